Background: an optimization exercise with open tools, aiming at a short achievable clock period and few clock cycles. Do not read the settings as production practice.
The RTL was checked by simulation tests, not by an equivalence proof against the original design.
Runs are listed by start time; runs that overlapped did not see each other's results, and the first one shown may already differ from the original design.
The series may have gaps, and a smaller design here may also do less where the tests do not look.
No activity file was given, so power comes from the tool's default toggle rates.

==> design/flow/design.v <==
package cpuPkg;
	localparam int wordW = 16;
	localparam int opW = 5;
	localparam int regSelW = 3;
	localparam int numRegs = 8;
	localparam int immW = 8;
	localparam int labelW = 11;
	localparam int imemDepth = 64;
	localparam int dmemDepth = 64;
	localparam int memAddrW = 6;
	localparam logic [memAddrW-1:0] spReset = 6'd63;  
	localparam logic [opW-1:0] opPush = 5'b00000;
	localparam logic [opW-1:0] opPop  = 5'b00001;
	localparam logic [opW-1:0] opAdd  = 5'b00010;
	localparam logic [opW-1:0] opOr   = 5'b00011;
	localparam logic [opW-1:0] opNot  = 5'b00100;
	localparam logic [opW-1:0] opNeg  = 5'b00101;
	localparam logic [opW-1:0] opInc  = 5'b00110;
	localparam logic [opW-1:0] opDec  = 5'b00111;
	localparam logic [opW-1:0] opCall = 5'b01000;
	localparam logic [opW-1:0] opRet  = 5'b01001;
	localparam logic [opW-1:0] opLdi  = 5'b01010;
	localparam logic [3:0] ccAlways = 4'd0;
	localparam logic [3:0] ccZ  = 4'd1;
	localparam logic [3:0] ccNz = 4'd2;
	localparam logic [3:0] ccC  = 4'd3;
	localparam logic [3:0] ccNc = 4'd4;
	localparam logic [3:0] ccS  = 4'd5;
	localparam logic [3:0] ccNs = 4'd6;
	localparam logic [3:0] ccV  = 4'd7;
	localparam logic [3:0] ccNv = 4'd8;
	localparam logic [2:0] passX = 3'd0;
	localparam logic [2:0] add   = 3'd1;
	localparam logic [2:0] orOp  = 3'd2;
	localparam logic [2:0] notX  = 3'd3;
	localparam logic [2:0] negX  = 3'd4;
	localparam logic [2:0] incX  = 3'd5;
	localparam logic [2:0] decX  = 3'd6;
	localparam logic [1:0] pcNext  = 2'd0;
	localparam logic [1:0] pcLabel = 2'd1;
	localparam logic [1:0] pcStack = 2'd2;
	localparam int flagZ = 3;
	localparam int flagC = 2;
	localparam int flagS = 1;
	localparam int flagV = 0;
endpackage
`timescale 1ns/1ps
import cpuPkg::*;
module cpuTop (
	input  logic ldSig,
	input  logic resetN,
	input  logic run,
	input  logic progWe,
	input  logic [5:0] progAddr,
	input  logic [15:0] progData,
	output logic [15:0] pc,
	output logic memWe,
	output logic [5:0] memAddr,
	output logic [15:0] memWdata,
	output logic [3:0] flags  
);
	logic [wordW-1:0] imem [imemDepth];
	logic [wordW-1:0] dmem [dmemDepth];
	logic [wordW-1:0] regQ [numRegs];
	logic [wordW-1:0] ir;        
	logic wePend;                
	logic [wordW-1:0] tos;       
	logic [memAddrW-1:0] sp;
	logic [opW-1:0] op;
	logic [regSelW-1:0] rSel;
	logic isBranch, isPush, isPop, isCall, isRet, isLdi, isAlu;
	logic condTrue;
	logic takeLabel;
	assign op = ir[15:11];
	assign rSel = ir[10:8];
	assign isBranch = op[opW-1];
	assign isPush = (op == opPush);
	assign isPop = (op == opPop);
	assign isCall = (op == opCall);
	assign isRet = (op == opRet);
	assign isLdi = (op == opLdi);
	assign isAlu = (op >= opAdd) && (op <= opDec);
	always_comb begin
		case (op[3:0])
			ccAlways: condTrue = 1'b1;
			ccZ:      condTrue = flags[flagZ];
			ccNz:     condTrue = !flags[flagZ];
			ccC:      condTrue = flags[flagC];
			ccNc:     condTrue = !flags[flagC];
			ccS:      condTrue = flags[flagS];
			ccNs:     condTrue = !flags[flagS];
			ccV:      condTrue = flags[flagV];
			ccNv:     condTrue = !flags[flagV];
			default:  condTrue = 1'b0;
		endcase
	end
	assign takeLabel = isCall || (isBranch && condTrue);
	logic [wordW-1:0] regOut;
	logic [wordW-1:0] pcInc;
	assign regOut = regQ[rSel];
	assign pcInc = pc + 1'b1;
	logic [wordW-1:0] aluZ;
	logic aluC, aluV;
	logic [wordW:0] addW;
	logic [wordW-1:0] negR, incR, decR;
	assign addW = {1'b0, tos} + {1'b0, regOut};
	assign negR = '0 - tos;
	assign incR = tos + 1'b1;
	assign decR = tos - 1'b1;
	always_comb begin
		aluZ = addW[wordW-1:0];
		aluC = 1'b0;
		aluV = 1'b0;
		case (op)
			opAdd: begin
				aluZ = addW[wordW-1:0];
				aluC = addW[wordW];
				aluV = (tos[15] == regOut[15]) && (addW[15] != tos[15]);
			end
			opOr:  aluZ = tos | regOut;
			opNot: aluZ = ~tos;
			opNeg: begin
				aluZ = negR;
				aluC = (tos != '0);
				aluV = (tos == 16'h8000);
			end
			opInc: begin
				aluZ = incR;
				aluC = (tos == 16'hffff);
				aluV = (tos == 16'h7fff);
			end
			default: begin  
				aluZ = decR;
				aluC = (tos == '0);
				aluV = (tos == 16'h8000);
			end
		endcase
	end
	assign memWe = run & wePend;
	assign memAddr = sp;
	assign memWdata = isCall ? pcInc : regOut;
	always_ff @(posedge ldSig) begin
		if (wePend)
			dmem[sp] <= memWdata;
	end
	always_ff @(posedge ldSig) begin
		if (progWe)
			imem[progAddr] <= progData;
	end
	logic [wordW-1:0] irSeq, irLabel, irRet, irHold, irNext;
	logic [memAddrW-1:0] spUp2;
	assign irSeq = imem[pcInc[memAddrW-1:0]];
	assign irLabel = imem[ir[memAddrW-1:0]];
	assign irRet = imem[tos[memAddrW-1:0]];
	assign irHold = (progWe && progAddr == pc[memAddrW-1:0]) ? progData : imem[pc[memAddrW-1:0]];
	always_comb begin
		if (!run)
			irNext = irHold;
		else if (takeLabel)
			irNext = irLabel;
		else if (isRet)
			irNext = irRet;
		else
			irNext = irSeq;
	end
	always_ff @(posedge ldSig) begin
		ir <= irNext;
	end
	always_ff @(posedge ldSig or negedge resetN) begin
		if (!resetN)
			wePend <= 1'b0;
		else
			wePend <= (irNext[15:11] == opPush) || (irNext[15:11] == opCall);
	end
	assign spUp2 = sp + 2'd2;
	always_ff @(posedge ldSig or negedge resetN) begin
		if (!resetN) begin
			pc <= '0;
			sp <= spReset;
			flags <= '0;
			tos <= '0;
		end else if (run) begin
			if (takeLabel)
				pc <= {{(wordW-labelW){1'b0}}, ir[labelW-1:0]};
			else if (isRet)
				pc <= tos;
			else
				pc <= pcInc;
			if (isPush || isCall)
				sp <= sp - 1'b1;
			else if (isPop || isRet)
				sp <= sp + 1'b1;
			if (isAlu)
				flags <= {aluZ == '0, aluC, aluZ[wordW-1], aluV};
			if (isPush)
				tos <= regOut;
			else if (isCall)
				tos <= pcInc;
			else if (isPop || isRet)
				tos <= dmem[spUp2];
		end
	end
	for (genvar i = 0; i < numRegs; i++) begin : gReg
		always_ff @(posedge ldSig or negedge resetN) begin
			if (!resetN)
				regQ[i] <= '0;
			else if (run && rSel == i && (isPop || isLdi || isAlu))
				regQ[i] <= isPop ? tos :
					isLdi ? {{(wordW-immW){1'b0}}, ir[immW-1:0]} : aluZ;
		end
	end
endmodule
==> design/flow/run.sh <==
#!/bin/bash
# synth_recipe.tcl (not shown) runs the flow's synth.tcl, then flattens the netlist and writes it again
# the make line also repeats each setting of config.mk as NAME=value (left out here)
make -C /OpenROAD-flow-scripts/flow DESIGN_CONFIG=/design/flow/config.mk WORK_HOME=/design/flow/orfs CLKGATE_MAP_FILE= SYNTH_SCRIPT=/design/flow/synth_recipe.tcl finish
==> design/flow/config.mk <==
export PLATFORM = sky130hd
export DESIGN_NAME = cpuTop
export DESIGN_NICKNAME = cpuTop
export VERILOG_FILES = /design/flow/design.v
export SDC_FILE = /design/flow/constraint.sdc
export NUM_CORES = 4
export LEC_CHECK = 0
export CAP_MARGIN = 20
export CORE_MARGIN = 2
export CORE_UTILIZATION = 40
export SLEW_MARGIN = 20
==> design/flow/constraint.sdc <==
create_clock -name core_clock -period 11.0 [get_ports {ldSig}]
set_input_delay 2.2000 -clock core_clock [delete_from_list [all_inputs] [get_ports {ldSig}]]
set_output_delay 2.2000 -clock core_clock [all_outputs]
set_load 0.01 [all_outputs]
==> results of run 1 <==
area by class of cell:
type                       count  area, sq um
fill                       24080       156300
multi-input combinational   3350        46820
timing repair buffer         340         2828
clock buffer                 273         6075
inverter                      67        256.5
tap                         3762         4707
antenna                       22        55.05
sequential                  2235        66160
clock inverter               163         1757
logic make-up after synthesis:
kind of cell,after synthesis
compound gates,669
xor+xnor,63
fa+ha+maj,60
buf+inv,574
flops,2235
mux,1687
simple gates,871
tightest hold or removal path: cells and delay by family, from the launching register on:
family / cells / cell delay [ns]
AO/OA/AOI/OAI: 1 / 0.06
AND/OR/NAND/NOR: 1 / 0.05
flip-flops: 1 / 0.33
worst paths after layout:
kind / slack [ns] / end / cells past startpoint / from
setup reg to reg: 4.85 / wePend$_DFF_PN0_ / 9 / pc[1]$_DFFE_PN0P_
min in group asynchronous: 1.31 / pc[1]$_DFFE_PN0P_ / 1 / resetN
hold / removal: 0.47 / regQ[0][8]$_DFFE_PN0P_ / 2 / regQ[0][8]$_DFFE_PN0P_
hold reg to reg: 0.47 / regQ[0][8]$_DFFE_PN0P_ / 2 / regQ[0][8]$_DFFE_PN0P_
max in group asynchronous: 8.41 / regQ[7][12]$_DFFE_PN0P_ / 2 / resetN
setup / recovery: 3.43 / memWdata[15] / 8 / pc[0]$_DFFE_PN0P_
synth_stat cells (39+ instances only):
cell type | n | area [sq um]
edfxtp_1 | 2048 | 61500
mux4_2 | 1570 | 35360
nand2_1 | 330 | 1239
clkbuf_1 | 319 | 1197
nor2_1 | 259 | 972.2
o21ai_0 | 195 | 975.9
dfrtp_1 | 165 | 4129
buf_1 | 129 | 484.2
a21oi_1 | 119 | 595.6
mux2i_1 | 90 | 900.9
a22oi_1 | 72 | 540.5
nand3_1 | 65 | 325.3
inv_1 | 63 | 236.5
ha_1 | 57 | 713.2
buf_2 | 56 | 280.3
a211oi_1 | 50 | 375.4
nor3_1 | 42 | 210.2
nor2b_1 | 39 | 244.0
xnor2_1 | 39 | 341.6
metal layers:
layer  track usage (%)  vias up  share of wire, %
li1                  -    26670                 -
met1             34.19    36480                38
met2             37.81     4300                46
met3             6.665      784                11
met4             9.379        0               4.4
met5                 0        -                 0
registers in the layout, summed over array words and instances (netlist names):
signal  flops
dmem     1024
imem     1024
regQ      128
ir         16
pc         16
tos        16
sp          6
flags       4
wePend      1
stage by stage:
step	hold WS, ns	std cells	setup slack, ns	area [sq um]	util (%)
final	0.4743	10210	3.430	128700	45.15
after global routing	0.5077	10210	3.119	128600	45.15
after CTS	0.4800	10190	3.304	128600	45.11
after detailed placement	0.4657	9753	4.269	120700	42.37
after global placement	0.4584	9745	3.738	120600	42.31
after floorplan	0.4444	6159	4.136	114500	-
power groups by stage:
stage,clock network (uW),registers [uW],logic [uW]
finish,8150,11800,21200
global route,8600,11800,22200
CTS,8280,11700,20900
detailed placement,0,11900,20900
global placement,0,11900,20700
floorplan,0,11500,13800
==> metrics.md, run 1 <==
| Metric | Value |
|---|---|
| Area grow syn2layout | `12.38%` |
| Netlist cell types | `86` |
| Number of setup buffers added after CTS | `0` |
| Die X | `539.0 um` |
| Iteration count of the initial detailed-routing pass | `7` |
| Gr ovfl total | `0` |
| Yosys warns | `2` |
| Num CTS Buffers | `236` |
| Pwr Total | `41090 uW` |
| Ports | `69` |
| HP Class | `register to register` |
| Endpoint class of the critical path | `output port` |
| I/O Buffers | `68` |
| Global-route wire length before repair | `517100 um` |
| DR vias | `68240` |
| Post-synthesis async set-or-reset flop share | `7.651%` |
| Mux share of post-synthesis cell area | `31.94%` |
| CTS root buf | `clkbuf_16` |
| MaxCap Viol Count | `0` |
| Syn_nets | `6245` |
| GRT Total Usage | `24.82%` |
| Fin nets | `6316` |
| Final wirelength | `365200 um` |
| Post-Synthesis Cells | `6159` |
| Compound-Gate Fraction of Synth Area | `3.762%` |
| Avg Cell Area, Syn | `18.59 sq um` |
| Xor/xnor cell area share of the yosys netlist | `0.4820%` |
| Adder-cell share of the synthesized area | `0.6754%` |
| Residual DRC count | `0` |
| Hold Fails Final Rpt | `0` |
| Min Clock Period, post-route | `7.570 ns` |
| Setup violations, final | `0` |
| Mapped cell area | `0.1145 sq mm` |
| Post-DR wirelength/cell | `35.76 um` |
| Pwr dens | `319.4 mW/mm^2` |
| Synth Register Bits | `2235` |
| Final worst-path cycle share | `68.82%` |
| Clock Sinks | `2235` |
| Switching power total | `16570 uW` |
| Reg power frac | `28.6%` |
| RSZ-0062 raised after global routing | `no` |
| CORE AREA | `0.2850 sq mm` |
| CP bufs+invs | `3` |
| Share of cells above drive strength 1 | `37.74%` |
| Rel. slew slack | `20.50%` |
| Crit-path cells | `buf_4 -> nand4_1 -> or4_1 -> nor3_1 -> xnor2_1 -> o21ai_4 -> buf_4 -> clkdlybuf4s50_1` |
| Post-route ant nets | `0` |
| Main synth FF type | `edfxtp_1` |
| Largest family of logic cells by synthesized area | `multiplexers` |
| Maximum vdd drop | `0.3718 mV` |
| Logic pwr share | `51.6%` |
| TritonCTS clock tree | `built` |
| Leak | `0.04076 uW` |
| Initial core utilization | `40.17%` |
| Commonest non-fill, non-tap cell in the layout | `edfxtp_1` |
| Max stage delay on crit path | `0.78 ns` |
| Vias in the first global route | `66960` |
| Seq/Total Area, Yosys | `57.75%` |
| Clk_skew | `0.09932 ns` |
| Initial antenna violation count | `19` |
| # hold bufs at CTS | `0` |
| Crit path max-delay cell type | `dfrtp_4` |
| TNS Setup | `0 ns` |
| Slew @ Worst Pin | `1.162 ns` |
| # rows | `196` |
| Simple-gate area share of the yosys netlist | `3.436%` |
| Die H | `539.0 um` |
| Most numerous cell on the critical path | `buf_4` |
| Later-pin clock latency in the skew report | `0.95 ns` |
| Routability Congestion | `0.8970` |
| Setup CP Type | `register to output port` |
| Post-DP HPWL | `215900 um` |
| Post-CTS sizing | `0` |
| Vias per Instance | `6.682` |
| DIE AREA | `0.2905 sq mm` |
| Fmax | `132.1 MHz` |
| CP arrival | `5.37 ns` |
| EDFF count, synth | `2048` |
| CP top delay family | `buffers and inverters` |
| CTS max path bufs | `4` |
| Fin. max-slew vios | `0` |
| Largest net degree at the start of global routing | `132` |
| Worst setup SP type | `register` |
| Starting DRC count in detailed routing | `9761` |
| Switching Share | `40.33%` |
| Status | `no timing/DRC/antenna violations` |
| Internal Pwr Total | `24520 uW` |
| Worst-path clk slew | `0.06 ns` |
| Worst Path Required | `8.80 ns` |
| H-Tree Level Count | `4` |
| Most frequent cells in the layout | `edfxtp_1, mux4_2, nand2_1` |
| Critical Path Fanout Max | `65` |
| Power share of the clock group | `19.8%` |
Testbench counts, summed over its fixed seeds: cycles 52,802.
==> run 2, diff against run 1 <==
--- a/design/flow/design.v
+++ b/design/flow/design.v
@@ -62,13 +62,18 @@
 	logic [wordW-1:0] imem [imemDepth];
 	logic [wordW-1:0] dmem [dmemDepth];
 	logic [wordW-1:0] regQ [numRegs];
-	logic [wordW-1:0] ir;        
-	logic wePend;                
-	logic [wordW-1:0] tos;       
+	logic [wordW-1:0] ir;            
+	logic [wordW-1:0] regOut;        
+	logic [wordW-1:0] wdQ;           
+	logic wePend;                    
+	logic needFetch;                 
+	logic [memAddrW-1:0] fetchA;     
+	logic [wordW-1:0] tos;           
 	logic [memAddrW-1:0] sp;
+	logic [memAddrW-1:0] spUp2;      
 	logic [opW-1:0] op;
 	logic [regSelW-1:0] rSel;
-	logic isBranch, isPush, isPop, isCall, isRet, isLdi, isAlu;
+	logic isBranch, isPush, isPop, isCall, isRet, isLdi, isAlu, wrReg;
 	logic condTrue;
 	logic takeLabel;
 	assign op = ir[15:11];
@@ -80,6 +85,7 @@
 	assign isRet = (op == opRet);
 	assign isLdi = (op == opLdi);
 	assign isAlu = (op >= opAdd) && (op <= opDec);
+	assign wrReg = isPop || isLdi || isAlu;
 	always_comb begin
 		case (op[3:0])
 			ccAlways: condTrue = 1'b1;
@@ -95,10 +101,6 @@
 		endcase
 	end
 	assign takeLabel = isCall || (isBranch && condTrue);
-	logic [wordW-1:0] regOut;
-	logic [wordW-1:0] pcInc;
-	assign regOut = regQ[rSel];
-	assign pcInc = pc + 1'b1;
 	logic [wordW-1:0] aluZ;
 	logic aluC, aluV;
 	logic [wordW:0] addW;
@@ -136,66 +138,111 @@
 			end
 		endcase
 	end
+	logic [wordW-1:0] wData;
+	assign wData = isPop ? tos :
+		isLdi ? {{(wordW-immW){1'b0}}, ir[immW-1:0]} : aluZ;
+	logic [wordW-1:0] pcInc;
+	assign pcInc = pc + 1'b1;
 	assign memWe = run & wePend;
 	assign memAddr = sp;
-	assign memWdata = isCall ? pcInc : regOut;
+	assign memWdata = wdQ;
 	always_ff @(posedge ldSig) begin
 		if (wePend)
-			dmem[sp] <= memWdata;
+			dmem[sp] <= isCall ? pcInc : regOut;
 	end
 	always_ff @(posedge ldSig) begin
 		if (progWe)
 			imem[progAddr] <= progData;
 	end
 	logic [wordW-1:0] irSeq, irLabel, irRet, irHold, irNext;
-	logic [memAddrW-1:0] spUp2;
-	assign irSeq = imem[pcInc[memAddrW-1:0]];
+	assign irSeq = imem[fetchA];
 	assign irLabel = imem[ir[memAddrW-1:0]];
 	assign irRet = imem[tos[memAddrW-1:0]];
-	assign irHold = (progWe && progAddr == pc[memAddrW-1:0]) ? progData : imem[pc[memAddrW-1:0]];
+	assign irHold = (progWe && progAddr == pc[memAddrW-1:0]) ? progData :
+		needFetch ? irSeq : ir;
+	logic [wordW-1:0] rHold, rLabel, rRet, rSeq, regSel;
+	logic fwdLabel, fwdRet, fwdSeq, fwdSel;
+	assign rHold = regQ[irHold[10:8]];
+	assign rLabel = regQ[irLabel[10:8]];
+	assign rRet = regQ[irRet[10:8]];
+	assign rSeq = regQ[irSeq[10:8]];
+	assign fwdLabel = (irLabel[10:8] == rSel);
+	assign fwdRet = (irRet[10:8] == rSel);
+	assign fwdSeq = (irSeq[10:8] == rSel);
+	logic [wordW-1:0] pcNext, pcNextInc;
+	logic [labelW:0] labelInc;
+	logic [wordW-1:0] tosInc, pcInc2;
+	assign labelInc = {1'b0, ir[labelW-1:0]} + 1'b1;
+	assign tosInc = tos + 1'b1;
+	assign pcInc2 = pc + 2'd2;
 	always_comb begin
-		if (!run)
+		if (!run) begin
 			irNext = irHold;
-		else if (takeLabel)
+			regSel = rHold;
+			fwdSel = 1'b0;  
+			pcNext = pc;
+			pcNextInc = pcInc;
+		end else if (takeLabel) begin
 			irNext = irLabel;
-		else if (isRet)
+			regSel = rLabel;
+			fwdSel = fwdLabel;
+			pcNext = {{(wordW-labelW){1'b0}}, ir[labelW-1:0]};
+			pcNextInc = {{(wordW-labelW-1){1'b0}}, labelInc};
+		end else if (isRet) begin
 			irNext = irRet;
-		else
+			regSel = rRet;
+			fwdSel = fwdRet;
+			pcNext = tos;
+			pcNextInc = tosInc;
+		end else begin
 			irNext = irSeq;
-	end
+			regSel = rSeq;
+			fwdSel = fwdSeq;
+			pcNext = pcInc;
+			pcNextInc = pcInc2;
+		end
+	end
+	logic [wordW-1:0] regOutNext;
+	logic isCallNext;
+	assign isCallNext = (irNext[15:11] == opCall);
+	assign regOutNext = (wrReg && fwdSel) ? wData : regSel;
 	always_ff @(posedge ldSig) begin
 		ir <= irNext;
+		regOut <= regOutNext;
+		wdQ <= isCallNext ? pcNextInc : regOutNext;
 	end
 	always_ff @(posedge ldSig or negedge resetN) begin
-		if (!resetN)
+		if (!resetN) begin
 			wePend <= 1'b0;
-		else
-			wePend <= (irNext[15:11] == opPush) || (irNext[15:11] == opCall);
-	end
-	assign spUp2 = sp + 2'd2;
+			needFetch <= 1'b1;
+			fetchA <= '0;
+		end else begin
+			wePend <= (irNext[15:11] == opPush) || isCallNext;
+			needFetch <= 1'b0;
+			if (run || needFetch)
+				fetchA <= pcNextInc[memAddrW-1:0];
+		end
+	end
 	always_ff @(posedge ldSig or negedge resetN) begin
 		if (!resetN) begin
 			pc <= '0;
 			sp <= spReset;
+			spUp2 <= spReset + 2'd2;
 			flags <= '0;
 			tos <= '0;
 		end else if (run) begin
-			if (takeLabel)
-				pc <= {{(wordW-labelW){1'b0}}, ir[labelW-1:0]};
-			else if (isRet)
-				pc <= tos;
-			else
-				pc <= pcInc;
-			if (isPush || isCall)
+			pc <= pcNext;
+			if (isPush || isCall) begin
 				sp <= sp - 1'b1;
-			else if (isPop || isRet)
+				spUp2 <= spUp2 - 1'b1;
+			end else if (isPop || isRet) begin
 				sp <= sp + 1'b1;
+				spUp2 <= spUp2 + 1'b1;
+			end
 			if (isAlu)
 				flags <= {aluZ == '0, aluC, aluZ[wordW-1], aluV};
-			if (isPush)
-				tos <= regOut;
-			else if (isCall)
-				tos <= pcInc;
+			if (isPush || isCall)
+				tos <= wdQ;
 			else if (isPop || isRet)
 				tos <= dmem[spUp2];
 		end
@@ -204,9 +251,8 @@
 		always_ff @(posedge ldSig or negedge resetN) begin
 			if (!resetN)
 				regQ[i] <= '0;
-			else if (run && rSel == i && (isPop || isLdi || isAlu))
-				regQ[i] <= isPop ? tos :
-					isLdi ? {{(wordW-immW){1'b0}}, ir[immW-1:0]} : aluZ;
+			else if (run && wrReg && rSel == i)
+				regQ[i] <= wData;
 		end
 	end
 endmodule
==> design/flow/flow/run.sh (new file) <==
#!/bin/bash
set -euo pipefail
bash standard.sh SETUP_SLACK_MARGIN=6.5 finish > flow_make.log 2>&1
==> design/flow/standard.sh (new file) <==
#!/bin/bash
# synth_recipe.tcl (not shown) runs the flow's synth.tcl, then flattens the netlist and writes it again
# the make line also repeats each setting of config.mk as NAME=value (left out here)
make -C /OpenROAD-flow-scripts/flow DESIGN_CONFIG=/design/flow/config.mk WORK_HOME=/design/flow/orfs CLKGATE_MAP_FILE= SYNTH_SCRIPT=/design/flow/synth_recipe.tcl "${@:-finish}"
--- a/design/flow/config.mk
+++ b/design/flow/config.mk
@@ -5,7 +5,9 @@
 export SDC_FILE = /design/flow/constraint.sdc
 export NUM_CORES = 4
 export LEC_CHECK = 0
+export ABC_CLOCK_PERIOD_IN_PS = 3000
 export CAP_MARGIN = 20
 export CORE_MARGIN = 2
 export CORE_UTILIZATION = 40
 export SLEW_MARGIN = 20
+export TNS_END_PERCENT = 100
removed: design/flow/run.sh
==> run 2 against run 1 <==
Largest cell class unchanged. Sequential cell count rose by 51. Hold slack gained 0.038 ns. Total power decreased by 3.9%. Worst setup slack better by 2.7 ns. Synthesized area decreased by 0.72%. Clock skew is 0.0035 ns lower. Largest power group unchanged. Final cell count is 5.0% higher. Global-route usage increased by 1.3 points.
==> metrics.md, run 2 <==
| Metric | Value |
|---|---|
| Starting DRC count in detailed routing | `10330` |
| Top post-synthesis cells by area | `edfxtp_1, mux4_2, dfrtp_1` |
| Main synth FF type | `edfxtp_1` |
| Post-route ant nets | `0` |
| Die H | `537.1 um` |
| Min Clock Period, post-route | `4.831 ns` |
| Fmax | `207.0 MHz` |
| Fin nets | `6848` |
| Power share of the clock group | `20.7%` |
| Switching Share | `40.74%` |
| Synth top cells by count | `edfxtp_1, mux4_2, nand2_1` |
| Iteration count of the initial detailed-routing pass | `6` |
| Post-DR wirelength/cell | `35.57 um` |
| Clk_skew | `0.09582 ns` |
| Routability Congestion | `0.9617` |
| Vias in the first global route | `68910` |
| CTS max path bufs | `4` |
| Die X | `537.1 um` |
| Vias per Instance | `6.505` |
| Reg-to-reg critical path startpoint | `ir[15]$_DFF_P_` |
| Synth Register Bits | `2286` |
| Maximum vdd drop | `0.2707 mV` |
| Commonest non-fill, non-tap cell in the layout | `edfxtp_1` |
| Clock Sinks | `2286` |
| DIE AREA | `0.2884 sq mm` |
| Post-Synthesis Cells | `6614` |
| RSZ-0062 raised after global routing | `yes` |
| Gr busiest metal | `met2` |
| Hold WS | `0.5128 ns` |
| Mapped cell area | `0.1137 sq mm` |
| Ports | `69` |
| Reg power frac | `29.7%` |
| Initial core utilization | `40.23%` |
| Crit path max-delay cell type | `and2_4` |
| Num CTS Buffers | `245` |
| # hold bufs at CTS | `0` |
| Global-route wire length before repair | `535100 um` |
| DR vias | `69740` |
| GRT Total Usage | `26.17%` |
| TritonCTS clock tree | `built` |
| Internal Pwr Total | `23390 uW` |
| Logic pwr share | `49.6%` |
| Met1 track demand over resource | `35.20%` |
| Share of the synthesized area in the top cell type | `54.32%` |
| Status | `no timing/DRC/antenna violations` |
| Netlist cell types | `113` |
| Slew @ Worst Pin | `1.217 ns` |
| Endpoint class of the critical path | `output port` |
| TNS Setup | `0 ns` |
| Later-pin clock latency in the skew report | `0.93 ns` |
| Worst-path clk slew | `0.06 ns` |
| Share of cells above drive strength 1 | `32.83%` |
| EDFF count, synth | `2056` |
| Syn_nets | `6688` |
| CTS root buf | `clkbuf_16` |
| Hold Fails Final Rpt | `0` |
| Global Route met3 Usage | `5.544%` |
| Setup crit start | `run` |
| Pwr dens | `305.8 mW/mm^2` |
| Yosys warns | `2` |
| Gr ovfl total | `0` |
| # rows | `195` |
| Switching power total | `16080 uW` |
| Regs by FF count | `dmem: 1024 flops, imem: 1024 flops, regQ: 128 flops` |
| Most frequent cells in the layout | `edfxtp_1, mux4_2, nand2_1` |
| Max stage delay on crit path | `0.17 ns` |
| Final Core Density | `45.68%` |
| Most frequent cell after synthesis | `edfxtp_1` |
| Worst slack, placed | `4.263 ns` |
| Post-DP HPWL | `234100 um` |
| HP Class | `register to register` |
| Post-synth top area cell | `edfxtp_1` |
| Final worst-path cycle share | `43.92%` |
| Initial antenna violation count | `24` |
| Setup CP Type | `primary input to output port` |
| Rel. slew slack | `18.84%` |
| Avg Cell Area, Syn | `17.18 sq um` |
| Met2 usage | `41.28%` |
| Setup violations, final | `0` |
| Leak | `0.04166 uW` |
| Seq/Total Area, Yosys | `59.19%` |
| Crit-path cells | `buf_16 -> and2_4 -> buf_6` |
| Fin. max-slew vios | `0` |
| Final wirelength | `381400 um` |
| H-Tree Level Count | `4` |
| Largest net degree at the start of global routing | `124` |
| CORE AREA | `0.2825 sq mm` |
| MaxCap Viol Count | `0` |
| CP arrival | `2.63 ns` |
| Min-delay src | `regQ[5][5]$_DFFE_PN0P_` |
| Worst setup SP type | `primary input` |
| Critical Path Fanout Max | `3` |
| Residual DRC count | `0` |
| Worst Path Required | `8.80 ns` |
| Post-synthesis async set-or-reset flop share | `8.049%` |
| Area grow syn2layout | `13.55%` |
| I/O Buffers | `68` |
| Final worst slack | `6.169 ns` |
[run 2: cell count changes in the layout (fill, tap and decap cells not counted), sizes merged, moves of 23 or more]
cell,previous run,this run
a21oi,119,170
and3,9,33
buf,289,361
clkbuf,274,314
dfxtp,16,46
mux2,27,50
mux2i,90,239
mux4,1570,1228
nand2,330,517
nand3,65,101
nor2,259,307
o21ai,208,249
xnor2,39,75
[run 2: layout make-up]
type                       instances  area [sq um]
timing repair buffer             425          4458
clock inverter                   140          1318
clock buffer                     305          6502
multi-input combinational       3752         44480
inverter                          64         264.0
tap                             3743          4683
antenna                            6         15.01
fill                           24070        153500
sequential                      2286         67330
[run 2: kinds of logic (layout without fill, tap and decap cells)]
group,Yosys count,in the layout,synth area share [%]
simple gates,1186,1189,4.671
other cells,1,7,0.003299
buf+inv,581,934,2.564
flops,2286,2286,59.19
xor+xnor,99,99,0.7695
mux,1517,1517,26.93
fa+ha+maj,48,48,0.5482
compound gates,896,898,5.319
[run 2: routing by layer]
layer | wire, um | part of all wire (%) | up-vias
li1 | - | - | 27890
met1 | 144700 | 38 | 36700
met2 | 177900 | 47 | 4247
met3 | 38970 | 10 | 904
met4 | 19690 | 5.2 | 8
met5 | 55 | 0.014 | -
[run 2: critical path, delay by kind of cell]
| kind | cells | cell delay, ns |
|---|---|---|
| buffers and inverters | 2 | 0.25 |
| AND/OR/NAND/NOR | 1 | 0.17 |
[run 2: what timing repair did]
action,4_1_cts,5_1_grt
hold endpoints to repair,0,0
setup buffers,48,22
gates resized for setup,156,70
setup endpoints to repair,151,50
pin swaps,12,4
gates cloned,18,2
[run 2: metrics by stage]
stage	area, sq um	power [uW]	std cells
floorplan	113900	23700	6614
global placement	119100	29690	10180
detailed placement	119100	29830	10180
CTS	128600	38940	10690
global route	129000	40770	10720
finish	129100	39470	10720
[run 2: worst paths after layout]
check | end | depth (start not counted) | slack, ns
min | regQ[5][5]$_DFFE_PN0P_ | 2 | 0.51
max | memWe | 3 | 6.17
min reg2reg | regQ[5][5]$_DFFE_PN0P_ | 2 | 0.51
min in group asynchronous | regQ[6][5]$_DFFE_PN0P_ | 1 | 1.34
max in group asynchronous | regQ[0][1]$_DFFE_PN0P_ | 2 | 8.34
max reg2reg | wdQ[0]$_DFF_P_ | 10 | 6.40
[run 2: power by group through the flow]
stage	sequential (uW)	combinational, uW	clock (uW)
global placement	12100	17600	0
finish	11700	19600	8160
floorplan	11200	12500	0
CTS	11700	19000	8280
global route	11700	20400	8610
detailed placement	12100	17800	0
Testbench counts for the RTL of run 2, summed over its fixed seeds: cycles 52,802.
==> run 3, diff against run 2 <==
==> design/flow/run.sh (new file) <==
#!/bin/bash
# synth_recipe.tcl (not shown) runs the flow's synth.tcl, then flattens the netlist and writes it again
# the make line also repeats each setting of config.mk as NAME=value (left out here)
make -C /OpenROAD-flow-scripts/flow DESIGN_CONFIG=/design/flow/config.mk WORK_HOME=/design/flow/orfs CLKGATE_MAP_FILE= SYNTH_SCRIPT=/design/flow/synth_recipe.tcl finish
--- a/design/flow/config.mk
+++ b/design/flow/config.mk
@@ -9,5 +9,6 @@
 export CAP_MARGIN = 20
 export CORE_MARGIN = 2
 export CORE_UTILIZATION = 40
+export SETUP_SLACK_MARGIN = 5
 export SLEW_MARGIN = 20
 export TNS_END_PERCENT = 100
removed: design/flow/flow/run.sh
removed: design/flow/standard.sh
==> run 3 against run 2 <==
Clock skew is essentially flat. Critical endpoint unchanged. Still clean. Hold slack gained 0.0097 ns. Cell area shrank 1.4%. Non-clock buffer count shrank 96.
==> metrics.md, run 3 <==
| Metric | Value |
|---|---|
| Iteration count of the initial detailed-routing pass | `6` |
| Fmax | `167.3 MHz` |
| Largest net degree at the start of global routing | `148` |
| Min-delay src | `regQ[5][5]$_DFFE_PN0P_` |
| TritonCTS clock tree | `built` |
| Post-Synthesis Cells | `6614` |
| HP Class | `register to register` |
| Setup CP Type | `primary input to output port` |
| GRT Total Usage | `25.50%` |
| Area grow syn2layout | `11.92%` |
| Fin. max-slew vios | `0` |
| Switching Share | `40.38%` |
| H-Tree Level Count | `4` |
| Logic pwr share | `47.0%` |
| TNS Setup | `0 ns` |
| Vias in the first global route | `68260` |
| Syn_nets | `6688` |
| Status | `no timing/DRC/antenna violations` |
| Worst-path clk slew | `0.06 ns` |
| Pwr dens | `302.8 mW/mm^2` |
| # rows | `195` |
| Switching power total | `15550 uW` |
| CP arrival | `3.78 ns` |
| Setup violations, final | `0` |
| Worst setup SP type | `primary input` |
| FF-to-FF End | `wdQ[14]$_DFF_P_` |
| Hold Fails Final Rpt | `0` |
| Internal Pwr Total | `22970 uW` |
| Die X | `537.1 um` |
| Vias per Instance | `6.537` |
| Die H | `537.1 um` |
| Commonest non-fill, non-tap cell in the layout | `edfxtp_1` |
| R2r setup slk | `5.24 ns` |
| Initial antenna violation count | `18` |
| CTS root buf | `clkbuf_16` |
| Rel. slew slack | `22.58%` |
| CP bufs+invs | `3` |
| Hold Path Stages | `2` |
| Reg power frac | `31.0%` |
| Num CTS Buffers | `245` |
| Yosys warns | `2` |
| Regs by FF count | `dmem: 1024 flops, imem: 1024 flops, regQ: 128 flops` |
| Critical Path Fanout Max | `49` |
| Ports | `69` |
| Endpoint class of the critical path | `output port` |
| Routability Congestion | `0.9552` |
| Maximum vdd drop | `0.3516 mV` |
| Starting DRC count in detailed routing | `10500` |
| Seq/Total Area, Yosys | `59.19%` |
| Mapped cell area | `0.1137 sq mm` |
| Initial core utilization | `40.23%` |
| DIE AREA | `0.2884 sq mm` |
| Final Instance Count excl. Fillers | `10620` |
| Post-synth top area cell | `edfxtp_1` |
| Share of cells above drive strength 1 | `30.96%` |
| Area occupied by registers | `0.06733 sq mm` |
| Setup crit start | `run` |
| Share of the synthesized area in the top cell type | `54.32%` |
| RSZ-0062 raised after global routing | `no` |
| Clk_skew | `0.09590 ns` |
| CP top delay family | `buffers and inverters` |
| Gr ovfl total | `0` |
| CORE AREA | `0.2825 sq mm` |
| CTS max path bufs | `4` |
| Max stage delay on crit path | `0.55 ns` |
| EDFF count, synth | `2056` |
| Post-DP HPWL | `233800 um` |
| Netlist cell types | `113` |
| Later-pin clock latency in the skew report | `0.93 ns` |
| Avg Cell Area, Syn | `17.18 sq um` |
| Post-DR wirelength/cell | `35.01 um` |
| Placed cells | `10170` |
| Most frequent cell after synthesis | `edfxtp_1` |
| I/O Buffers | `68` |
| Fin nets | `6747` |
| # hold bufs at CTS | `0` |
| Worst R2R Path Depth | `12` |
| Min Clock Period, post-route | `5.976 ns` |
| Power share of the clock group | `22.0%` |
| Post-synthesis async set-or-reset flop share | `8.049%` |
| Worst Path Required | `8.80 ns` |
| Worst slack, placed | `4.401 ns` |
| Multi-input gate area | `0.04401 sq mm` |
| Residual DRC count | `0` |
| Final worst-path cycle share | `54.33%` |
| Final wirelength | `371900 um` |
| Slew @ Worst Pin | `1.161 ns` |
| Crit path max-delay cell type | `clkdlybuf4s50_1` |
| Reg-to-reg critical path startpoint | `tos[1]$_DFFE_PN0P_` |
| DR vias | `69430` |
| Synth top cells by count | `edfxtp_1, mux4_2, nand2_1` |
| Top post-synthesis cells by area | `edfxtp_1, mux4_2, dfrtp_1` |
| Global-route wire length before repair | `525100 um` |
| Clock Sinks | `2286` |
| Synth Register Bits | `2286` |
| Fillers | `24170` |
| Most frequent cells in the layout | `edfxtp_1, mux4_2, nand2_1` |
| WHS Endpoint | `regQ[5][5]$_DFFE_PN0P_` |
| Pwr Total | `38520 uW` |
| MaxCap Viol Count | `0` |
| Leak | `0.04074 uW` |
| Post-route ant nets | `0` |
| Crit-path cells | `buf_6 -> buf_8 -> and2_1 -> clkdlybuf4s50_1` |
| Main synth FF type | `edfxtp_1` |
| Final worst slack | `5.024 ns` |
-- run 3: cell counts after synthesis --
Identical to the previous run, type by type.
-- run 3: repair_timing --
item	CTS	global route
gates cloned	0	2
resized for setup	2	6
endpoints found under the setup margin	1	31
setup buffers	0	0
-- run 3: cells by family (layout without fill, tap and decap cells) --
logic type	Yosys count	count (layout)	share of synthesized area, %
other	1	6	0.003299
adder cells (fa/ha/maj)	48	48	0.5482
buffers and inverters	581	841	2.564
XOR/XNOR	99	99	0.7695
flip-flops	2286	2286	59.19
multiplexers	1517	1517	26.93
AND/OR/NAND/NOR	1186	1186	4.671
AO/OA/AOI/OAI	896	896	5.319
-- run 3: tightest hold or removal path: stages, from the launching register on --
cell and delay [ns]:
dfrtp_1 0.37, nand2_1 0.05, o21ai_0 0.06
-- run 3: how the worst max path moves through the flow --
| stage | endpoint | slack, ns | cells past startpoint |
|---|---|---|---|
| 6_report | memWe | 5.02 | 4 |
| 4_1_cts | wdQ[1]$_DFF_P_ | 5.00 | 12 |
| 2_1_floorplan | memWe | 5.35 | 5 |
| 3_3_place_gp | wdQ[2]$_DFF_P_ | 4.48 | 13 |
| 5_1_grt | memWe | 5.02 | 4 |
| 3_5_place_dp | wdQ[2]$_DFF_P_ | 4.40 | 13 |
-- run 3: power groups by stage --
stage / sequential (uW) / combinational, uW / clock (uW)
after global routing: 12000 / 18900 / 8920
final: 11900 / 18100 / 8480
after detailed placement: 12000 / 17800 / 0
after CTS: 11900 / 17800 / 8590
after floorplan: 11200 / 12500 / 0
after global placement: 12100 / 17600 / 0
-- run 3: stage by stage --
stage | utilization, % | hold WS (ns) | cell area (sq um)
final | 45.02 | 0.5225 | 127200
after global routing | 45.02 | 0.5749 | 127200
after CTS | 44.98 | 0.5232 | 127100
after detailed placement | 42.08 | 0.5122 | 118900
after global placement | 42.07 | 0.5034 | 118900
after floorplan | - | 0.4659 | 113700
-- run 3: layout make-up --
| type | count | share of cell area (%) |
|---|---|---|
| Clock inverter | 154 | 1.318 |
| Tap cell | 3743 | 3.682 |
| Inverter | 64 | 0.1948 |
| Sequential cell | 2286 | 52.93 |
| Antenna cell | 5 | 0.009837 |
| Multi-Input combinational cell | 3747 | 34.60 |
| Timing Repair Buffer | 329 | 2.143 |
| Clock buffer | 294 | 5.121 |
-- run 3: per-layer routing --
metal  vias up  global-route usage, %  routed length (um)
met2      4180                  39.53              170900
li1      27640                      -                   -
met1     36740                  35.29              144400
met4         4                  10.75               18140
met5         -                      0                  26
met3       864                  5.040               38430
==> run 4, diff against run 3 <==
==> design/flow/flow/run.sh (new file) <==
#!/bin/bash
set -euo pipefail
bash standard.sh SETUP_SLACK_MARGIN=7 'PLACE_PINS_ARGS=-group_pins {run memWe}' finish > flow_make.log 2>&1
==> design/flow/standard.sh (new file) <==
#!/bin/bash
# synth_recipe.tcl (not shown) runs the flow's synth.tcl, then flattens the netlist and writes it again
# the make line also repeats each setting of config.mk as NAME=value (left out here)
make -C /OpenROAD-flow-scripts/flow DESIGN_CONFIG=/design/flow/config.mk WORK_HOME=/design/flow/orfs CLKGATE_MAP_FILE= SYNTH_SCRIPT=/design/flow/synth_recipe.tcl "${@:-finish}"
--- a/design/flow/config.mk
+++ b/design/flow/config.mk
@@ -9,6 +9,5 @@
 export CAP_MARGIN = 20
 export CORE_MARGIN = 2
 export CORE_UTILIZATION = 40
-export SETUP_SLACK_MARGIN = 5
 export SLEW_MARGIN = 20
 export TNS_END_PERCENT = 100
removed: design/flow/run.sh
==> run 4 against run 3 <==
Still clean on timing, DRC and antenna. Clock power fell by 3.5%. Largest power group unchanged. Hold slack improved by 0.0030 ns. Core utilization rose by 1.9 points.
==> metrics.md, run 4 <==
| Metric | Value |
|---|---|
| Status | `no timing/DRC/antenna violations` |
| Slew @ Worst Pin | `1.122 ns` |
| Reg power frac | `28.0%` |
| Hold Fails Final Rpt | `0` |
| Critical Path Fanout Max | `2` |
| I/O Buffers | `68` |
| H-Tree Level Count | `4` |
| Die H | `537.1 um` |
| Fin. max-slew vios | `0` |
| Post-route ant nets | `0` |
| GRT Total Usage | `27.09%` |
| RSZ-0062 raised after global routing | `yes` |
| Most frequent cell after synthesis | `edfxtp_1` |
| CTS max path bufs | `4` |
| FF-to-FF End | `wdQ[7]$_DFF_P_` |
| Leak | `0.04313 uW` |
| TNS Setup | `0 ns` |
| Pwr Total | `41610 uW` |
| Area grow syn2layout | `16.57%` |
| Final worst slack | `6.265 ns` |
| Post-DR wirelength/cell | `36.63 um` |
| Hold Path Stages | `2` |
| Initial core utilization | `40.23%` |
| TritonCTS clock tree | `built` |
| Num CTS Buffers | `243` |
| Post-DP HPWL | `233500 um` |
| Initial antenna violation count | `22` |
| Fmax | `211.2 MHz` |
| Later-pin clock latency in the skew report | `0.94 ns` |
| Gr ovfl total | `0` |
| Post-synth top area cell | `edfxtp_1` |
| Reg-to-reg critical path startpoint | `fetchA[0]$_DFFE_PN0P_` |
| Setup CP Type | `primary input to output port` |
| Syn_nets | `6688` |
| Post-Synthesis Cells | `6614` |
| Endpoint class of the critical path | `output port` |
| Top post-synthesis cells by area | `edfxtp_1, mux4_2, dfrtp_1` |
| CTS root buf | `clkbuf_16` |
| Commonest non-fill, non-tap cell in the layout | `edfxtp_1` |
| Global-route wire length before repair | `551900 um` |
| Rel. slew slack | `25.09%` |
| CORE AREA | `0.2825 sq mm` |
| Vias in the first global route | `69970` |
| R2r setup slk | `6.66 ns` |
| Netlist cell types | `113` |
| Synth top cells by count | `edfxtp_1, mux4_2, nand2_1` |
| Worst setup endpoint | `memWe` |
| Final wirelength | `398200 um` |
| Clk_skew | `0.07741 ns` |
| Main synth FF type | `edfxtp_1` |
| Clock Sinks | `2286` |
| Power share of the clock group | `19.7%` |
| Min Clock Period, post-route | `4.735 ns` |
| Pwr dens | `314.0 mW/mm^2` |
| Most frequent cells in the layout | `edfxtp_1, mux4_2, nand2_1` |
| Switching power total | `17010 uW` |
| Internal Pwr Total | `24590 uW` |
| Post-synthesis async set-or-reset flop share | `8.049%` |
| Share of the synthesized area in the top cell type | `54.32%` |
| Avg Cell Area, Syn | `17.18 sq um` |
| Seq/Total Area, Yosys | `59.19%` |
| HP Class | `register to register` |
| Share of cells above drive strength 1 | `36.66%` |
| Setup violations, final | `0` |
| Worst-path clk slew | `0.06 ns` |
| DR vias | `71990` |
| MaxCap Viol Count | `0` |
| Worst R2R Path Depth | `15` |
| Largest net degree at the start of global routing | `76` |
| Starting DRC count in detailed routing | `10730` |
| Vias per Instance | `6.621` |
| Residual DRC count | `0` |
| Worst setup SP type | `primary input` |
| Hold WS | `0.5254 ns` |
| CP arrival | `2.54 ns` |
| Setup crit start | `run` |
| Die X | `537.1 um` |
| Worst slack, placed | `4.170 ns` |
| Mapped cell area | `0.1137 sq mm` |
| Routability Congestion | `0.9517` |
| DIE AREA | `0.2884 sq mm` |
| Logic pwr share | `52.4%` |
| Ports | `69` |
| # rows | `195` |
| Worst Path Required | `8.80 ns` |
| Iteration count of the initial detailed-routing pass | `8` |
| Yosys warns | `2` |
| Synth Register Bits | `2286` |
| Final worst-path cycle share | `43.05%` |
| Switching Share | `40.89%` |
| Maximum vdd drop | `0.2893 mV` |
| Fin nets | `6997` |
| EDFF count, synth | `2056` |
| Regs by FF count | `dmem: 1024 flops, imem: 1024 flops, regQ: 128 flops` |
[run 4: layer usage]
layer / routed length, um / GRT usage, %
met1: 148100 / 35.81
met5: 89 / 0
met4: 26270 / 14.48
met2: 180900 / 41.72
met3: 42890 / 6.349
[run 4: worst max-delay path, cell delays in order]
cell    delay (ns)
buf_8         0.09
and2_4        0.13
buf_6         0.11
[run 4: repair_timing]
item                       CTS  global route
gates cloned                40            13
pin swaps                   48            64
setup endpoints to repair  426           138
gates resized for setup    508           133
setup buffers              128            60
hold buffers                 0             0
[run 4: how the worst min path moves through the flow]
stage,start,end
2_1_floorplan,regQ[4][3]$_DFFE_PN0P_,regQ[4][3]$_DFFE_PN0P_
3_3_place_gp,regQ[5][2]$_DFFE_PN0P_,regQ[5][2]$_DFFE_PN0P_
3_5_place_dp,regQ[0][0]$_DFFE_PN0P_,regQ[0][0]$_DFFE_PN0P_
4_1_cts,fetchA[4]$_DFFE_PN0P_,fetchA[4]$_DFFE_PN0P_
5_1_grt,regQ[5][2]$_DFFE_PN0P_,regQ[5][2]$_DFFE_PN0P_
6_report,regQ[5][2]$_DFFE_PN0P_,regQ[5][2]$_DFFE_PN0P_
[run 4: kinds of logic after synthesis]
family                   Yosys count  synth area share, %
flip-flops                      2286                59.19
multiplexers                    1517                26.93
AND/OR/NAND/NOR                 1186                4.671
AO/OA/AOI/OAI                    896                5.319
buffers and inverters            581                2.564
XOR/XNOR                          99               0.7695
adder cells (fa/ha/maj)           48               0.5482
other                              1             0.003299
[run 4: final cells by class]
| type | count | area [sq um] |
|---|---|---|
| Multi-Input combinational cell | 3758 | 45670 |
| Fill cell | 23790 | 150000 |
| Inverter | 64 | 267.8 |
| Timing Repair Buffer | 570 | 6608 |
| Antenna cell | 7 | 17.52 |
| Clock buffer | 288 | 6321 |
| Clock inverter | 156 | 1521 |
| Sequential cell | 2286 | 67400 |
| Tap cell | 3743 | 4683 |
[run 4: power by group through the flow]
stage / clock network, uW / registers, uW / logic (uW)
after floorplan: 0 / 11200 / 12500
after global placement: 0 / 12000 / 17600
after detailed placement: 0 / 12000 / 17800
after CTS: 8290 / 11600 / 20300
after global routing: 8620 / 11700 / 22500
final: 8180 / 11600 / 21800
[run 4: per-stage QoR]
stage	util (%)	instances	cell area (sq um)
4_1_cts	46.35	10790	131000
6_report	46.89	10870	132500
5_1_grt	46.89	10870	132500
3_5_place_dp	42.17	10180	119100
2_1_floorplan	-	6614	114000
3_3_place_gp	42.17	10180	119100
==> run 5, diff against run 4 <==
--- a/design/flow/design.v
+++ b/design/flow/design.v
@@ -74,8 +74,8 @@
 	logic [opW-1:0] op;
 	logic [regSelW-1:0] rSel;
 	logic isBranch, isPush, isPop, isCall, isRet, isLdi, isAlu, wrReg;
-	logic condTrue;
-	logic takeLabel;
+	logic takeLabel;   
+	logic takeRet;     
 	assign op = ir[15:11];
 	assign rSel = ir[10:8];
 	assign isBranch = op[opW-1];
@@ -86,21 +86,20 @@
 	assign isLdi = (op == opLdi);
 	assign isAlu = (op >= opAdd) && (op <= opDec);
 	assign wrReg = isPop || isLdi || isAlu;
-	always_comb begin
-		case (op[3:0])
-			ccAlways: condTrue = 1'b1;
-			ccZ:      condTrue = flags[flagZ];
-			ccNz:     condTrue = !flags[flagZ];
-			ccC:      condTrue = flags[flagC];
-			ccNc:     condTrue = !flags[flagC];
-			ccS:      condTrue = flags[flagS];
-			ccNs:     condTrue = !flags[flagS];
-			ccV:      condTrue = flags[flagV];
-			ccNv:     condTrue = !flags[flagV];
-			default:  condTrue = 1'b0;
+	function automatic logic condHolds(input logic [3:0] cc, input logic [3:0] f);
+		case (cc)
+			ccAlways: condHolds = 1'b1;
+			ccZ:      condHolds = f[flagZ];
+			ccNz:     condHolds = !f[flagZ];
+			ccC:      condHolds = f[flagC];
+			ccNc:     condHolds = !f[flagC];
+			ccS:      condHolds = f[flagS];
+			ccNs:     condHolds = !f[flagS];
+			ccV:      condHolds = f[flagV];
+			ccNv:     condHolds = !f[flagV];
+			default:  condHolds = 1'b0;
 		endcase
-	end
-	assign takeLabel = isCall || (isBranch && condTrue);
+	endfunction
 	logic [wordW-1:0] aluZ;
 	logic aluC, aluV;
 	logic [wordW:0] addW;
@@ -138,6 +137,9 @@
 			end
 		endcase
 	end
+	logic [3:0] aluFlags, flagsNext;
+	assign aluFlags = {aluZ == '0, aluC, aluZ[wordW-1], aluV};
+	assign flagsNext = isAlu ? aluFlags : flags;
 	logic [wordW-1:0] wData;
 	assign wData = isPop ? tos :
 		isLdi ? {{(wordW-immW){1'b0}}, ir[immW-1:0]} : aluZ;
@@ -154,70 +156,78 @@
 		if (progWe)
 			imem[progAddr] <= progData;
 	end
-	logic [wordW-1:0] irSeq, irLabel, irRet, irHold, irNext;
+	logic [wordW-1:0] irSeq, irLabel, irRet, irHold;
 	assign irSeq = imem[fetchA];
 	assign irLabel = imem[ir[memAddrW-1:0]];
 	assign irRet = imem[tos[memAddrW-1:0]];
 	assign irHold = (progWe && progAddr == pc[memAddrW-1:0]) ? progData :
 		needFetch ? irSeq : ir;
-	logic [wordW-1:0] rHold, rLabel, rRet, rSeq, regSel;
-	logic fwdLabel, fwdRet, fwdSeq, fwdSel;
-	assign rHold = regQ[irHold[10:8]];
-	assign rLabel = regQ[irLabel[10:8]];
-	assign rRet = regQ[irRet[10:8]];
-	assign rSeq = regQ[irSeq[10:8]];
-	assign fwdLabel = (irLabel[10:8] == rSel);
-	assign fwdRet = (irRet[10:8] == rSel);
-	assign fwdSeq = (irSeq[10:8] == rSel);
-	logic [wordW-1:0] pcNext, pcNextInc;
 	logic [labelW:0] labelInc;
 	logic [wordW-1:0] tosInc, pcInc2;
 	assign labelInc = {1'b0, ir[labelW-1:0]} + 1'b1;
 	assign tosInc = tos + 1'b1;
 	assign pcInc2 = pc + 2'd2;
+	logic [wordW-1:0] irCand [4];
+	logic [wordW-1:0] pcIncCand [4];
+	logic [3:0] flagsCand [4];
+	logic [wordW-1:0] regCand [4];
+	logic [wordW-1:0] wdCand [4];
+	logic [3:0] labelCand, retCand, weCand;
+	assign irCand[0] = irHold;
+	assign irCand[1] = irLabel;
+	assign irCand[2] = irRet;
+	assign irCand[3] = irSeq;
+	assign pcIncCand[0] = pcInc;
+	assign pcIncCand[1] = {{(wordW-labelW-1){1'b0}}, labelInc};
+	assign pcIncCand[2] = tosInc;
+	assign pcIncCand[3] = pcInc2;
+	assign flagsCand[0] = flags;  
+	assign flagsCand[1] = flagsNext;
+	assign flagsCand[2] = flagsNext;
+	assign flagsCand[3] = flagsNext;
+	for (genvar c = 0; c < 4; c++) begin : gCand
+		logic [opW-1:0] cOp;
+		logic cCall;
+		assign cOp = irCand[c][15:11];
+		assign cCall = (cOp == opCall);
+		if (c == 0) begin : gHold
+			assign regCand[c] = regQ[irCand[c][10:8]];
+		end else begin : gRun
+			assign regCand[c] = (wrReg && irCand[c][10:8] == rSel) ? wData : regQ[irCand[c][10:8]];
+		end
+		assign wdCand[c] = cCall ? pcIncCand[c] : regCand[c];
+		assign labelCand[c] = cCall || (cOp[opW-1] && condHolds(cOp[3:0], flagsCand[c]));
+		assign retCand[c] = (cOp == opRet);
+		assign weCand[c] = (cOp == opPush) || cCall;
+	end
+	logic [1:0] sel;
+	assign sel = !run ? 2'd0 : takeLabel ? 2'd1 : takeRet ? 2'd2 : 2'd3;
+	logic [wordW-1:0] pcNext, pcNextInc;
 	always_comb begin
-		if (!run) begin
-			irNext = irHold;
-			regSel = rHold;
-			fwdSel = 1'b0;  
-			pcNext = pc;
-			pcNextInc = pcInc;
-		end else if (takeLabel) begin
-			irNext = irLabel;
-			regSel = rLabel;
-			fwdSel = fwdLabel;
-			pcNext = {{(wordW-labelW){1'b0}}, ir[labelW-1:0]};
-			pcNextInc = {{(wordW-labelW-1){1'b0}}, labelInc};
-		end else if (isRet) begin
-			irNext = irRet;
-			regSel = rRet;
-			fwdSel = fwdRet;
-			pcNext = tos;
-			pcNextInc = tosInc;
-		end else begin
-			irNext = irSeq;
-			regSel = rSeq;
-			fwdSel = fwdSeq;
-			pcNext = pcInc;
-			pcNextInc = pcInc2;
-		end
-	end
-	logic [wordW-1:0] regOutNext;
-	logic isCallNext;
-	assign isCallNext = (irNext[15:11] == opCall);
-	assign regOutNext = (wrReg && fwdSel) ? wData : regSel;
+		case (sel)
+			2'd0: pcNext = pc;
+			2'd1: pcNext = {{(wordW-labelW){1'b0}}, ir[labelW-1:0]};
+			2'd2: pcNext = tos;
+			default: pcNext = pcInc;
+		endcase
+	end
+	assign pcNextInc = pcIncCand[sel];
 	always_ff @(posedge ldSig) begin
-		ir <= irNext;
-		regOut <= regOutNext;
-		wdQ <= isCallNext ? pcNextInc : regOutNext;
+		ir <= irCand[sel];
+		regOut <= regCand[sel];
+		wdQ <= wdCand[sel];
 	end
 	always_ff @(posedge ldSig or negedge resetN) begin
 		if (!resetN) begin
 			wePend <= 1'b0;
+			takeLabel <= 1'b0;
+			takeRet <= 1'b0;
 			needFetch <= 1'b1;
 			fetchA <= '0;
 		end else begin
-			wePend <= (irNext[15:11] == opPush) || isCallNext;
+			wePend <= weCand[sel];
+			takeLabel <= labelCand[sel];
+			takeRet <= retCand[sel];
 			needFetch <= 1'b0;
 			if (run || needFetch)
 				fetchA <= pcNextInc[memAddrW-1:0];
@@ -240,7 +250,7 @@
 				spUp2 <= spUp2 + 1'b1;
 			end
 			if (isAlu)
-				flags <= {aluZ == '0, aluC, aluZ[wordW-1], aluV};
+				flags <= aluFlags;
 			if (isPush || isCall)
 				tos <= wdQ;
 			else if (isPop || isRet)
==> run 5 against run 4 <==
Sequential share of layout area down 2.6 points. Synthesized area rose by 2.3%. Critical path depth is the same. Global-route usage up 2.9 points. Synthesized cell count grew 9.1%. Fmax is 3.9% lower. Hold slack got worse by 0.0015 ns. First-iteration DRC count grew 14%. Critical path type unchanged. Final cell count up 8.9%. Cell area grew 5.4%. Total power up 18%. Critical endpoint unchanged. Still clean. Routed wire length is 13% higher. Largest cell class unchanged.
==> metrics.md, run 5 <==
| Metric | Value |
|---|---|
| Crit-path cells | `buf_16 -> and2_4 -> buf_6` |
| Share of cells above drive strength 1 | `37.50%` |
| Post-Synthesis Cells | `7217` |
| Post-DR wirelength/cell | `38.05 um` |
| Gr ovfl total | `0` |
| Rel. slew slack | `20.78%` |
| Global-route wire length before repair | `620000 um` |
| Initial core utilization | `40.30%` |
| Post-synth top area cell | `edfxtp_1` |
| HP Class | `register to register` |
| CP arrival | `2.73 ns` |
| Post-route ant nets | `0` |
| Yosys warns | `7` |
| Initial antenna violation count | `24` |
| CTS root buf | `clkbuf_16` |
| DIE AREA | `0.2951 sq mm` |
| Final instance area | `0.1397 sq mm` |
| TNS Setup | `0 ns` |
| Regs by FF count | `dmem: 1024 flops, imem: 1024 flops, regQ: 128 flops` |
| Pwr Total | `49030 uW` |
| TritonCTS clock tree | `built` |
| DR vias | `79410` |
| Later-pin clock latency in the skew report | `0.91 ns` |
| Vias in the first global route | `76270` |
| GRT Total Usage | `30.00%` |
| Endpoint class of the critical path | `output port` |
| Leak | `0.04636 uW` |
| EDFF count, synth | `2056` |
| Vias per Instance | `6.709` |
| Setup violations, final | `0` |
| Post-synthesis async set-or-reset flop share | `8.129%` |
| Fin. max-slew vios | `0` |
| Synth top cells by count | `edfxtp_1, mux4_2, nand2_1` |
| Min Clock Period, post-route | `4.928 ns` |
| Iteration count of the initial detailed-routing pass | `6` |
| Crit path max-delay cell type | `and2_4` |
| Die H | `543.2 um` |
| Worst setup SP type | `primary input` |
| Post-DP HPWL | `274400 um` |
| Final wirelength | `450300 um` |
| Fin nets | `7820` |
| Num CTS Buffers | `262` |
| I/O Buffers | `68` |
| Die X | `543.2 um` |
| Pwr dens | `351.0 mW/mm^2` |
| Area after DPL | `0.1224 sq mm` |
| Placed cells | `10920` |
| Clk_skew | `0.06838 ns` |
| Critical Path Fanout Max | `2` |
| Synth Register Bits | `2288` |
| Mapped cell area | `0.1163 sq mm` |
| Most frequent cell after synthesis | `edfxtp_1` |
| Clock Sinks | `2288` |
| Commonest non-fill, non-tap cell in the layout | `edfxtp_1` |
| Largest net degree at the start of global routing | `72` |
| # rows | `197` |
| Worst Path Required | `8.80 ns` |
| Worst-path clk slew | `0.05 ns` |
| Hold Fails Final Rpt | `0` |
| Residual DRC count | `0` |
| Top post-synthesis cells by area | `edfxtp_1, mux4_2, dfrtp_1` |
| MaxCap Viol Count | `0` |
| Final Core Density | `48.39%` |
| Main synth FF type | `edfxtp_1` |
| Seq/Total Area, Yosys | `57.89%` |
| Netlist cell types | `118` |
| Setup CP Type | `primary input to output port` |
| Final Instance Count excl. Fillers | `11840` |
| CORE AREA | `0.2886 sq mm` |
| Avg Cell Area, Syn | `16.12 sq um` |
| Slew @ Worst Pin | `1.184 ns` |
| Status | `no timing/DRC/antenna violations` |
| RSZ-0062 raised after global routing | `yes` |
| Share of the synthesized area in the top cell type | `53.08%` |
| Most frequent cells in the layout | `edfxtp_1, mux4_2, buf_4` |
| Area grow syn2layout | `20.09%` |
| Syn_nets | `7292` |
| Ports | `69` |
| Max stage delay on crit path | `0.26 ns` |
| Starting DRC count in detailed routing | `12190` |
| Routability Congestion | `0.9874` |
| Fmax | `202.9 MHz` |
| CTS max path bufs | `4` |
| H-Tree Level Count | `5` |
| # hold bufs at CTS | `0` |
| Maximum vdd drop | `0.2919 mV` |
| Final worst-path cycle share | `44.80%` |
-- run 5: changes by cell type after synthesis, sizes merged, moves of 39 or more --
cell    before   now
nor2       307   424
o21ai      249   332
mux2i      239   316
mux4      1228  1153
o22ai       26    84
a21oi      170   224
a22oi       61   107
clkbuf     251   290
-- run 5: area by class of cell --
class | count | area [sq um]
Antenna cell | 15 | 37.54
Timing Repair inverter | 1 | 8.758
Clock inverter | 126 | 1112
Timing Repair Buffer | 818 | 9356
Inverter | 78 | 316.6
Multi-Input combinational cell | 4296 | 49430
Tap cell | 3880 | 4855
Sequential cell | 2288 | 67470
Clock buffer | 334 | 7078
Fill cell | 24070 | 149000
-- run 5: power breakdown --
part | switching (uW) | internal (uW)
Combinational | 16700 | 11800
Sequential | 1170 | 10800
Clock | 3600 | 4910
Total | 21500 | 27500
-- run 5: worst paths after layout --
path                               startpoint  depth (start not counted)                 endpoint  slack (ns)
hold reg to reg            tos[5]$_DFFE_PN0P_                          2       tos[5]$_DFFE_PN0P_        0.52
hold / removal             tos[5]$_DFFE_PN0P_                          2       tos[5]$_DFFE_PN0P_        0.52
min in group asynchronous              resetN                          1   regQ[7][3]$_DFFE_PN0P_        1.36
setup / recovery                          run                          3                    memWe        6.07
max in group asynchronous              resetN                          2  regQ[0][12]$_DFFE_PN0P_        8.25
setup reg to reg           tos[0]$_DFFE_PN0P_                         16        regOut[1]$_DFF_P_        6.61
-- run 5: layer usage --
layer	vias up	wire length, um	part of all wire [%]	GRT usage [%]
li1	31030	-	-	-
met1	41300	166400	37	40.06
met2	5736	198400	44	44.93
met3	1336	53090	12	7.397
met4	10	32250	7.2	16.87
met5	-	173	0.038	0.2760
-- run 5: cell families after synthesis --
group                      count (synthesis)  share of synthesized area, %
adders and majority gates                 49                        0.5465
buffers and inverters                    641                         2.581
xor gates and xnor gates                  94                        0.7079
AOI/OAI and AO/OA                       1209                         6.910
other                                      1                      0.003224
DFF                                     2288                         57.89
and+or+nand+nor                         1404                         5.630
muxes                                   1531                         25.74
-- run 5: critical path, delay by kind of cell --
| kind | cells | cell delay [ns] |
|---|---|---|
| buf+inv | 2 | 0.25 |
| simple gates | 1 | 0.26 |
-- run 5: what timing repair did --
item,4_1_cts,5_1_grt
endpoints found under the setup margin,573,136
pin swaps,125,101
setup buffers,314,65
cloned,55,8
hold endpoints to repair,0,0
resized for setup,847,179
-- run 5: per-stage QoR --
stage          hold slack [ns]  setup slack, ns
2_1_floorplan           0.4711            6.078
3_3_place_gp            0.4648            3.883
3_5_place_dp            0.4727            3.824
4_1_cts                 0.5276            6.106
5_1_grt                 0.5618            6.115
6_report                0.5240            6.072
Testbench counts for the RTL of run 5, summed over its fixed seeds: cycles 52,802.
==> run 6, diff against run 5 <==
--- a/design/flow/design.v
+++ b/design/flow/design.v
@@ -74,8 +74,8 @@
 	logic [opW-1:0] op;
 	logic [regSelW-1:0] rSel;
 	logic isBranch, isPush, isPop, isCall, isRet, isLdi, isAlu, wrReg;
-	logic takeLabel;   
-	logic takeRet;     
+	logic condTrue;
+	logic takeLabel;
 	assign op = ir[15:11];
 	assign rSel = ir[10:8];
 	assign isBranch = op[opW-1];
@@ -86,20 +86,21 @@
 	assign isLdi = (op == opLdi);
 	assign isAlu = (op >= opAdd) && (op <= opDec);
 	assign wrReg = isPop || isLdi || isAlu;
-	function automatic logic condHolds(input logic [3:0] cc, input logic [3:0] f);
-		case (cc)
-			ccAlways: condHolds = 1'b1;
-			ccZ:      condHolds = f[flagZ];
-			ccNz:     condHolds = !f[flagZ];
-			ccC:      condHolds = f[flagC];
-			ccNc:     condHolds = !f[flagC];
-			ccS:      condHolds = f[flagS];
-			ccNs:     condHolds = !f[flagS];
-			ccV:      condHolds = f[flagV];
-			ccNv:     condHolds = !f[flagV];
-			default:  condHolds = 1'b0;
+	always_comb begin
+		case (op[3:0])
+			ccAlways: condTrue = 1'b1;
+			ccZ:      condTrue = flags[flagZ];
+			ccNz:     condTrue = !flags[flagZ];
+			ccC:      condTrue = flags[flagC];
+			ccNc:     condTrue = !flags[flagC];
+			ccS:      condTrue = flags[flagS];
+			ccNs:     condTrue = !flags[flagS];
+			ccV:      condTrue = flags[flagV];
+			ccNv:     condTrue = !flags[flagV];
+			default:  condTrue = 1'b0;
 		endcase
-	endfunction
+	end
+	assign takeLabel = isCall || (isBranch && condTrue);
 	logic [wordW-1:0] aluZ;
 	logic aluC, aluV;
 	logic [wordW:0] addW;
@@ -137,9 +138,6 @@
 			end
 		endcase
 	end
-	logic [3:0] aluFlags, flagsNext;
-	assign aluFlags = {aluZ == '0, aluC, aluZ[wordW-1], aluV};
-	assign flagsNext = isAlu ? aluFlags : flags;
 	logic [wordW-1:0] wData;
 	assign wData = isPop ? tos :
 		isLdi ? {{(wordW-immW){1'b0}}, ir[immW-1:0]} : aluZ;
@@ -149,85 +147,77 @@
 	assign memAddr = sp;
 	assign memWdata = wdQ;
 	always_ff @(posedge ldSig) begin
-		if (wePend)
+		if (isPush || isCall)
 			dmem[sp] <= isCall ? pcInc : regOut;
 	end
 	always_ff @(posedge ldSig) begin
 		if (progWe)
 			imem[progAddr] <= progData;
 	end
-	logic [wordW-1:0] irSeq, irLabel, irRet, irHold;
+	logic [wordW-1:0] irSeq, irLabel, irRet, irHold, irNext;
 	assign irSeq = imem[fetchA];
 	assign irLabel = imem[ir[memAddrW-1:0]];
 	assign irRet = imem[tos[memAddrW-1:0]];
 	assign irHold = (progWe && progAddr == pc[memAddrW-1:0]) ? progData :
 		needFetch ? irSeq : ir;
+	logic [wordW-1:0] rHold, rLabel, rRet, rSeq, regSel;
+	logic fwdLabel, fwdRet, fwdSeq, fwdSel;
+	assign rHold = regQ[irHold[10:8]];
+	assign rLabel = regQ[irLabel[10:8]];
+	assign rRet = regQ[irRet[10:8]];
+	assign rSeq = regQ[irSeq[10:8]];
+	assign fwdLabel = (irLabel[10:8] == rSel);
+	assign fwdRet = (irRet[10:8] == rSel);
+	assign fwdSeq = (irSeq[10:8] == rSel);
+	logic [wordW-1:0] pcNext, pcNextInc;
 	logic [labelW:0] labelInc;
 	logic [wordW-1:0] tosInc, pcInc2;
 	assign labelInc = {1'b0, ir[labelW-1:0]} + 1'b1;
 	assign tosInc = tos + 1'b1;
 	assign pcInc2 = pc + 2'd2;
-	logic [wordW-1:0] irCand [4];
-	logic [wordW-1:0] pcIncCand [4];
-	logic [3:0] flagsCand [4];
-	logic [wordW-1:0] regCand [4];
-	logic [wordW-1:0] wdCand [4];
-	logic [3:0] labelCand, retCand, weCand;
-	assign irCand[0] = irHold;
-	assign irCand[1] = irLabel;
-	assign irCand[2] = irRet;
-	assign irCand[3] = irSeq;
-	assign pcIncCand[0] = pcInc;
-	assign pcIncCand[1] = {{(wordW-labelW-1){1'b0}}, labelInc};
-	assign pcIncCand[2] = tosInc;
-	assign pcIncCand[3] = pcInc2;
-	assign flagsCand[0] = flags;  
-	assign flagsCand[1] = flagsNext;
-	assign flagsCand[2] = flagsNext;
-	assign flagsCand[3] = flagsNext;
-	for (genvar c = 0; c < 4; c++) begin : gCand
-		logic [opW-1:0] cOp;
-		logic cCall;
-		assign cOp = irCand[c][15:11];
-		assign cCall = (cOp == opCall);
-		if (c == 0) begin : gHold
-			assign regCand[c] = regQ[irCand[c][10:8]];
-		end else begin : gRun
-			assign regCand[c] = (wrReg && irCand[c][10:8] == rSel) ? wData : regQ[irCand[c][10:8]];
-		end
-		assign wdCand[c] = cCall ? pcIncCand[c] : regCand[c];
-		assign labelCand[c] = cCall || (cOp[opW-1] && condHolds(cOp[3:0], flagsCand[c]));
-		assign retCand[c] = (cOp == opRet);
-		assign weCand[c] = (cOp == opPush) || cCall;
-	end
-	logic [1:0] sel;
-	assign sel = !run ? 2'd0 : takeLabel ? 2'd1 : takeRet ? 2'd2 : 2'd3;
-	logic [wordW-1:0] pcNext, pcNextInc;
 	always_comb begin
-		case (sel)
-			2'd0: pcNext = pc;
-			2'd1: pcNext = {{(wordW-labelW){1'b0}}, ir[labelW-1:0]};
-			2'd2: pcNext = tos;
-			default: pcNext = pcInc;
-		endcase
-	end
-	assign pcNextInc = pcIncCand[sel];
+		if (!run) begin
+			irNext = irHold;
+			regSel = rHold;
+			fwdSel = 1'b0;  
+			pcNext = pc;
+			pcNextInc = pcInc;
+		end else if (takeLabel) begin
+			irNext = irLabel;
+			regSel = rLabel;
+			fwdSel = fwdLabel;
+			pcNext = {{(wordW-labelW){1'b0}}, ir[labelW-1:0]};
+			pcNextInc = {{(wordW-labelW-1){1'b0}}, labelInc};
+		end else if (isRet) begin
+			irNext = irRet;
+			regSel = rRet;
+			fwdSel = fwdRet;
+			pcNext = tos;
+			pcNextInc = tosInc;
+		end else begin
+			irNext = irSeq;
+			regSel = rSeq;
+			fwdSel = fwdSeq;
+			pcNext = pcInc;
+			pcNextInc = pcInc2;
+		end
+	end
+	logic [wordW-1:0] regOutNext;
+	logic isCallNext;
+	assign isCallNext = (irNext[15:11] == opCall);
+	assign regOutNext = (wrReg && fwdSel) ? wData : regSel;
 	always_ff @(posedge ldSig) begin
-		ir <= irCand[sel];
-		regOut <= regCand[sel];
-		wdQ <= wdCand[sel];
+		ir <= irNext;
+		regOut <= regOutNext;
+		wdQ <= isCallNext ? pcNextInc : regOutNext;
 	end
 	always_ff @(posedge ldSig or negedge resetN) begin
 		if (!resetN) begin
 			wePend <= 1'b0;
-			takeLabel <= 1'b0;
-			takeRet <= 1'b0;
 			needFetch <= 1'b1;
 			fetchA <= '0;
 		end else begin
-			wePend <= weCand[sel];
-			takeLabel <= labelCand[sel];
-			takeRet <= retCand[sel];
+			wePend <= (irNext[15:11] == opPush) || isCallNext;
 			needFetch <= 1'b0;
 			if (run || needFetch)
 				fetchA <= pcNextInc[memAddrW-1:0];
@@ -250,7 +240,7 @@
 				spUp2 <= spUp2 + 1'b1;
 			end
 			if (isAlu)
-				flags <= aluFlags;
+				flags <= {aluZ == '0, aluC, aluZ[wordW-1], aluV};
 			if (isPush || isCall)
 				tos <= wdQ;
 			else if (isPop || isRet)
==> run 6 against run 5 <==
Non-clock buffer count decreased by 204. Fmax increased by 2.9%. Synthesized area decreased by 2.6%. Highest routed layer unchanged.
==> metrics.md, run 6 <==
| Metric | Value |
|---|---|
| CP top delay family | `buffers and inverters` |
| R2r setup slk | `6.69 ns` |
| CORE AREA | `0.2820 sq mm` |
| Later-pin clock latency in the skew report | `0.92 ns` |
| Endpoint class of the critical path | `output port` |
| Final worst slack | `6.213 ns` |
| Largest net degree at the start of global routing | `69` |
| Fin. max-slew vios | `0` |
| Fillers | `23630` |
| Initial core utilization | `40.17%` |
| Residual DRC count | `0` |
| Num CTS Buffers | `243` |
| Seq/Total Area, Yosys | `59.38%` |
| Fmax | `208.9 MHz` |
| Synth top cells by count | `edfxtp_1, mux4_2, nand2_1` |
| Critical Path Fanout Max | `2` |
| Worst slack, placed | `4.338 ns` |
| TritonCTS clock tree | `built` |
| Routability Congestion | `0.9268` |
| Initial antenna violation count | `23` |
| Setup violations, final | `0` |
| Multi-input gate area | `0.04543 sq mm` |
| Share of cells above drive strength 1 | `37.17%` |
| DIE AREA | `0.2875 sq mm` |
| Yosys warns | `2` |
| Avg Cell Area, Syn | `17.24 sq um` |
| Vias per Instance | `6.663` |
| Die H | `536.2 um` |
| Commonest non-fill, non-tap cell in the layout | `edfxtp_1` |
| RSZ-0062 raised after global routing | `yes` |
| Post-synth top area cell | `edfxtp_1` |
| Regs by FF count | `dmem: 1024 flops, imem: 1024 flops, regQ: 128 flops` |
| Area after DPL | `0.1193 sq mm` |
| TNS Setup | `0 ns` |
| Post-DP HPWL | `235000 um` |
| Global-route wire length before repair | `554100 um` |
| Area grow syn2layout | `17.07%` |
| I/O Buffers | `68` |
| Setup CP Type | `primary input to output port` |
| Area occupied by registers | `0.06744 sq mm` |
| Crit path max-delay cell type | `and2_4` |
| CP bufs+invs | `2` |
| Ports | `69` |
| Rel. slew slack | `20.89%` |
| Status | `no timing/DRC/antenna violations` |
| Netlist cell types | `95` |
| EDFF count, synth | `2056` |
| DR vias | `72340` |
| # rows | `195` |
| H-Tree Level Count | `4` |
| Post-route ant nets | `0` |
| Main synth FF type | `edfxtp_1` |
| Most frequent cells in the layout | `edfxtp_1, mux4_2, nand2_1` |
| Syn_nets | `6648` |
| Fin nets | `6984` |
| Starting DRC count in detailed routing | `11170` |
| Leak | `0.04309 uW` |
| GRT Total Usage | `27.26%` |
| Max stage delay on crit path | `0.15 ns` |
| CTS root buf | `clkbuf_16` |
| Clock Sinks | `2286` |
| Gr ovfl total | `0` |
| Pwr dens | `312.2 mW/mm^2` |
| # hold bufs at CTS | `0` |
| Iteration count of the initial detailed-routing pass | `9` |
| Final worst-path cycle share | `43.52%` |
| Mapped cell area | `0.1133 sq mm` |
| Slew @ Worst Pin | `1.187 ns` |
| Share of the synthesized area in the top cell type | `54.49%` |
| HP Class | `register to register` |
| Die X | `536.2 um` |
| Post-Synthesis Cells | `6574` |
| Top post-synthesis cells by area | `edfxtp_1, mux4_2, dfrtp_1` |
| Hold Fails Final Rpt | `0` |
| Worst Path Required | `8.80 ns` |
| Crit-path cells | `buf_12 -> and2_4 -> buf_6` |
| Post-DR wirelength/cell | `36.82 um` |
| Post-synthesis async set-or-reset flop share | `8.049%` |
| CP arrival | `2.59 ns` |
| Clk_skew | `0.1187 ns` |
| MaxCap Viol Count | `0` |
| Vias in the first global route | `69920` |
| Maximum vdd drop | `0.3081 mV` |
| Final instance area | `0.1326 sq mm` |
| Final wirelength | `399700 um` |
| Worst setup SP type | `primary input` |
| Worst-path clk slew | `0.06 ns` |
| Min Clock Period, post-route | `4.787 ns` |
| Most frequent cell after synthesis | `edfxtp_1` |
| CTS max path bufs | `4` |
| Synth Register Bits | `2286` |
==> run 6: kinds of logic (layout without fill, tap and decap cells) <==
| logic type | Yosys count | count (layout) | share of synthesized area [%] |
|---|---|---|---|
| AO/OA/AOI/OAI | 894 | 896 | 5.261 |
| XOR/XNOR | 99 | 99 | 0.7653 |
| adder cells (fa/ha/maj) | 48 | 48 | 0.5499 |
| flip-flops | 2286 | 2286 | 59.38 |
| multiplexers | 1540 | 1540 | 27.33 |
| buffers and inverters | 606 | 1127 | 2.374 |
| other | 1 | 15 | 0.003310 |
| AND/OR/NAND/NOR | 1100 | 1102 | 4.338 |
==> run 6: area by class of cell <==
cell class,count,area share [%]
antenna,14,0.02641
clock buffer,301,4.810
clock inverter,133,0.8735
inverter,79,0.2528
multi-input combinational,3686,34.25
sequential,2286,50.84
tap,3743,3.531
timing repair buffer,614,5.411
==> run 6: worst paths after layout <==
kind,end,startpoint,cells after the start
worst max-delay path,memWe,run,3
worst min-delay path,regQ[0][10]$_DFFE_PN0P_,regQ[0][10]$_DFFE_PN0P_,2
worst max register to register,wdQ[10]$_DFF_P_,ir[14]$_DFF_P_,14
worst min register to register,regQ[0][10]$_DFFE_PN0P_,regQ[0][10]$_DFFE_PN0P_,2
max in group asynchronous,spUp2[1]$_DFFE_PN0P_,resetN,2
min in group asynchronous,regQ[0][2]$_DFFE_PN0P_,resetN,1
==> run 6: timing repair <==
item                       in CTS  in global routing
resized for setup             492                162
pin swaps                      55                 74
setup endpoints to repair     654                120
cloned                         46                  9
setup buffers                 128                 92
==> run 6: per-stage QoR <==
| stage | hold slack [ns] | total power (uW) | instances | utilization [%] |
|---|---|---|---|---|
| after floorplan | 0.4498 | 23330 | 6574 | - |
| after global placement | 0.4666 | 29450 | 10130 | 42.27 |
| after detailed placement | 0.4805 | 29600 | 10130 | 42.29 |
| after CTS | 0.4941 | 39890 | 10740 | 46.43 |
| after global routing | 0.5250 | 42410 | 10840 | 47.02 |
| final | 0.4889 | 41410 | 10860 | 47.03 |
==> run 6: worst register-to-register path, delay by kind of cell (launching register included) <==
| family | cells | cell delay [ns] |
|---|---|---|
| flops | 1 | 0.67 |
| buf+inv | 5 | 1.35 |
| compound gates | 6 | 1.52 |
| simple gates | 3 | 0.70 |
==> run 6: routing by layer <==
layer	part of all wire (%)	GRT usage, %
met5	0.0090	0
met4	5.7	12.52
met3	12	6.839
met2	46	42.26
met1	37	36.25
==> run 6: where the power goes <==
group	leakage [uW]	switching (uW)	internal (uW)
clock network	0.00368	3470	4510
registers	0.0213	1010	10600
logic	0.0181	12500	9370
Testbench counts for the RTL of run 6, summed over its fixed seeds: cycles 52,802.
==> run 7, diff against run 6 <==
==> design/flow/flow/run.sh (replaced) <==
#!/bin/bash
set -euo pipefail
here=$(pwd)
bash standard.sh SETUP_SLACK_MARGIN=7 'PLACE_PINS_ARGS=-group_pins {run memWe}' \
  "PRE_DETAIL_PLACE_TCL=$here/flow/pin_cells.tcl" finish > flow_make.log 2>&1
==> design/flow/flow/pin_cells.tcl (new file) <==
# Before detailed placement: move the cells of the combinational run -> memWe
# path (run's input buffer, the and gate, memWe's output buffer) next to the
# two pins, which io placement put side by side. detailed_placement then
# legalizes them. Nothing else changes.
set pc_block [ord::get_db_block]

proc pc_driver {net} {
  foreach it [$net getITerms] {
    if {[$it isOutputSignal]} { return [$it getInst] }
  }
  return ""
}

proc pc_pin_spot {name} {
  # the pin's centre, and a point 4 um inside the core from it
  set bt [$::pc_block findBTerm $name]
  set bb [$bt getBBox]
  set x [expr {([$bb xMin] + [$bb xMax]) / 2}]
  set y [expr {([$bb yMin] + [$bb yMax]) / 2}]
  set core [$::pc_block getCoreArea]
  set in [expr {4000}]
  set cx [expr {max([$core xMin] + $in, min($x, [$core xMax] - $in))}]
  set cy [expr {max([$core yMin] + $in, min($y, [$core yMax] - $in))}]
  return [list $cx $cy]
}

set pc_we_net [[$pc_block findBTerm memWe] getNet]
set pc_obuf [pc_driver $pc_we_net]
set pc_and ""
foreach it [$pc_obuf getITerms] {
  if {[$it isInputSignal] && [$it getNet] ne "NULL"} { set pc_and [pc_driver [$it getNet]] }
}
set pc_run_net [[$pc_block findBTerm run] getNet]
set pc_ibufs {}
foreach it [$pc_run_net getITerms] { lappend pc_ibufs [$it getInst] }

lassign [pc_pin_spot memWe] wx wy
lassign [pc_pin_spot run] rx ry
puts "pin_cells: memWe spot $wx $wy, run spot $rx $ry"
set moves [list $pc_obuf $wx $wy]
if {$pc_and ne ""} {
  lappend moves $pc_and [expr {($wx + $rx) / 2}] [expr {($wy + $ry) / 2 + 0}]
}
foreach ib $pc_ibufs { lappend moves $ib $rx $ry }
foreach {inst x y} $moves {
  if {[$inst isFixed]} { continue }
  puts "pin_cells: [$inst getName] ([[$inst getMaster] getName]) from [$inst getLocation] to $x $y"
  $inst setLocation [expr {int($x)}] [expr {int($y)}]
  $inst setPlacementStatus PLACED
}
==> run 7 against run 6 <==
The flow now stops in 3_5_place_dp. Synthesized area did not move. Synthesized cell count did not move.
==> metrics.md, run 7 <==
| Metric | Value |
|---|---|
| Failing step | `3_5_place_dp` |
| Post-synth top area cell | `edfxtp_1` |
| Yosys warns | `2` |
| Ports | `69` |
| Synth top cells by count | `edfxtp_1, mux4_2, nand2_1` |
| Routability Congestion | `0.9268` |
| EDFF count, synth | `2056` |
| Synth Register Bits | `2286` |
| Mapped cell area | `0.1133 sq mm` |
| Die H | `536.2 um` |
| Main synth FF type | `edfxtp_1` |
| Most frequent cell after synthesis | `edfxtp_1` |
| Avg Cell Area, Syn | `17.24 sq um` |
| Tool Error | `Error: detail_place.tcl, 5 can't read "::pc_block": no such variable` |
| # rows | `195` |
| Syn_nets | `6648` |
| Die X | `536.2 um` |
| Netlist cell types | `95` |
| Status | `stopped before the end` |
| Top post-synthesis cells by area | `edfxtp_1, mux4_2, dfrtp_1` |
| Post-Synthesis Cells | `6574` |
| I/O Buffers | `68` |
| Post-synthesis async set-or-reset flop share | `8.049%` |
| Initial core utilization | `40.17%` |
| Share of the synthesized area in the top cell type | `54.49%` |
| Seq/Total Area, Yosys | `59.38%` |
run 7: cell counts after synthesis:
No cell type changed its count.
run 7: through the flow:
step | cell area, sq um | setup slack [ns] | hold WS (ns) | cells
3_3_place_gp | 119200 | 4.365 | 0.4666 | 10130
2_1_floorplan | 113900 | 5.735 | 0.4498 | 6574
run 7: cells by family after synthesis:
| kind of cell | after synthesis | share of synthesized area [%] |
|---|---|---|
| flops | 2286 | 59.38 |
| mux | 1540 | 27.33 |
| xor+xnor | 99 | 0.7653 |
| other cells | 1 | 0.003310 |
| simple gates | 1100 | 4.338 |
| fa+ha+maj | 48 | 0.5499 |
| buf+inv | 606 | 2.374 |
| compound gates | 894 | 5.261 |
run 7: worst min-delay path by stage:
stage,to,cells after the start,slack (ns),start
3_3_place_gp,regQ[4][15]$_DFFE_PN0P_,2,0.47,regQ[4][15]$_DFFE_PN0P_
2_1_floorplan,regQ[0][10]$_DFFE_PN0P_,2,0.45,regQ[0][10]$_DFFE_PN0P_
run 7: power groups by stage:
stage	clock network (uW)	logic, uW	registers (uW)
global placement	0	17400	12000
floorplan	0	12200	11100
==> run 8, diff against run 7 <==
--- a/design/flow/flow/pin_cells.tcl
+++ b/design/flow/flow/pin_cells.tcl
@@ -2,7 +2,7 @@
 # path (run's input buffer, the and gate, memWe's output buffer) next to the
 # two pins, which io placement put side by side. detailed_placement then
 # legalizes them. Nothing else changes.
-set pc_block [ord::get_db_block]
+set ::pc_block [ord::get_db_block]
 
 proc pc_driver {net} {
   foreach it [$net getITerms] {
@@ -24,13 +24,13 @@
   return [list $cx $cy]
 }
 
-set pc_we_net [[$pc_block findBTerm memWe] getNet]
+set pc_we_net [[$::pc_block findBTerm memWe] getNet]
 set pc_obuf [pc_driver $pc_we_net]
 set pc_and ""
 foreach it [$pc_obuf getITerms] {
   if {[$it isInputSignal] && [$it getNet] ne "NULL"} { set pc_and [pc_driver [$it getNet]] }
 }
-set pc_run_net [[$pc_block findBTerm run] getNet]
+set pc_run_net [[$::pc_block findBTerm run] getNet]
 set pc_ibufs {}
 foreach it [$pc_run_net getITerms] { lappend pc_ibufs [$it getInst] }
 
==> run 8 against run 7 <==
The run now finishes clean. Synthesized area unchanged. Synthesized cell count unchanged.
==> metrics.md, run 8 <==
| Metric | Value |
|---|---|
| HP Class | `register to register` |
| DR vias | `72040` |
| Final Instance Count excl. Fillers | `10850` |
| Placed cells | `10130` |
| Synth Register Bits | `2286` |
| FF-to-FF End | `wdQ[11]$_DFF_P_` |
| Min-delay src | `regQ[0][10]$_DFFE_PN0P_` |
| Initial antenna violation count | `25` |
| Setup violations, final | `0` |
| Min Clock Period, post-route | `4.735 ns` |
| Main synth FF type | `edfxtp_1` |
| Largest net degree at the start of global routing | `69` |
| CORE AREA | `0.2820 sq mm` |
| Post-synthesis async set-or-reset flop share | `8.049%` |
| MaxCap Viol Count | `0` |
| Setup crit start | `run` |
| Worst setup SP type | `primary input` |
| Final worst-path cycle share | `43.04%` |
| Post-synth top area cell | `edfxtp_1` |
| GRT Total Usage | `26.88%` |
| Slew @ Worst Pin | `1.219 ns` |
| Vias in the first global route | `69340` |
| Synth top cells by count | `edfxtp_1, mux4_2, nand2_1` |
| Reg-to-reg critical path startpoint | `tos[0]$_DFFE_PN0P_` |
| Later-pin clock latency in the skew report | `0.95 ns` |
| Clk_skew | `0.1175 ns` |
| Avg Cell Area, Syn | `17.24 sq um` |
| Die H | `536.2 um` |
| Most frequent cells in the layout | `edfxtp_1, mux4_2, nand2_1` |
| EDFF count, synth | `2056` |
| Critical Path Fanout Max | `2` |
| TritonCTS clock tree | `built` |
| Initial core utilization | `40.17%` |
| Met2 usage | `41.51%` |
| Pwr Total | `41310 uW` |
| Worst-path clk slew | `0.06 ns` |
| R2r setup slk | `6.53 ns` |
| DIE AREA | `0.2875 sq mm` |
| Vias per Instance | `6.637` |
| WHS Endpoint | `regQ[0][10]$_DFFE_PN0P_` |
| Global Route met3 Usage | `6.892%` |
| Setup CP Type | `primary input to output port` |
| Worst R2R Path Depth | `17` |
| CTS max path bufs | `4` |
| Global-route wire length before repair | `547200 um` |
| CTS root buf | `clkbuf_16` |
| # rows | `195` |
| Yosys warns | `2` |
| Regs by FF count | `dmem: 1024 flops, imem: 1024 flops, regQ: 128 flops` |
| Seq/Total Area, Yosys | `59.38%` |
| Fmax | `211.2 MHz` |
| Final Core Density | `46.93%` |
| Syn_nets | `6648` |
| Pwr dens | `312.1 mW/mm^2` |
| Netlist cell types | `95` |
| Share of cells above drive strength 1 | `37.21%` |
| Iteration count of the initial detailed-routing pass | `7` |
| Leak | `0.04297 uW` |
| CP arrival | `2.53 ns` |
| I/O Buffers | `68` |
| H-Tree Level Count | `4` |
| Worst slack, placed | `4.383 ns` |
| Endpoint class of the critical path | `output port` |
| Area grow syn2layout | `16.83%` |
| Num CTS Buffers | `245` |
| Share of the synthesized area in the top cell type | `54.49%` |
| Post-route ant nets | `0` |
| Rel. slew slack | `18.71%` |
| Met1 track demand over resource | `35.71%` |
| Routability Congestion | `0.9268` |
| Hold Path Stages | `2` |
| RSZ-0062 raised after global routing | `yes` |
| Gr busiest metal | `met2` |
| TNS Setup | `0 ns` |
| Fin nets | `6983` |
| # hold bufs at CTS | `0` |
| Most frequent cell after synthesis | `edfxtp_1` |
| Top post-synthesis cells by area | `edfxtp_1, mux4_2, dfrtp_1` |
| Final wirelength | `398800 um` |
| Mapped cell area | `0.1133 sq mm` |
| Status | `no timing/DRC/antenna violations` |
| Maximum vdd drop | `0.3129 mV` |
| Commonest non-fill, non-tap cell in the layout | `edfxtp_1` |
| Gr ovfl total | `0` |
| Die X | `536.2 um` |
| Final worst slack | `6.265 ns` |
| Worst Path Required | `8.80 ns` |
| Post-DR wirelength/cell | `36.74 um` |
| Post-DP HPWL | `235100 um` |
| Post-Synthesis Cells | `6574` |
| Ports | `69` |
| Residual DRC count | `0` |
| Clock Sinks | `2286` |
| Fin. max-slew vios | `0` |
| Hold Fails Final Rpt | `0` |
| Starting DRC count in detailed routing | `10600` |
run 8: kinds of logic after synthesis:
family,synth area share [%]
compound gates,5.261
xor+xnor,0.7653
fa+ha+maj,0.5499
buf+inv,2.374
flops,59.38
mux,27.33
other cells,0.003310
simple gates,4.338
run 8: critical path, cell delays in order:
cell	delay [ns]
buf_12	0.10
and2_4	0.13
buf_6	0.11
run 8: worst max path at each step:
stage          slack, ns  depth (start not counted)               to
5_1_grt             6.26                          3            memWe
3_3_place_gp        4.36                         14  wdQ[12]$_DFF_P_
6_report            6.27                          3            memWe
4_1_cts             6.24                          3            memWe
3_5_place_dp        4.38                         15  wdQ[13]$_DFF_P_
2_1_floorplan       5.73                          6            memWe
run 8: layout make-up:
cell class | count | area, sq um
diodes | 11 | 27.53
fillers | 23790 | 149700
clock buffers | 285 | 6342
clock inverters | 153 | 1379
well taps | 3743 | 4683
inverters | 79 | 327.8
multi-input cells | 3686 | 45310
flip-flops and latches | 2286 | 67430
repair buffers | 611 | 6872
run 8: repair_timing:
| item | in CTS | in global routing |
|---|---|---|
| setup buffers | 88 | 134 |
| hold endpoints to repair | 0 | 0 |
| gates resized for setup | 348 | 259 |
| pin swaps | 14 | 106 |
| cloned | 23 | 27 |
| endpoints found under the setup margin | 649 | 140 |
run 8: layer usage:
layer	vias to the layer above	share of wire, %	routed length (um)
met5	-	0.034	135
met4	18	6.0	24070
met3	1168	12	47110
met2	4945	46	182600
met1	37710	36	144900
li1	28200	-	-
run 8: report_power, final:
group | internal (uW) | switching [uW]
clock | 4600 | 3520
sequential | 10600 | 1020
combinational | 9230 | 12400
run 8: metrics by stage:
step	area, sq um	hold slack [ns]
after floorplan	113900	0.4498
after global placement	119200	0.4666
after detailed placement	119300	0.4745
after CTS	129500	0.4938
after global routing	132300	0.5258
final	132400	0.4887

-- what the ideal ports hide --
The results above use ideal ports. As a check the final layouts listed here were re-extracted and re-timed, cells and wires unchanged. Step 1, drivers: a clkbuf_16 drives ldSig and a buf_2 each remaining input, both assumed. Step 2 also shifts input and output timing later by t, the mid clock arrival at the registers, as if the neighbouring blocks saw the same clock. a / b / c = ideal ports / drivers / drivers and shift; a / b = the first two.
| run | t, ns | setup slack, ns | worst setup path at the end | cell pins on the clock port's net |
|---|---|---|---|---|
| run 1 | 0.990 | 3.430 / 3.342 / 4.333 | register to output | 1 |
| run 2 | 0.962 | 6.169 / 5.861 / 5.372 | input to register | 1 |
| run 3 | 0.962 | 5.024 / 4.859 / 4.397 | input to register | 1 |
| run 4 | 0.986 | 6.265 / 6.223 / 5.643 | input to register | 1 |
| run 5 | 0.981 | 6.072 / 5.793 / 5.441 | input to register | 1 |
| run 6 | 0.978 | 6.213 / 6.102 / 5.781 | input to register | 1 |
| run 8 | 0.983 | 6.265 / 6.219 / 5.677 | input to register | 1 |
After both steps every run listed still meets setup and hold. The setup slack of run 2, which loses most, moves by -0.308 ns with the drivers and by -0.797 ns with both steps.
